Source: an optimization exercise on an open RTL-to-GDS flow (aim: small area, a short achievable clock period and few clock cycles). Production flows keep margins and buffers that such runs may drop. The RTL was checked by simulation tests, not by an equivalence proof against the original design. Order is by start time. A run may have started before the one above it ended, and the first run may already hold edits. Not every run is shown, and edits may drop behaviour that the tests do not exercise.

==> design/flow/design.v <==
`default_nettype none
module alu_seq_handshake #(
    parameter int WIDTH    = 64,
    parameter int MUL_STEP = 1
) (
    input  logic             clk,
    input  logic             rst_n,
    input  logic             in_valid,
    output logic             in_ready,
    input  logic [WIDTH-1:0] a,
    input  logic [WIDTH-1:0] b,
    input  logic [3:0]       alu_op,
    output logic             out_valid,
    input  logic             out_ready,
    output logic [WIDTH-1:0] result,
    output logic             zero,
    output logic             bge,
    output logic             illegal
);
    localparam int SHW   = $clog2(WIDTH);
    localparam int NSTEP = WIDTH / MUL_STEP;
    localparam int CNT_W = $clog2(NSTEP + 1);
    localparam logic [CNT_W-1:0] CNT_LAST = CNT_W'(NSTEP - 1);
    localparam logic [3:0] OP_AND = 4'b0000;
    localparam logic [3:0] OP_OR  = 4'b0001;
    localparam logic [3:0] OP_ADD = 4'b0010;
    localparam logic [3:0] OP_SLL = 4'b0011;
    localparam logic [3:0] OP_SRL = 4'b0100;
    localparam logic [3:0] OP_SRA = 4'b0101;
    localparam logic [3:0] OP_SUB = 4'b0110;
    localparam logic [3:0] OP_SLT = 4'b0111;
    localparam logic [3:0] OP_MUL = 4'b1000;
    localparam logic [3:0] OP_NOR = 4'b1100;
    localparam logic [1:0] ST_IDLE    = 2'd0;
    localparam logic [1:0] ST_MUL_RUN = 2'd1;
    localparam logic [1:0] ST_DONE    = 2'd2;
    logic [1:0]       state_q, state_d;
    logic [WIDTH-1:0] result_q;
    logic             zero_q, bge_q, illegal_q;
    logic [WIDTH-1:0] mul_a_q, mul_b_q, acc_q;
    logic [CNT_W-1:0] cnt_q;
    logic             accept;
    logic             is_mul;
    logic             mul_last;
    logic             load;
    logic [SHW-1:0]   shamt;
    logic [WIDTH-1:0] alu_res;
    logic             alu_illegal;
    logic [WIDTH-1:0] partial;
    logic [WIDTH-1:0] acc_sum;
    logic [WIDTH-1:0] load_val;
    logic             load_illegal;
    assign accept   = in_valid & in_ready;
    assign is_mul   = (alu_op == OP_MUL);
    assign mul_last = (state_q == ST_MUL_RUN) && (cnt_q == CNT_LAST);
    assign shamt    = b[SHW-1:0];
    always_comb begin
        alu_res     = '0;
        alu_illegal = 1'b0;
        case (alu_op)
            OP_AND: alu_res = a & b;
            OP_OR:  alu_res = a | b;
            OP_ADD: alu_res = a + b;
            OP_SUB: alu_res = a - b;
            OP_NOR: alu_res = ~(a | b);
            OP_SLL: alu_res = a << shamt;
            OP_SRL: alu_res = a >> shamt;
            OP_SRA: alu_res = $signed(a) >>> shamt;
            OP_SLT: alu_res = {{(WIDTH-1){1'b0}}, ($signed(a) < $signed(b))};
            OP_MUL: alu_res = '0;    
            default: alu_illegal = 1'b1;
        endcase
    end
    always_comb begin
        partial = '0;
        for (int j = 0; j < MUL_STEP; j++) begin
            if (mul_b_q[j]) begin
                partial = partial + (mul_a_q << j);
            end
        end
    end
    assign acc_sum = acc_q + partial;
    assign load         = (accept & ~is_mul) | mul_last;
    assign load_val     = (state_q == ST_MUL_RUN) ? acc_sum : alu_res;
    assign load_illegal = (state_q == ST_MUL_RUN) ? 1'b0 : alu_illegal;
    always_ff @(posedge clk) begin
        if (!rst_n) begin
            state_q <= ST_IDLE;
        end else begin
            state_q <= state_d;
        end
    end
    always_comb begin
        state_d = state_q;
        case (state_q)
            ST_IDLE: begin
                if (in_valid) begin
                    state_d = is_mul ? ST_MUL_RUN : ST_DONE;
                end
            end
            ST_MUL_RUN: begin
                if (mul_last) begin
                    state_d = ST_DONE;
                end
            end
            ST_DONE: begin
                if (out_ready) begin
                    if (in_valid) begin
                        state_d = is_mul ? ST_MUL_RUN : ST_DONE;
                    end else begin
                        state_d = ST_IDLE;
                    end
                end
            end
            default: state_d = ST_IDLE;
        endcase
    end
    always_comb begin
        in_ready  = 1'b0;
        out_valid = 1'b0;
        case (state_q)
            ST_IDLE: in_ready = 1'b1;
            ST_DONE: begin
                in_ready  = out_ready;
                out_valid = 1'b1;
            end
            default: begin
                in_ready  = 1'b0;
                out_valid = 1'b0;
            end
        endcase
    end
    always_ff @(posedge clk) begin
        if (!rst_n) begin
            result_q  <= '0;
            zero_q    <= 1'b1;
            bge_q     <= 1'b1;
            illegal_q <= 1'b0;
            mul_a_q   <= '0;
            mul_b_q   <= '0;
            acc_q     <= '0;
            cnt_q     <= '0;
        end else begin
            if (load) begin
                result_q  <= load_val;
                zero_q    <= (load_val == '0);
                bge_q     <= ~load_val[WIDTH-1];
                illegal_q <= load_illegal;
            end
            if (accept && is_mul) begin
                mul_a_q <= a;
                mul_b_q <= b;
                acc_q   <= '0;
                cnt_q   <= '0;
            end else if (state_q == ST_MUL_RUN) begin
                acc_q   <= acc_sum;
                mul_a_q <= mul_a_q << MUL_STEP;
                mul_b_q <= mul_b_q >> MUL_STEP;
                cnt_q   <= cnt_q + 1'b1;
            end
        end
    end
    assign result  = result_q;
    assign zero    = zero_q;
    assign bge     = bge_q;
    assign illegal = illegal_q;
endmodule
`default_nettype wire
==> design/flow/run.sh <==
#!/bin/bash
# synth_recipe.tcl (not shown) runs the flow's synth.tcl, then flattens the netlist and writes it again
# the make line also repeats each setting of config.mk as NAME=value (left out here)
make -C /OpenROAD-flow-scripts/flow DESIGN_CONFIG=/design/flow/config.mk WORK_HOME=/design/flow/orfs CLKGATE_MAP_FILE= SYNTH_SCRIPT=/design/flow/synth_recipe.tcl finish
==> design/flow/config.mk <==
export PLATFORM = sky130hd
export DESIGN_NAME = alu_seq_handshake
export DESIGN_NICKNAME = alu_seq_handshake
export VERILOG_FILES = /design/flow/design.v
export SDC_FILE = /design/flow/constraint.sdc
export NUM_CORES = 4
export LEC_CHECK = 0
export CAP_MARGIN = 20
export CORE_MARGIN = 2
export CORE_UTILIZATION = 40
export SLEW_MARGIN = 20
==> design/flow/constraint.sdc <==
create_clock -name core_clock -period 6.5 [get_ports {clk}]
set_input_delay 1.3000 -clock core_clock [delete_from_list [all_inputs] [get_ports {clk}]]
set_output_delay 1.3000 -clock core_clock [all_outputs]
set_load 0.01 [all_outputs]
==> impl_metrics.yaml, run 1 <==
die:
  fp.dieH_um: 308
  dieArea_um2: 94900
  die_w_um: 308
  num_rows: 111
  coreArea_um2: 91700
  start_util_pct: 40.3
  io_pins: 205
timing:
  tightest_slew_ns: 1.25
  hold_violations: 0
  fin_crit_sh_pct: 96.6
  rsz0062_at_grt: "false"
  period_minus_slack_ns: 6.28
  skew_ns: 0.0465
  slew_violations: 0
  tns_ns: 0
  slew_headroom_pct: 16.6
  max_freq_mhz: 159
  holdWs_ns: 0.462
  setup_viol: 0
grt:
  grt_pass1_wl_um: 340000
  antenna_found_initial: 26
  grt_pass1_vias: 44700
  overflow: 0
  grt_max_degree: 90
  track_usage_pct: 50.3
min_path:
  min_path_type: "reg -> reg"
  holdPathStages: 2
clocking:
  cts_resized: 0
  root_buffer: "clkbuf_16"
  cts.path.max_buffers: 3
  clk_latency_ns: 0.65
  cts_hold_buf: 0
  cts_tree: "done"
  cts_buffers: 37
  clkTransAtPathRegs_ns: 0.08
  cts.sinks: 268
  cts_max_level: 2
  cts_setup_buffers: 0
synth:
  synth.avg_cell_area_um2: 7.20
  synth_area_um2: 37000
  syn_nets: 5535
  ys_ff_latch: 268
  yosysSeqAreaShare_pct: 14.5
  synth_edf_count: 0
  syn-instance-count: 5135
  ys.flop_type: "dfxtp_1"
  yosys.area.top_type_share_pct: 14.5
  yosys.area.top_type: "dfxtp_1"
  ys_types: 104
  yosysWarningCount: 1
  async_reset_ff_share_pct: 0
  synthTopCellsByArea: "dfxtp_1, ha_1, nand2_1"
worst_setup_path:
  cp_max_fo: 4
  crit_slowest_cell: "clkdlybuf4s50_1"
  critPathKind: "in -> reg"
  slowest_delay_ns: 0.65
  crit_chain: "clkdlybuf4s50_1, buf_4, mux2_2, mux2_2, mux2_2, a2111oi_0, buf_4, a211oi_1, a2111oi_0, o21ai_0, o31ai_1, and4b_1, nand4_1, nor4_2, buf_4, nand4b_1, o31ai_1"
  r2r_cells: 20
  cp-end-kind: "flop"
  crit_path_start_kind: "primary input"
  arrival_ns: 6.81
  worstPathRequired_ns: 7.04
cells_and_area:
  drive_above_1_share_pct: 18.1
  area_growth_pct: 25.4
  final_cell_mix: "nand2_1, buf_4, a21oi_1, nor2_1, o21ai_0"
  final_common_cell: "nand2_1"
  nNetsFinal: 6084
drt:
  dr.pass1.iters: 10
  vias: 48300
  drt_iter0_markers: 8297
  ant_nets: 0
  drt-total-wl_um: 248000
  drc: 0
  routed_via_density: 6.99
  wl_per_cell_um: 35.9
job:
  maxCapViolCount: 0
status:
  status: "finished clean"
place:
  place_congestion: 1.16
  dp_hpwl_um: 200000
  port_buffers: 204
synthesized netlist by cell type, types with 16 or more instances:
master / n
o211a_1: 103
ha_1: 261
a211o_1: 26
and2_1: 96
mux2i_1: 151
nand2b_1: 35
nor2_1: 414
a22oi_1: 93
o21ai_0: 271
o21a_1: 40
or3_1: 24
nor3_1: 95
nand4_1: 68
clkbuf_1: 311
nor2b_1: 46
nor3b_1: 21
a21oi_1: 421
dfxtp_1: 268
nor4_1: 44
o21bai_1: 33
or2_2: 16
a2111oi_0: 19
o2111ai_1: 33
o221ai_1: 41
nand2_1: 724
a21o_1: 69
nand3_1: 135
buf_1: 40
o211ai_1: 54
xnor2_1: 64
mux4_2: 94
a21boi_0: 87
xor2_1: 28
a211oi_1: 60
o22ai_1: 54
and3_1: 29
a31oi_1: 56
o31ai_1: 50
a221oi_1: 42
inv_1: 211
a221o_1: 27
mux2_2: 52
buf_2: 44
path summary, 6_finish.rpt:
check / slack (ns) / to / start
max: 0.22 / zero_q / a[53]
min: 0.46 / mul_b_q[12] / mul_b_q[12]
max reg2reg: 0.26 / zero_q / mul_b_q[0]
min reg2reg: 0.46 / mul_b_q[12] / mul_b_q[12]
routing by layer:
layer | share of wire (%) | global-route usage, %
met1 | 38 | 63.2
met5 | 0.17 | 0
met2 | 39 | 70.7
met4 | 7.2 | 29.3
met3 | 15 | 22.0
flip-flops by register name, summed over array words and instances (netlist names), 2 cells and up:
| signal | count |
|---|---|
| acc_q | 64 |
| state_q | 2 |
| cnt_q | 7 |
| mul_a_q | 64 |
| result_q | 64 |
| mul_b_q | 64 |
critical path, delay by kind of cell:
kind,cells,cell delay (ns)
AO/OA/AOI/OAI,6,2.37
buffers and inverters,4,1.34
multiplexers,3,0.98
AND/OR/NAND/NOR,4,0.82
per-stage QoR:
step | instance area [um2] | std cells | util [%] | setup slack [ns]
detailed placement | 45000 | 6831 | 49.1 | -0.387
global route | 46400 | 6896 | 50.6 | 0.0911
finish | 46400 | 6907 | 50.6 | 0.224
floorplan | 37000 | 5135 | - | 0.0465
CTS | 46300 | 6893 | 50.5 | 0.205
global placement | 45000 | 6831 | 49.1 | -0.306
layout make-up:
cell class	count	area [um2]
Sequential cell	268	5370
Timing Repair Buffer	929	8200
Antenna cell	14	35.0
Multi-Input combinational cell	4231	29200
Inverter	217	816
Clock buffer	47	1010
Fill cell	9053	45300
Clock inverter	15	268
Tap cell	1186	1480
logic make-up after synthesis:
family | count (synthesis) | share of synthesized area (%)
fa+ha+maj | 264 | 8.99
mux | 307 | 11.8
simple gates | 1809 | 22.6
buf+inv | 636 | 6.98
xor+xnor | 92 | 2.18
flops | 268 | 14.5
compound gates | 1759 | 33.0
Testbench counts, summed over its fixed seeds: cycles 18,120.
Power of run 1 is not shown: the default activity estimate is doubtful for this run.
==> run 2: changes to the inputs <==
==> design/flow/design.v (replaced) <==
`default_nettype none
module alu_seq_handshake (
    input  logic        clk,
    input  logic        rst_n,
    input  logic        in_valid,
    output logic        in_ready,
    input  logic [63:0] a,
    input  logic [63:0] b,
    input  logic [3:0]  alu_op,
    output logic        out_valid,
    input  logic        out_ready,
    output logic [63:0] result,
    output logic        zero,
    output logic        bge,
    output logic        illegal
);
    localparam logic [3:0] OP_AND = 4'b0000;
    localparam logic [3:0] OP_OR  = 4'b0001;
    localparam logic [3:0] OP_ADD = 4'b0010;
    localparam logic [3:0] OP_SLL = 4'b0011;
    localparam logic [3:0] OP_SRL = 4'b0100;
    localparam logic [3:0] OP_SRA = 4'b0101;
    localparam logic [3:0] OP_SUB = 4'b0110;
    localparam logic [3:0] OP_SLT = 4'b0111;
    localparam logic [3:0] OP_MUL = 4'b1000;
    localparam logic [3:0] OP_NOR = 4'b1100;
    logic        iv_q;
    logic [3:0]  op_q;
    logic [63:0] a_q, b_q;
    logic        bprev_q;      
    logic        started_q;    
    logic        ov_q;
    logic [63:0] res_q;
    logic        ill_q;
    logic [63:0] c_q;          
    logic is_mul, or_free, exec_alu, step, last;
    assign is_mul   = (op_q == OP_MUL);
    assign or_free  = ~ov_q | out_ready;
    assign exec_alu = iv_q & ~is_mul & or_free;
    assign step     = iv_q & is_mul & (started_q | or_free);
    assign last     = (&b_q[63:7]) | ~(|b_q[63:7]);
    assign in_ready = ~iv_q | exec_alu;
    logic [3:0]  bone, btwo, bneg;
    logic [63:0] pp0, pp1, pp2, pp3;
    logic [63:0] acc_s, acc_c;
    logic [63:0] tree_s, tree_c;
    always_comb begin
        logic [2:0] g;
        for (int i = 0; i < 4; i++) begin
            g = {b_q[2*i+1], b_q[2*i], (i == 0) ? bprev_q : b_q[2*i-1]};
            bone[i] = g[1] ^ g[0];
            btwo[i] = (g == 3'b011) | (g == 3'b100);
            bneg[i] = g[2] & ~(g[1] & g[0]);
        end
    end
    function automatic logic [63:0] booth_row(input logic [63:0] x, input logic one,
                                              input logic two, input logic neg,
                                              input int sh);
        logic [63:0] m, r;
        m = ({64{one}} & x) | ({64{two}} & {x[62:0], 1'b0});
        r = m ^ {64{neg}};
        booth_row = r << sh;
    endfunction
    assign pp0 = booth_row(a_q, bone[0], btwo[0], bneg[0], 0);
    assign pp1 = booth_row(a_q, bone[1], btwo[1], bneg[1], 2);
    assign pp2 = booth_row(a_q, bone[2], btwo[2], bneg[2], 4);
    assign pp3 = booth_row(a_q, bone[3], btwo[3], bneg[3], 6);
    assign acc_s = started_q ? res_q : 64'd0;
    assign acc_c = started_q ? c_q   : 64'd0;
    wire fa0_s = acc_s[0] ^ bneg[0] ^ pp0[0];
    wire fa0_c = (acc_s[0] & bneg[0]) | (acc_s[0] & pp0[0]) | (bneg[0] & pp0[0]);
    wire fa1_s = acc_s[1] ^ acc_c[1] ^ pp0[1];
    wire fa1_c = (acc_s[1] & acc_c[1]) | (acc_s[1] & pp0[1]) | (acc_c[1] & pp0[1]);
    wire fa2_s = acc_s[2] ^ acc_c[2] ^ bneg[1];
    wire fa2_c = (acc_s[2] & acc_c[2]) | (acc_s[2] & bneg[1]) | (acc_c[2] & bneg[1]);
    wire fa3_s = pp0[2] ^ pp1[2] ^ fa2_s;
    wire fa3_c = (pp0[2] & pp1[2]) | (pp0[2] & fa2_s) | (pp1[2] & fa2_s);
    wire fa4_s = acc_s[3] ^ acc_c[3] ^ pp0[3];
    wire fa4_c = (acc_s[3] & acc_c[3]) | (acc_s[3] & pp0[3]) | (acc_c[3] & pp0[3]);
    wire fa5_s = pp1[3] ^ fa2_c ^ fa4_s;
    wire fa5_c = (pp1[3] & fa2_c) | (pp1[3] & fa4_s) | (fa2_c & fa4_s);
    wire fa6_s = acc_s[4] ^ acc_c[4] ^ bneg[2];
    wire fa6_c = (acc_s[4] & acc_c[4]) | (acc_s[4] & bneg[2]) | (acc_c[4] & bneg[2]);
    wire fa7_s = pp0[4] ^ pp1[4] ^ pp2[4];
    wire fa7_c = (pp0[4] & pp1[4]) | (pp0[4] & pp2[4]) | (pp1[4] & pp2[4]);
    wire fa8_s = fa6_s ^ fa4_c ^ fa7_s;
    wire fa8_c = (fa6_s & fa4_c) | (fa6_s & fa7_s) | (fa4_c & fa7_s);
    wire fa9_s = acc_s[5] ^ acc_c[5] ^ pp0[5];
    wire fa9_c = (acc_s[5] & acc_c[5]) | (acc_s[5] & pp0[5]) | (acc_c[5] & pp0[5]);
    wire fa10_s = pp1[5] ^ pp2[5] ^ fa6_c;
    wire fa10_c = (pp1[5] & pp2[5]) | (pp1[5] & fa6_c) | (pp2[5] & fa6_c);
    wire fa11_s = fa7_c ^ fa9_s ^ fa10_s;
    wire fa11_c = (fa7_c & fa9_s) | (fa7_c & fa10_s) | (fa9_s & fa10_s);
    wire fa12_s = acc_s[6] ^ acc_c[6] ^ bneg[3];
    wire fa12_c = (acc_s[6] & acc_c[6]) | (acc_s[6] & bneg[3]) | (acc_c[6] & bneg[3]);
    wire fa13_s = pp0[6] ^ pp1[6] ^ pp2[6];
    wire fa13_c = (pp0[6] & pp1[6]) | (pp0[6] & pp2[6]) | (pp1[6] & pp2[6]);
    wire fa14_s = pp3[6] ^ fa12_s ^ fa9_c;
    wire fa14_c = (pp3[6] & fa12_s) | (pp3[6] & fa9_c) | (fa12_s & fa9_c);
    wire fa15_s = fa10_c ^ fa13_s ^ fa14_s;
    wire fa15_c = (fa10_c & fa13_s) | (fa10_c & fa14_s) | (fa13_s & fa14_s);
    wire fa16_s = acc_s[7] ^ acc_c[7] ^ pp0[7];
    wire fa16_c = (acc_s[7] & acc_c[7]) | (acc_s[7] & pp0[7]) | (acc_c[7] & pp0[7]);
    wire fa17_s = pp1[7] ^ pp2[7] ^ pp3[7];
    wire fa17_c = (pp1[7] & pp2[7]) | (pp1[7] & pp3[7]) | (pp2[7] & pp3[7]);
    wire fa18_s = fa12_c ^ fa13_c ^ fa16_s;
    wire fa18_c = (fa12_c & fa13_c) | (fa12_c & fa16_s) | (fa13_c & fa16_s);
    wire fa19_s = fa17_s ^ fa14_c ^ fa18_s;
    wire fa19_c = (fa17_s & fa14_c) | (fa17_s & fa18_s) | (fa14_c & fa18_s);
    wire fa20_s = acc_s[8] ^ acc_c[8] ^ pp0[8];
    wire fa20_c = (acc_s[8] & acc_c[8]) | (acc_s[8] & pp0[8]) | (acc_c[8] & pp0[8]);
    wire fa21_s = pp1[8] ^ pp2[8] ^ pp3[8];
    wire fa21_c = (pp1[8] & pp2[8]) | (pp1[8] & pp3[8]) | (pp2[8] & pp3[8]);
    wire fa22_s = fa16_c ^ fa17_c ^ fa20_s;
    wire fa22_c = (fa16_c & fa17_c) | (fa16_c & fa20_s) | (fa17_c & fa20_s);
    wire fa23_s = fa21_s ^ fa18_c ^ fa22_s;
    wire fa23_c = (fa21_s & fa18_c) | (fa21_s & fa22_s) | (fa18_c & fa22_s);
    wire fa24_s = acc_s[9] ^ acc_c[9] ^ pp0[9];
    wire fa24_c = (acc_s[9] & acc_c[9]) | (acc_s[9] & pp0[9]) | (acc_c[9] & pp0[9]);
    wire fa25_s = pp1[9] ^ pp2[9] ^ pp3[9];
    wire fa25_c = (pp1[9] & pp2[9]) | (pp1[9] & pp3[9]) | (pp2[9] & pp3[9]);
    wire fa26_s = fa20_c ^ fa21_c ^ fa24_s;
    wire fa26_c = (fa20_c & fa21_c) | (fa20_c & fa24_s) | (fa21_c & fa24_s);
    wire fa27_s = fa25_s ^ fa22_c ^ fa26_s;
    wire fa27_c = (fa25_s & fa22_c) | (fa25_s & fa26_s) | (fa22_c & fa26_s);
    wire fa28_s = acc_s[10] ^ acc_c[10] ^ pp0[10];
    wire fa28_c = (acc_s[10] & acc_c[10]) | (acc_s[10] & pp0[10]) | (acc_c[10] & pp0[10]);
    wire fa29_s = pp1[10] ^ pp2[10] ^ pp3[10];
    wire fa29_c = (pp1[10] & pp2[10]) | (pp1[10] & pp3[10]) | (pp2[10] & pp3[10]);
    wire fa30_s = fa24_c ^ fa25_c ^ fa28_s;
    wire fa30_c = (fa24_c & fa25_c) | (fa24_c & fa28_s) | (fa25_c & fa28_s);
    wire fa31_s = fa29_s ^ fa26_c ^ fa30_s;
    wire fa31_c = (fa29_s & fa26_c) | (fa29_s & fa30_s) | (fa26_c & fa30_s);
    wire fa32_s = acc_s[11] ^ acc_c[11] ^ pp0[11];
    wire fa32_c = (acc_s[11] & acc_c[11]) | (acc_s[11] & pp0[11]) | (acc_c[11] & pp0[11]);
    wire fa33_s = pp1[11] ^ pp2[11] ^ pp3[11];
    wire fa33_c = (pp1[11] & pp2[11]) | (pp1[11] & pp3[11]) | (pp2[11] & pp3[11]);
    wire fa34_s = fa28_c ^ fa29_c ^ fa32_s;
    wire fa34_c = (fa28_c & fa29_c) | (fa28_c & fa32_s) | (fa29_c & fa32_s);
    wire fa35_s = fa33_s ^ fa30_c ^ fa34_s;
    wire fa35_c = (fa33_s & fa30_c) | (fa33_s & fa34_s) | (fa30_c & fa34_s);
    wire fa36_s = acc_s[12] ^ acc_c[12] ^ pp0[12];
    wire fa36_c = (acc_s[12] & acc_c[12]) | (acc_s[12] & pp0[12]) | (acc_c[12] & pp0[12]);
    wire fa37_s = pp1[12] ^ pp2[12] ^ pp3[12];
    wire fa37_c = (pp1[12] & pp2[12]) | (pp1[12] & pp3[12]) | (pp2[12] & pp3[12]);
    wire fa38_s = fa32_c ^ fa33_c ^ fa36_s;
    wire fa38_c = (fa32_c & fa33_c) | (fa32_c & fa36_s) | (fa33_c & fa36_s);
    wire fa39_s = fa37_s ^ fa34_c ^ fa38_s;
    wire fa39_c = (fa37_s & fa34_c) | (fa37_s & fa38_s) | (fa34_c & fa38_s);
    wire fa40_s = acc_s[13] ^ acc_c[13] ^ pp0[13];
    wire fa40_c = (acc_s[13] & acc_c[13]) | (acc_s[13] & pp0[13]) | (acc_c[13] & pp0[13]);
    wire fa41_s = pp1[13] ^ pp2[13] ^ pp3[13];
    wire fa41_c = (pp1[13] & pp2[13]) | (pp1[13] & pp3[13]) | (pp2[13] & pp3[13]);
    wire fa42_s = fa36_c ^ fa37_c ^ fa40_s;
    wire fa42_c = (fa36_c & fa37_c) | (fa36_c & fa40_s) | (fa37_c & fa40_s);
    wire fa43_s = fa41_s ^ fa38_c ^ fa42_s;
    wire fa43_c = (fa41_s & fa38_c) | (fa41_s & fa42_s) | (fa38_c & fa42_s);
    wire fa44_s = acc_s[14] ^ acc_c[14] ^ pp0[14];
    wire fa44_c = (acc_s[14] & acc_c[14]) | (acc_s[14] & pp0[14]) | (acc_c[14] & pp0[14]);
    wire fa45_s = pp1[14] ^ pp2[14] ^ pp3[14];
    wire fa45_c = (pp1[14] & pp2[14]) | (pp1[14] & pp3[14]) | (pp2[14] & pp3[14]);
    wire fa46_s = fa40_c ^ fa41_c ^ fa44_s;
    wire fa46_c = (fa40_c & fa41_c) | (fa40_c & fa44_s) | (fa41_c & fa44_s);
    wire fa47_s = fa45_s ^ fa42_c ^ fa46_s;
    wire fa47_c = (fa45_s & fa42_c) | (fa45_s & fa46_s) | (fa42_c & fa46_s);
    wire fa48_s = acc_s[15] ^ acc_c[15] ^ pp0[15];
    wire fa48_c = (acc_s[15] & acc_c[15]) | (acc_s[15] & pp0[15]) | (acc_c[15] & pp0[15]);
    wire fa49_s = pp1[15] ^ pp2[15] ^ pp3[15];
    wire fa49_c = (pp1[15] & pp2[15]) | (pp1[15] & pp3[15]) | (pp2[15] & pp3[15]);
    wire fa50_s = fa44_c ^ fa45_c ^ fa48_s;
    wire fa50_c = (fa44_c & fa45_c) | (fa44_c & fa48_s) | (fa45_c & fa48_s);
    wire fa51_s = fa49_s ^ fa46_c ^ fa50_s;
    wire fa51_c = (fa49_s & fa46_c) | (fa49_s & fa50_s) | (fa46_c & fa50_s);
    wire fa52_s = acc_s[16] ^ acc_c[16] ^ pp0[16];
    wire fa52_c = (acc_s[16] & acc_c[16]) | (acc_s[16] & pp0[16]) | (acc_c[16] & pp0[16]);
    wire fa53_s = pp1[16] ^ pp2[16] ^ pp3[16];
    wire fa53_c = (pp1[16] & pp2[16]) | (pp1[16] & pp3[16]) | (pp2[16] & pp3[16]);
    wire fa54_s = fa48_c ^ fa49_c ^ fa52_s;
    wire fa54_c = (fa48_c & fa49_c) | (fa48_c & fa52_s) | (fa49_c & fa52_s);
    wire fa55_s = fa53_s ^ fa50_c ^ fa54_s;
    wire fa55_c = (fa53_s & fa50_c) | (fa53_s & fa54_s) | (fa50_c & fa54_s);
    wire fa56_s = acc_s[17] ^ acc_c[17] ^ pp0[17];
    wire fa56_c = (acc_s[17] & acc_c[17]) | (acc_s[17] & pp0[17]) | (acc_c[17] & pp0[17]);
    wire fa57_s = pp1[17] ^ pp2[17] ^ pp3[17];
    wire fa57_c = (pp1[17] & pp2[17]) | (pp1[17] & pp3[17]) | (pp2[17] & pp3[17]);
    wire fa58_s = fa52_c ^ fa53_c ^ fa56_s;
    wire fa58_c = (fa52_c & fa53_c) | (fa52_c & fa56_s) | (fa53_c & fa56_s);
    wire fa59_s = fa57_s ^ fa54_c ^ fa58_s;
    wire fa59_c = (fa57_s & fa54_c) | (fa57_s & fa58_s) | (fa54_c & fa58_s);
    wire fa60_s = acc_s[18] ^ acc_c[18] ^ pp0[18];
    wire fa60_c = (acc_s[18] & acc_c[18]) | (acc_s[18] & pp0[18]) | (acc_c[18] & pp0[18]);
    wire fa61_s = pp1[18] ^ pp2[18] ^ pp3[18];
    wire fa61_c = (pp1[18] & pp2[18]) | (pp1[18] & pp3[18]) | (pp2[18] & pp3[18]);
    wire fa62_s = fa56_c ^ fa57_c ^ fa60_s;
    wire fa62_c = (fa56_c & fa57_c) | (fa56_c & fa60_s) | (fa57_c & fa60_s);
    wire fa63_s = fa61_s ^ fa58_c ^ fa62_s;
    wire fa63_c = (fa61_s & fa58_c) | (fa61_s & fa62_s) | (fa58_c & fa62_s);
    wire fa64_s = acc_s[19] ^ acc_c[19] ^ pp0[19];
    wire fa64_c = (acc_s[19] & acc_c[19]) | (acc_s[19] & pp0[19]) | (acc_c[19] & pp0[19]);
    wire fa65_s = pp1[19] ^ pp2[19] ^ pp3[19];
    wire fa65_c = (pp1[19] & pp2[19]) | (pp1[19] & pp3[19]) | (pp2[19] & pp3[19]);
    wire fa66_s = fa60_c ^ fa61_c ^ fa64_s;
    wire fa66_c = (fa60_c & fa61_c) | (fa60_c & fa64_s) | (fa61_c & fa64_s);
    wire fa67_s = fa65_s ^ fa62_c ^ fa66_s;
    wire fa67_c = (fa65_s & fa62_c) | (fa65_s & fa66_s) | (fa62_c & fa66_s);
    wire fa68_s = acc_s[20] ^ acc_c[20] ^ pp0[20];
    wire fa68_c = (acc_s[20] & acc_c[20]) | (acc_s[20] & pp0[20]) | (acc_c[20] & pp0[20]);
    wire fa69_s = pp1[20] ^ pp2[20] ^ pp3[20];
    wire fa69_c = (pp1[20] & pp2[20]) | (pp1[20] & pp3[20]) | (pp2[20] & pp3[20]);
    wire fa70_s = fa64_c ^ fa65_c ^ fa68_s;
    wire fa70_c = (fa64_c & fa65_c) | (fa64_c & fa68_s) | (fa65_c & fa68_s);
    wire fa71_s = fa69_s ^ fa66_c ^ fa70_s;
    wire fa71_c = (fa69_s & fa66_c) | (fa69_s & fa70_s) | (fa66_c & fa70_s);
    wire fa72_s = acc_s[21] ^ acc_c[21] ^ pp0[21];
    wire fa72_c = (acc_s[21] & acc_c[21]) | (acc_s[21] & pp0[21]) | (acc_c[21] & pp0[21]);
    wire fa73_s = pp1[21] ^ pp2[21] ^ pp3[21];
    wire fa73_c = (pp1[21] & pp2[21]) | (pp1[21] & pp3[21]) | (pp2[21] & pp3[21]);
    wire fa74_s = fa68_c ^ fa69_c ^ fa72_s;
    wire fa74_c = (fa68_c & fa69_c) | (fa68_c & fa72_s) | (fa69_c & fa72_s);
    wire fa75_s = fa73_s ^ fa70_c ^ fa74_s;
    wire fa75_c = (fa73_s & fa70_c) | (fa73_s & fa74_s) | (fa70_c & fa74_s);
    wire fa76_s = acc_s[22] ^ acc_c[22] ^ pp0[22];
    wire fa76_c = (acc_s[22] & acc_c[22]) | (acc_s[22] & pp0[22]) | (acc_c[22] & pp0[22]);
    wire fa77_s = pp1[22] ^ pp2[22] ^ pp3[22];
    wire fa77_c = (pp1[22] & pp2[22]) | (pp1[22] & pp3[22]) | (pp2[22] & pp3[22]);
    wire fa78_s = fa72_c ^ fa73_c ^ fa76_s;
    wire fa78_c = (fa72_c & fa73_c) | (fa72_c & fa76_s) | (fa73_c & fa76_s);
    wire fa79_s = fa77_s ^ fa74_c ^ fa78_s;
    wire fa79_c = (fa77_s & fa74_c) | (fa77_s & fa78_s) | (fa74_c & fa78_s);
    wire fa80_s = acc_s[23] ^ acc_c[23] ^ pp0[23];
    wire fa80_c = (acc_s[23] & acc_c[23]) | (acc_s[23] & pp0[23]) | (acc_c[23] & pp0[23]);
    wire fa81_s = pp1[23] ^ pp2[23] ^ pp3[23];
    wire fa81_c = (pp1[23] & pp2[23]) | (pp1[23] & pp3[23]) | (pp2[23] & pp3[23]);
    wire fa82_s = fa76_c ^ fa77_c ^ fa80_s;
    wire fa82_c = (fa76_c & fa77_c) | (fa76_c & fa80_s) | (fa77_c & fa80_s);
    wire fa83_s = fa81_s ^ fa78_c ^ fa82_s;
    wire fa83_c = (fa81_s & fa78_c) | (fa81_s & fa82_s) | (fa78_c & fa82_s);
    wire fa84_s = acc_s[24] ^ acc_c[24] ^ pp0[24];
    wire fa84_c = (acc_s[24] & acc_c[24]) | (acc_s[24] & pp0[24]) | (acc_c[24] & pp0[24]);
    wire fa85_s = pp1[24] ^ pp2[24] ^ pp3[24];
    wire fa85_c = (pp1[24] & pp2[24]) | (pp1[24] & pp3[24]) | (pp2[24] & pp3[24]);
    wire fa86_s = fa80_c ^ fa81_c ^ fa84_s;
    wire fa86_c = (fa80_c & fa81_c) | (fa80_c & fa84_s) | (fa81_c & fa84_s);
    wire fa87_s = fa85_s ^ fa82_c ^ fa86_s;
    wire fa87_c = (fa85_s & fa82_c) | (fa85_s & fa86_s) | (fa82_c & fa86_s);
    wire fa88_s = acc_s[25] ^ acc_c[25] ^ pp0[25];
    wire fa88_c = (acc_s[25] & acc_c[25]) | (acc_s[25] & pp0[25]) | (acc_c[25] & pp0[25]);
    wire fa89_s = pp1[25] ^ pp2[25] ^ pp3[25];
    wire fa89_c = (pp1[25] & pp2[25]) | (pp1[25] & pp3[25]) | (pp2[25] & pp3[25]);
    wire fa90_s = fa84_c ^ fa85_c ^ fa88_s;
    wire fa90_c = (fa84_c & fa85_c) | (fa84_c & fa88_s) | (fa85_c & fa88_s);
    wire fa91_s = fa89_s ^ fa86_c ^ fa90_s;
    wire fa91_c = (fa89_s & fa86_c) | (fa89_s & fa90_s) | (fa86_c & fa90_s);
    wire fa92_s = acc_s[26] ^ acc_c[26] ^ pp0[26];
    wire fa92_c = (acc_s[26] & acc_c[26]) | (acc_s[26] & pp0[26]) | (acc_c[26] & pp0[26]);
    wire fa93_s = pp1[26] ^ pp2[26] ^ pp3[26];
    wire fa93_c = (pp1[26] & pp2[26]) | (pp1[26] & pp3[26]) | (pp2[26] & pp3[26]);
    wire fa94_s = fa88_c ^ fa89_c ^ fa92_s;
    wire fa94_c = (fa88_c & fa89_c) | (fa88_c & fa92_s) | (fa89_c & fa92_s);
    wire fa95_s = fa93_s ^ fa90_c ^ fa94_s;
    wire fa95_c = (fa93_s & fa90_c) | (fa93_s & fa94_s) | (fa90_c & fa94_s);
    wire fa96_s = acc_s[27] ^ acc_c[27] ^ pp0[27];
    wire fa96_c = (acc_s[27] & acc_c[27]) | (acc_s[27] & pp0[27]) | (acc_c[27] & pp0[27]);
    wire fa97_s = pp1[27] ^ pp2[27] ^ pp3[27];
    wire fa97_c = (pp1[27] & pp2[27]) | (pp1[27] & pp3[27]) | (pp2[27] & pp3[27]);
    wire fa98_s = fa92_c ^ fa93_c ^ fa96_s;
    wire fa98_c = (fa92_c & fa93_c) | (fa92_c & fa96_s) | (fa93_c & fa96_s);
    wire fa99_s = fa97_s ^ fa94_c ^ fa98_s;
    wire fa99_c = (fa97_s & fa94_c) | (fa97_s & fa98_s) | (fa94_c & fa98_s);
    wire fa100_s = acc_s[28] ^ acc_c[28] ^ pp0[28];
    wire fa100_c = (acc_s[28] & acc_c[28]) | (acc_s[28] & pp0[28]) | (acc_c[28] & pp0[28]);
    wire fa101_s = pp1[28] ^ pp2[28] ^ pp3[28];
    wire fa101_c = (pp1[28] & pp2[28]) | (pp1[28] & pp3[28]) | (pp2[28] & pp3[28]);
    wire fa102_s = fa96_c ^ fa97_c ^ fa100_s;
    wire fa102_c = (fa96_c & fa97_c) | (fa96_c & fa100_s) | (fa97_c & fa100_s);
    wire fa103_s = fa101_s ^ fa98_c ^ fa102_s;
    wire fa103_c = (fa101_s & fa98_c) | (fa101_s & fa102_s) | (fa98_c & fa102_s);
    wire fa104_s = acc_s[29] ^ acc_c[29] ^ pp0[29];
    wire fa104_c = (acc_s[29] & acc_c[29]) | (acc_s[29] & pp0[29]) | (acc_c[29] & pp0[29]);
    wire fa105_s = pp1[29] ^ pp2[29] ^ pp3[29];
    wire fa105_c = (pp1[29] & pp2[29]) | (pp1[29] & pp3[29]) | (pp2[29] & pp3[29]);
    wire fa106_s = fa100_c ^ fa101_c ^ fa104_s;
    wire fa106_c = (fa100_c & fa101_c) | (fa100_c & fa104_s) | (fa101_c & fa104_s);
    wire fa107_s = fa105_s ^ fa102_c ^ fa106_s;
    wire fa107_c = (fa105_s & fa102_c) | (fa105_s & fa106_s) | (fa102_c & fa106_s);
    wire fa108_s = acc_s[30] ^ acc_c[30] ^ pp0[30];
    wire fa108_c = (acc_s[30] & acc_c[30]) | (acc_s[30] & pp0[30]) | (acc_c[30] & pp0[30]);
    wire fa109_s = pp1[30] ^ pp2[30] ^ pp3[30];
    wire fa109_c = (pp1[30] & pp2[30]) | (pp1[30] & pp3[30]) | (pp2[30] & pp3[30]);
    wire fa110_s = fa104_c ^ fa105_c ^ fa108_s;
    wire fa110_c = (fa104_c & fa105_c) | (fa104_c & fa108_s) | (fa105_c & fa108_s);
    wire fa111_s = fa109_s ^ fa106_c ^ fa110_s;
    wire fa111_c = (fa109_s & fa106_c) | (fa109_s & fa110_s) | (fa106_c & fa110_s);
    wire fa112_s = acc_s[31] ^ acc_c[31] ^ pp0[31];
    wire fa112_c = (acc_s[31] & acc_c[31]) | (acc_s[31] & pp0[31]) | (acc_c[31] & pp0[31]);
    wire fa113_s = pp1[31] ^ pp2[31] ^ pp3[31];
    wire fa113_c = (pp1[31] & pp2[31]) | (pp1[31] & pp3[31]) | (pp2[31] & pp3[31]);
    wire fa114_s = fa108_c ^ fa109_c ^ fa112_s;
    wire fa114_c = (fa108_c & fa109_c) | (fa108_c & fa112_s) | (fa109_c & fa112_s);
    wire fa115_s = fa113_s ^ fa110_c ^ fa114_s;
    wire fa115_c = (fa113_s & fa110_c) | (fa113_s & fa114_s) | (fa110_c & fa114_s);
    wire fa116_s = acc_s[32] ^ acc_c[32] ^ pp0[32];
    wire fa116_c = (acc_s[32] & acc_c[32]) | (acc_s[32] & pp0[32]) | (acc_c[32] & pp0[32]);
    wire fa117_s = pp1[32] ^ pp2[32] ^ pp3[32];
    wire fa117_c = (pp1[32] & pp2[32]) | (pp1[32] & pp3[32]) | (pp2[32] & pp3[32]);
    wire fa118_s = fa112_c ^ fa113_c ^ fa116_s;
    wire fa118_c = (fa112_c & fa113_c) | (fa112_c & fa116_s) | (fa113_c & fa116_s);
    wire fa119_s = fa117_s ^ fa114_c ^ fa118_s;
    wire fa119_c = (fa117_s & fa114_c) | (fa117_s & fa118_s) | (fa114_c & fa118_s);
    wire fa120_s = acc_s[33] ^ acc_c[33] ^ pp0[33];
    wire fa120_c = (acc_s[33] & acc_c[33]) | (acc_s[33] & pp0[33]) | (acc_c[33] & pp0[33]);
    wire fa121_s = pp1[33] ^ pp2[33] ^ pp3[33];
    wire fa121_c = (pp1[33] & pp2[33]) | (pp1[33] & pp3[33]) | (pp2[33] & pp3[33]);
    wire fa122_s = fa116_c ^ fa117_c ^ fa120_s;
    wire fa122_c = (fa116_c & fa117_c) | (fa116_c & fa120_s) | (fa117_c & fa120_s);
    wire fa123_s = fa121_s ^ fa118_c ^ fa122_s;
    wire fa123_c = (fa121_s & fa118_c) | (fa121_s & fa122_s) | (fa118_c & fa122_s);
    wire fa124_s = acc_s[34] ^ acc_c[34] ^ pp0[34];
    wire fa124_c = (acc_s[34] & acc_c[34]) | (acc_s[34] & pp0[34]) | (acc_c[34] & pp0[34]);
    wire fa125_s = pp1[34] ^ pp2[34] ^ pp3[34];
    wire fa125_c = (pp1[34] & pp2[34]) | (pp1[34] & pp3[34]) | (pp2[34] & pp3[34]);
    wire fa126_s = fa120_c ^ fa121_c ^ fa124_s;
    wire fa126_c = (fa120_c & fa121_c) | (fa120_c & fa124_s) | (fa121_c & fa124_s);
    wire fa127_s = fa125_s ^ fa122_c ^ fa126_s;
    wire fa127_c = (fa125_s & fa122_c) | (fa125_s & fa126_s) | (fa122_c & fa126_s);
    wire fa128_s = acc_s[35] ^ acc_c[35] ^ pp0[35];
    wire fa128_c = (acc_s[35] & acc_c[35]) | (acc_s[35] & pp0[35]) | (acc_c[35] & pp0[35]);
    wire fa129_s = pp1[35] ^ pp2[35] ^ pp3[35];
    wire fa129_c = (pp1[35] & pp2[35]) | (pp1[35] & pp3[35]) | (pp2[35] & pp3[35]);
    wire fa130_s = fa124_c ^ fa125_c ^ fa128_s;
    wire fa130_c = (fa124_c & fa125_c) | (fa124_c & fa128_s) | (fa125_c & fa128_s);
    wire fa131_s = fa129_s ^ fa126_c ^ fa130_s;
    wire fa131_c = (fa129_s & fa126_c) | (fa129_s & fa130_s) | (fa126_c & fa130_s);
    wire fa132_s = acc_s[36] ^ acc_c[36] ^ pp0[36];
    wire fa132_c = (acc_s[36] & acc_c[36]) | (acc_s[36] & pp0[36]) | (acc_c[36] & pp0[36]);
    wire fa133_s = pp1[36] ^ pp2[36] ^ pp3[36];
    wire fa133_c = (pp1[36] & pp2[36]) | (pp1[36] & pp3[36]) | (pp2[36] & pp3[36]);
    wire fa134_s = fa128_c ^ fa129_c ^ fa132_s;
    wire fa134_c = (fa128_c & fa129_c) | (fa128_c & fa132_s) | (fa129_c & fa132_s);
    wire fa135_s = fa133_s ^ fa130_c ^ fa134_s;
    wire fa135_c = (fa133_s & fa130_c) | (fa133_s & fa134_s) | (fa130_c & fa134_s);
    wire fa136_s = acc_s[37] ^ acc_c[37] ^ pp0[37];
    wire fa136_c = (acc_s[37] & acc_c[37]) | (acc_s[37] & pp0[37]) | (acc_c[37] & pp0[37]);
    wire fa137_s = pp1[37] ^ pp2[37] ^ pp3[37];
    wire fa137_c = (pp1[37] & pp2[37]) | (pp1[37] & pp3[37]) | (pp2[37] & pp3[37]);
    wire fa138_s = fa132_c ^ fa133_c ^ fa136_s;
    wire fa138_c = (fa132_c & fa133_c) | (fa132_c & fa136_s) | (fa133_c & fa136_s);
    wire fa139_s = fa137_s ^ fa134_c ^ fa138_s;
    wire fa139_c = (fa137_s & fa134_c) | (fa137_s & fa138_s) | (fa134_c & fa138_s);
    wire fa140_s = acc_s[38] ^ acc_c[38] ^ pp0[38];
    wire fa140_c = (acc_s[38] & acc_c[38]) | (acc_s[38] & pp0[38]) | (acc_c[38] & pp0[38]);
    wire fa141_s = pp1[38] ^ pp2[38] ^ pp3[38];
    wire fa141_c = (pp1[38] & pp2[38]) | (pp1[38] & pp3[38]) | (pp2[38] & pp3[38]);
    wire fa142_s = fa136_c ^ fa137_c ^ fa140_s;
    wire fa142_c = (fa136_c & fa137_c) | (fa136_c & fa140_s) | (fa137_c & fa140_s);
    wire fa143_s = fa141_s ^ fa138_c ^ fa142_s;
    wire fa143_c = (fa141_s & fa138_c) | (fa141_s & fa142_s) | (fa138_c & fa142_s);
    wire fa144_s = acc_s[39] ^ acc_c[39] ^ pp0[39];
    wire fa144_c = (acc_s[39] & acc_c[39]) | (acc_s[39] & pp0[39]) | (acc_c[39] & pp0[39]);
    wire fa145_s = pp1[39] ^ pp2[39] ^ pp3[39];
    wire fa145_c = (pp1[39] & pp2[39]) | (pp1[39] & pp3[39]) | (pp2[39] & pp3[39]);
    wire fa146_s = fa140_c ^ fa141_c ^ fa144_s;
    wire fa146_c = (fa140_c & fa141_c) | (fa140_c & fa144_s) | (fa141_c & fa144_s);
    wire fa147_s = fa145_s ^ fa142_c ^ fa146_s;
    wire fa147_c = (fa145_s & fa142_c) | (fa145_s & fa146_s) | (fa142_c & fa146_s);
    wire fa148_s = acc_s[40] ^ acc_c[40] ^ pp0[40];
    wire fa148_c = (acc_s[40] & acc_c[40]) | (acc_s[40] & pp0[40]) | (acc_c[40] & pp0[40]);
    wire fa149_s = pp1[40] ^ pp2[40] ^ pp3[40];
    wire fa149_c = (pp1[40] & pp2[40]) | (pp1[40] & pp3[40]) | (pp2[40] & pp3[40]);
    wire fa150_s = fa144_c ^ fa145_c ^ fa148_s;
    wire fa150_c = (fa144_c & fa145_c) | (fa144_c & fa148_s) | (fa145_c & fa148_s);
    wire fa151_s = fa149_s ^ fa146_c ^ fa150_s;
    wire fa151_c = (fa149_s & fa146_c) | (fa149_s & fa150_s) | (fa146_c & fa150_s);
    wire fa152_s = acc_s[41] ^ acc_c[41] ^ pp0[41];
    wire fa152_c = (acc_s[41] & acc_c[41]) | (acc_s[41] & pp0[41]) | (acc_c[41] & pp0[41]);
    wire fa153_s = pp1[41] ^ pp2[41] ^ pp3[41];
    wire fa153_c = (pp1[41] & pp2[41]) | (pp1[41] & pp3[41]) | (pp2[41] & pp3[41]);
    wire fa154_s = fa148_c ^ fa149_c ^ fa152_s;
    wire fa154_c = (fa148_c & fa149_c) | (fa148_c & fa152_s) | (fa149_c & fa152_s);
    wire fa155_s = fa153_s ^ fa150_c ^ fa154_s;
    wire fa155_c = (fa153_s & fa150_c) | (fa153_s & fa154_s) | (fa150_c & fa154_s);
    wire fa156_s = acc_s[42] ^ acc_c[42] ^ pp0[42];
    wire fa156_c = (acc_s[42] & acc_c[42]) | (acc_s[42] & pp0[42]) | (acc_c[42] & pp0[42]);
    wire fa157_s = pp1[42] ^ pp2[42] ^ pp3[42];
    wire fa157_c = (pp1[42] & pp2[42]) | (pp1[42] & pp3[42]) | (pp2[42] & pp3[42]);
    wire fa158_s = fa152_c ^ fa153_c ^ fa156_s;
    wire fa158_c = (fa152_c & fa153_c) | (fa152_c & fa156_s) | (fa153_c & fa156_s);
    wire fa159_s = fa157_s ^ fa154_c ^ fa158_s;
    wire fa159_c = (fa157_s & fa154_c) | (fa157_s & fa158_s) | (fa154_c & fa158_s);
    wire fa160_s = acc_s[43] ^ acc_c[43] ^ pp0[43];
    wire fa160_c = (acc_s[43] & acc_c[43]) | (acc_s[43] & pp0[43]) | (acc_c[43] & pp0[43]);
    wire fa161_s = pp1[43] ^ pp2[43] ^ pp3[43];
    wire fa161_c = (pp1[43] & pp2[43]) | (pp1[43] & pp3[43]) | (pp2[43] & pp3[43]);
    wire fa162_s = fa156_c ^ fa157_c ^ fa160_s;
    wire fa162_c = (fa156_c & fa157_c) | (fa156_c & fa160_s) | (fa157_c & fa160_s);
    wire fa163_s = fa161_s ^ fa158_c ^ fa162_s;
    wire fa163_c = (fa161_s & fa158_c) | (fa161_s & fa162_s) | (fa158_c & fa162_s);
    wire fa164_s = acc_s[44] ^ acc_c[44] ^ pp0[44];
    wire fa164_c = (acc_s[44] & acc_c[44]) | (acc_s[44] & pp0[44]) | (acc_c[44] & pp0[44]);
    wire fa165_s = pp1[44] ^ pp2[44] ^ pp3[44];
    wire fa165_c = (pp1[44] & pp2[44]) | (pp1[44] & pp3[44]) | (pp2[44] & pp3[44]);
    wire fa166_s = fa160_c ^ fa161_c ^ fa164_s;
    wire fa166_c = (fa160_c & fa161_c) | (fa160_c & fa164_s) | (fa161_c & fa164_s);
    wire fa167_s = fa165_s ^ fa162_c ^ fa166_s;
    wire fa167_c = (fa165_s & fa162_c) | (fa165_s & fa166_s) | (fa162_c & fa166_s);
    wire fa168_s = acc_s[45] ^ acc_c[45] ^ pp0[45];
    wire fa168_c = (acc_s[45] & acc_c[45]) | (acc_s[45] & pp0[45]) | (acc_c[45] & pp0[45]);
    wire fa169_s = pp1[45] ^ pp2[45] ^ pp3[45];
    wire fa169_c = (pp1[45] & pp2[45]) | (pp1[45] & pp3[45]) | (pp2[45] & pp3[45]);
    wire fa170_s = fa164_c ^ fa165_c ^ fa168_s;
    wire fa170_c = (fa164_c & fa165_c) | (fa164_c & fa168_s) | (fa165_c & fa168_s);
    wire fa171_s = fa169_s ^ fa166_c ^ fa170_s;
    wire fa171_c = (fa169_s & fa166_c) | (fa169_s & fa170_s) | (fa166_c & fa170_s);
    wire fa172_s = acc_s[46] ^ acc_c[46] ^ pp0[46];
    wire fa172_c = (acc_s[46] & acc_c[46]) | (acc_s[46] & pp0[46]) | (acc_c[46] & pp0[46]);
    wire fa173_s = pp1[46] ^ pp2[46] ^ pp3[46];
    wire fa173_c = (pp1[46] & pp2[46]) | (pp1[46] & pp3[46]) | (pp2[46] & pp3[46]);
    wire fa174_s = fa168_c ^ fa169_c ^ fa172_s;
    wire fa174_c = (fa168_c & fa169_c) | (fa168_c & fa172_s) | (fa169_c & fa172_s);
    wire fa175_s = fa173_s ^ fa170_c ^ fa174_s;
    wire fa175_c = (fa173_s & fa170_c) | (fa173_s & fa174_s) | (fa170_c & fa174_s);
    wire fa176_s = acc_s[47] ^ acc_c[47] ^ pp0[47];
    wire fa176_c = (acc_s[47] & acc_c[47]) | (acc_s[47] & pp0[47]) | (acc_c[47] & pp0[47]);
    wire fa177_s = pp1[47] ^ pp2[47] ^ pp3[47];
    wire fa177_c = (pp1[47] & pp2[47]) | (pp1[47] & pp3[47]) | (pp2[47] & pp3[47]);
    wire fa178_s = fa172_c ^ fa173_c ^ fa176_s;
    wire fa178_c = (fa172_c & fa173_c) | (fa172_c & fa176_s) | (fa173_c & fa176_s);
    wire fa179_s = fa177_s ^ fa174_c ^ fa178_s;
    wire fa179_c = (fa177_s & fa174_c) | (fa177_s & fa178_s) | (fa174_c & fa178_s);
    wire fa180_s = acc_s[48] ^ acc_c[48] ^ pp0[48];
    wire fa180_c = (acc_s[48] & acc_c[48]) | (acc_s[48] & pp0[48]) | (acc_c[48] & pp0[48]);
    wire fa181_s = pp1[48] ^ pp2[48] ^ pp3[48];
    wire fa181_c = (pp1[48] & pp2[48]) | (pp1[48] & pp3[48]) | (pp2[48] & pp3[48]);
    wire fa182_s = fa176_c ^ fa177_c ^ fa180_s;
    wire fa182_c = (fa176_c & fa177_c) | (fa176_c & fa180_s) | (fa177_c & fa180_s);
    wire fa183_s = fa181_s ^ fa178_c ^ fa182_s;
    wire fa183_c = (fa181_s & fa178_c) | (fa181_s & fa182_s) | (fa178_c & fa182_s);
    wire fa184_s = acc_s[49] ^ acc_c[49] ^ pp0[49];
    wire fa184_c = (acc_s[49] & acc_c[49]) | (acc_s[49] & pp0[49]) | (acc_c[49] & pp0[49]);
    wire fa185_s = pp1[49] ^ pp2[49] ^ pp3[49];
    wire fa185_c = (pp1[49] & pp2[49]) | (pp1[49] & pp3[49]) | (pp2[49] & pp3[49]);
    wire fa186_s = fa180_c ^ fa181_c ^ fa184_s;
    wire fa186_c = (fa180_c & fa181_c) | (fa180_c & fa184_s) | (fa181_c & fa184_s);
    wire fa187_s = fa185_s ^ fa182_c ^ fa186_s;
    wire fa187_c = (fa185_s & fa182_c) | (fa185_s & fa186_s) | (fa182_c & fa186_s);
    wire fa188_s = acc_s[50] ^ acc_c[50] ^ pp0[50];
    wire fa188_c = (acc_s[50] & acc_c[50]) | (acc_s[50] & pp0[50]) | (acc_c[50] & pp0[50]);
    wire fa189_s = pp1[50] ^ pp2[50] ^ pp3[50];
    wire fa189_c = (pp1[50] & pp2[50]) | (pp1[50] & pp3[50]) | (pp2[50] & pp3[50]);
    wire fa190_s = fa184_c ^ fa185_c ^ fa188_s;
    wire fa190_c = (fa184_c & fa185_c) | (fa184_c & fa188_s) | (fa185_c & fa188_s);
    wire fa191_s = fa189_s ^ fa186_c ^ fa190_s;
    wire fa191_c = (fa189_s & fa186_c) | (fa189_s & fa190_s) | (fa186_c & fa190_s);
    wire fa192_s = acc_s[51] ^ acc_c[51] ^ pp0[51];
    wire fa192_c = (acc_s[51] & acc_c[51]) | (acc_s[51] & pp0[51]) | (acc_c[51] & pp0[51]);
    wire fa193_s = pp1[51] ^ pp2[51] ^ pp3[51];
    wire fa193_c = (pp1[51] & pp2[51]) | (pp1[51] & pp3[51]) | (pp2[51] & pp3[51]);
    wire fa194_s = fa188_c ^ fa189_c ^ fa192_s;
    wire fa194_c = (fa188_c & fa189_c) | (fa188_c & fa192_s) | (fa189_c & fa192_s);
    wire fa195_s = fa193_s ^ fa190_c ^ fa194_s;
    wire fa195_c = (fa193_s & fa190_c) | (fa193_s & fa194_s) | (fa190_c & fa194_s);
    wire fa196_s = acc_s[52] ^ acc_c[52] ^ pp0[52];
    wire fa196_c = (acc_s[52] & acc_c[52]) | (acc_s[52] & pp0[52]) | (acc_c[52] & pp0[52]);
    wire fa197_s = pp1[52] ^ pp2[52] ^ pp3[52];
    wire fa197_c = (pp1[52] & pp2[52]) | (pp1[52] & pp3[52]) | (pp2[52] & pp3[52]);
    wire fa198_s = fa192_c ^ fa193_c ^ fa196_s;
    wire fa198_c = (fa192_c & fa193_c) | (fa192_c & fa196_s) | (fa193_c & fa196_s);
    wire fa199_s = fa197_s ^ fa194_c ^ fa198_s;
    wire fa199_c = (fa197_s & fa194_c) | (fa197_s & fa198_s) | (fa194_c & fa198_s);
    wire fa200_s = acc_s[53] ^ acc_c[53] ^ pp0[53];
    wire fa200_c = (acc_s[53] & acc_c[53]) | (acc_s[53] & pp0[53]) | (acc_c[53] & pp0[53]);
    wire fa201_s = pp1[53] ^ pp2[53] ^ pp3[53];
    wire fa201_c = (pp1[53] & pp2[53]) | (pp1[53] & pp3[53]) | (pp2[53] & pp3[53]);
    wire fa202_s = fa196_c ^ fa197_c ^ fa200_s;
    wire fa202_c = (fa196_c & fa197_c) | (fa196_c & fa200_s) | (fa197_c & fa200_s);
    wire fa203_s = fa201_s ^ fa198_c ^ fa202_s;
    wire fa203_c = (fa201_s & fa198_c) | (fa201_s & fa202_s) | (fa198_c & fa202_s);
    wire fa204_s = acc_s[54] ^ acc_c[54] ^ pp0[54];
    wire fa204_c = (acc_s[54] & acc_c[54]) | (acc_s[54] & pp0[54]) | (acc_c[54] & pp0[54]);
    wire fa205_s = pp1[54] ^ pp2[54] ^ pp3[54];
    wire fa205_c = (pp1[54] & pp2[54]) | (pp1[54] & pp3[54]) | (pp2[54] & pp3[54]);
    wire fa206_s = fa200_c ^ fa201_c ^ fa204_s;
    wire fa206_c = (fa200_c & fa201_c) | (fa200_c & fa204_s) | (fa201_c & fa204_s);
    wire fa207_s = fa205_s ^ fa202_c ^ fa206_s;
    wire fa207_c = (fa205_s & fa202_c) | (fa205_s & fa206_s) | (fa202_c & fa206_s);
    wire fa208_s = acc_s[55] ^ acc_c[55] ^ pp0[55];
    wire fa208_c = (acc_s[55] & acc_c[55]) | (acc_s[55] & pp0[55]) | (acc_c[55] & pp0[55]);
    wire fa209_s = pp1[55] ^ pp2[55] ^ pp3[55];
    wire fa209_c = (pp1[55] & pp2[55]) | (pp1[55] & pp3[55]) | (pp2[55] & pp3[55]);
    wire fa210_s = fa204_c ^ fa205_c ^ fa208_s;
    wire fa210_c = (fa204_c & fa205_c) | (fa204_c & fa208_s) | (fa205_c & fa208_s);
    wire fa211_s = fa209_s ^ fa206_c ^ fa210_s;
    wire fa211_c = (fa209_s & fa206_c) | (fa209_s & fa210_s) | (fa206_c & fa210_s);
    wire fa212_s = acc_s[56] ^ acc_c[56] ^ pp0[56];
    wire fa212_c = (acc_s[56] & acc_c[56]) | (acc_s[56] & pp0[56]) | (acc_c[56] & pp0[56]);
    wire fa213_s = pp1[56] ^ pp2[56] ^ pp3[56];
    wire fa213_c = (pp1[56] & pp2[56]) | (pp1[56] & pp3[56]) | (pp2[56] & pp3[56]);
    wire fa214_s = fa208_c ^ fa209_c ^ fa212_s;
    wire fa214_c = (fa208_c & fa209_c) | (fa208_c & fa212_s) | (fa209_c & fa212_s);
    wire fa215_s = fa213_s ^ fa210_c ^ fa214_s;
    wire fa215_c = (fa213_s & fa210_c) | (fa213_s & fa214_s) | (fa210_c & fa214_s);
    wire fa216_s = acc_s[57] ^ acc_c[57] ^ pp0[57];
    wire fa216_c = (acc_s[57] & acc_c[57]) | (acc_s[57] & pp0[57]) | (acc_c[57] & pp0[57]);
    wire fa217_s = pp1[57] ^ pp2[57] ^ pp3[57];
    wire fa217_c = (pp1[57] & pp2[57]) | (pp1[57] & pp3[57]) | (pp2[57] & pp3[57]);
    wire fa218_s = fa212_c ^ fa213_c ^ fa216_s;
    wire fa218_c = (fa212_c & fa213_c) | (fa212_c & fa216_s) | (fa213_c & fa216_s);
    wire fa219_s = fa217_s ^ fa214_c ^ fa218_s;
    wire fa219_c = (fa217_s & fa214_c) | (fa217_s & fa218_s) | (fa214_c & fa218_s);
    wire fa220_s = acc_s[58] ^ acc_c[58] ^ pp0[58];
    wire fa220_c = (acc_s[58] & acc_c[58]) | (acc_s[58] & pp0[58]) | (acc_c[58] & pp0[58]);
    wire fa221_s = pp1[58] ^ pp2[58] ^ pp3[58];
    wire fa221_c = (pp1[58] & pp2[58]) | (pp1[58] & pp3[58]) | (pp2[58] & pp3[58]);
    wire fa222_s = fa216_c ^ fa217_c ^ fa220_s;
    wire fa222_c = (fa216_c & fa217_c) | (fa216_c & fa220_s) | (fa217_c & fa220_s);
    wire fa223_s = fa221_s ^ fa218_c ^ fa222_s;
    wire fa223_c = (fa221_s & fa218_c) | (fa221_s & fa222_s) | (fa218_c & fa222_s);
    wire fa224_s = acc_s[59] ^ acc_c[59] ^ pp0[59];
    wire fa224_c = (acc_s[59] & acc_c[59]) | (acc_s[59] & pp0[59]) | (acc_c[59] & pp0[59]);
    wire fa225_s = pp1[59] ^ pp2[59] ^ pp3[59];
    wire fa225_c = (pp1[59] & pp2[59]) | (pp1[59] & pp3[59]) | (pp2[59] & pp3[59]);
    wire fa226_s = fa220_c ^ fa221_c ^ fa224_s;
    wire fa226_c = (fa220_c & fa221_c) | (fa220_c & fa224_s) | (fa221_c & fa224_s);
    wire fa227_s = fa225_s ^ fa222_c ^ fa226_s;
    wire fa227_c = (fa225_s & fa222_c) | (fa225_s & fa226_s) | (fa222_c & fa226_s);
    wire fa228_s = acc_s[60] ^ acc_c[60] ^ pp0[60];
    wire fa228_c = (acc_s[60] & acc_c[60]) | (acc_s[60] & pp0[60]) | (acc_c[60] & pp0[60]);
    wire fa229_s = pp1[60] ^ pp2[60] ^ pp3[60];
    wire fa229_c = (pp1[60] & pp2[60]) | (pp1[60] & pp3[60]) | (pp2[60] & pp3[60]);
    wire fa230_s = fa224_c ^ fa225_c ^ fa228_s;
    wire fa230_c = (fa224_c & fa225_c) | (fa224_c & fa228_s) | (fa225_c & fa228_s);
    wire fa231_s = fa229_s ^ fa226_c ^ fa230_s;
    wire fa231_c = (fa229_s & fa226_c) | (fa229_s & fa230_s) | (fa226_c & fa230_s);
    wire fa232_s = acc_s[61] ^ acc_c[61] ^ pp0[61];
    wire fa232_c = (acc_s[61] & acc_c[61]) | (acc_s[61] & pp0[61]) | (acc_c[61] & pp0[61]);
    wire fa233_s = pp1[61] ^ pp2[61] ^ pp3[61];
    wire fa233_c = (pp1[61] & pp2[61]) | (pp1[61] & pp3[61]) | (pp2[61] & pp3[61]);
    wire fa234_s = fa228_c ^ fa229_c ^ fa232_s;
    wire fa234_c = (fa228_c & fa229_c) | (fa228_c & fa232_s) | (fa229_c & fa232_s);
    wire fa235_s = fa233_s ^ fa230_c ^ fa234_s;
    wire fa235_c = (fa233_s & fa230_c) | (fa233_s & fa234_s) | (fa230_c & fa234_s);
    wire fa236_s = acc_s[62] ^ acc_c[62] ^ pp0[62];
    wire fa236_c = (acc_s[62] & acc_c[62]) | (acc_s[62] & pp0[62]) | (acc_c[62] & pp0[62]);
    wire fa237_s = pp1[62] ^ pp2[62] ^ pp3[62];
    wire fa237_c = (pp1[62] & pp2[62]) | (pp1[62] & pp3[62]) | (pp2[62] & pp3[62]);
    wire fa238_s = fa232_c ^ fa233_c ^ fa236_s;
    wire fa238_c = (fa232_c & fa233_c) | (fa232_c & fa236_s) | (fa233_c & fa236_s);
    wire fa239_s = fa237_s ^ fa234_c ^ fa238_s;
    wire fa239_c = (fa237_s & fa234_c) | (fa237_s & fa238_s) | (fa234_c & fa238_s);
    wire fa240_s = acc_s[63] ^ acc_c[63] ^ pp0[63];
    wire fa240_c = (acc_s[63] & acc_c[63]) | (acc_s[63] & pp0[63]) | (acc_c[63] & pp0[63]);
    wire fa241_s = pp1[63] ^ pp2[63] ^ pp3[63];
    wire fa241_c = (pp1[63] & pp2[63]) | (pp1[63] & pp3[63]) | (pp2[63] & pp3[63]);
    wire fa242_s = fa236_c ^ fa237_c ^ fa240_s;
    wire fa242_c = (fa236_c & fa237_c) | (fa236_c & fa240_s) | (fa237_c & fa240_s);
    wire fa243_s = fa241_s ^ fa238_c ^ fa242_s;
    wire fa243_c = (fa241_s & fa238_c) | (fa241_s & fa242_s) | (fa238_c & fa242_s);
    assign tree_s[0] = fa0_s;
    assign tree_c[0] = 1'b0;
    assign tree_s[1] = fa0_c;
    assign tree_c[1] = fa1_s;
    assign tree_s[2] = fa1_c;
    assign tree_c[2] = fa3_s;
    assign tree_s[3] = fa3_c;
    assign tree_c[3] = fa5_s;
    assign tree_s[4] = fa5_c;
    assign tree_c[4] = fa8_s;
    assign tree_s[5] = fa8_c;
    assign tree_c[5] = fa11_s;
    assign tree_s[6] = fa11_c;
    assign tree_c[6] = fa15_s;
    assign tree_s[7] = fa15_c;
    assign tree_c[7] = fa19_s;
    assign tree_s[8] = fa19_c;
    assign tree_c[8] = fa23_s;
    assign tree_s[9] = fa23_c;
    assign tree_c[9] = fa27_s;
    assign tree_s[10] = fa27_c;
    assign tree_c[10] = fa31_s;
    assign tree_s[11] = fa31_c;
    assign tree_c[11] = fa35_s;
    assign tree_s[12] = fa35_c;
    assign tree_c[12] = fa39_s;
    assign tree_s[13] = fa39_c;
    assign tree_c[13] = fa43_s;
    assign tree_s[14] = fa43_c;
    assign tree_c[14] = fa47_s;
    assign tree_s[15] = fa47_c;
    assign tree_c[15] = fa51_s;
    assign tree_s[16] = fa51_c;
    assign tree_c[16] = fa55_s;
    assign tree_s[17] = fa55_c;
    assign tree_c[17] = fa59_s;
    assign tree_s[18] = fa59_c;
    assign tree_c[18] = fa63_s;
    assign tree_s[19] = fa63_c;
    assign tree_c[19] = fa67_s;
    assign tree_s[20] = fa67_c;
    assign tree_c[20] = fa71_s;
    assign tree_s[21] = fa71_c;
    assign tree_c[21] = fa75_s;
    assign tree_s[22] = fa75_c;
    assign tree_c[22] = fa79_s;
    assign tree_s[23] = fa79_c;
    assign tree_c[23] = fa83_s;
    assign tree_s[24] = fa83_c;
    assign tree_c[24] = fa87_s;
    assign tree_s[25] = fa87_c;
    assign tree_c[25] = fa91_s;
    assign tree_s[26] = fa91_c;
    assign tree_c[26] = fa95_s;
    assign tree_s[27] = fa95_c;
    assign tree_c[27] = fa99_s;
    assign tree_s[28] = fa99_c;
    assign tree_c[28] = fa103_s;
    assign tree_s[29] = fa103_c;
    assign tree_c[29] = fa107_s;
    assign tree_s[30] = fa107_c;
    assign tree_c[30] = fa111_s;
    assign tree_s[31] = fa111_c;
    assign tree_c[31] = fa115_s;
    assign tree_s[32] = fa115_c;
    assign tree_c[32] = fa119_s;
    assign tree_s[33] = fa119_c;
    assign tree_c[33] = fa123_s;
    assign tree_s[34] = fa123_c;
    assign tree_c[34] = fa127_s;
    assign tree_s[35] = fa127_c;
    assign tree_c[35] = fa131_s;
    assign tree_s[36] = fa131_c;
    assign tree_c[36] = fa135_s;
    assign tree_s[37] = fa135_c;
    assign tree_c[37] = fa139_s;
    assign tree_s[38] = fa139_c;
    assign tree_c[38] = fa143_s;
    assign tree_s[39] = fa143_c;
    assign tree_c[39] = fa147_s;
    assign tree_s[40] = fa147_c;
    assign tree_c[40] = fa151_s;
    assign tree_s[41] = fa151_c;
    assign tree_c[41] = fa155_s;
    assign tree_s[42] = fa155_c;
    assign tree_c[42] = fa159_s;
    assign tree_s[43] = fa159_c;
    assign tree_c[43] = fa163_s;
    assign tree_s[44] = fa163_c;
    assign tree_c[44] = fa167_s;
    assign tree_s[45] = fa167_c;
    assign tree_c[45] = fa171_s;
    assign tree_s[46] = fa171_c;
    assign tree_c[46] = fa175_s;
    assign tree_s[47] = fa175_c;
    assign tree_c[47] = fa179_s;
    assign tree_s[48] = fa179_c;
    assign tree_c[48] = fa183_s;
    assign tree_s[49] = fa183_c;
    assign tree_c[49] = fa187_s;
    assign tree_s[50] = fa187_c;
    assign tree_c[50] = fa191_s;
    assign tree_s[51] = fa191_c;
    assign tree_c[51] = fa195_s;
    assign tree_s[52] = fa195_c;
    assign tree_c[52] = fa199_s;
    assign tree_s[53] = fa199_c;
    assign tree_c[53] = fa203_s;
    assign tree_s[54] = fa203_c;
    assign tree_c[54] = fa207_s;
    assign tree_s[55] = fa207_c;
    assign tree_c[55] = fa211_s;
    assign tree_s[56] = fa211_c;
    assign tree_c[56] = fa215_s;
    assign tree_s[57] = fa215_c;
    assign tree_c[57] = fa219_s;
    assign tree_s[58] = fa219_c;
    assign tree_c[58] = fa223_s;
    assign tree_s[59] = fa223_c;
    assign tree_c[59] = fa227_s;
    assign tree_s[60] = fa227_c;
    assign tree_c[60] = fa231_s;
    assign tree_s[61] = fa231_c;
    assign tree_c[61] = fa235_s;
    assign tree_s[62] = fa235_c;
    assign tree_c[62] = fa239_s;
    assign tree_s[63] = fa239_c;
    assign tree_c[63] = fa243_s;
    logic        sub, lt, sll, sra;
    logic [63:0] addy, sum, a_rev, sh_in, shr, shr_rev;
    logic [63:0] alu_res;
    logic        alu_ill;
    assign sub  = (op_q == OP_SUB) | (op_q == OP_SLT);
    assign addy = b_q ^ {64{sub}};
    assign sum  = a_q + addy + {63'd0, sub};
    assign lt   = (a_q[63] ^ b_q[63]) ? a_q[63] : sum[63];
    always_comb begin
        for (int i = 0; i < 64; i++) a_rev[i] = a_q[63-i];
    end
    assign sll   = (op_q == OP_SLL);
    assign sra   = (op_q == OP_SRA);
    assign sh_in = sll ? a_rev : a_q;
    always_comb begin
        logic [64:0] t;
        t   = $signed({sra & a_q[63], sh_in}) >>> b_q[5:0];
        shr = t[63:0];
        for (int i = 0; i < 64; i++) shr_rev[i] = shr[63-i];
    end
    always_comb begin
        alu_res = 64'd0;
        alu_ill = 1'b0;
        case (op_q)
            OP_AND:         alu_res = a_q & b_q;
            OP_OR:          alu_res = a_q | b_q;
            OP_NOR:         alu_res = ~(a_q | b_q);
            OP_ADD, OP_SUB,
            OP_MUL:         alu_res = sum;
            OP_SLT:         alu_res = {63'd0, lt};
            OP_SLL:         alu_res = shr_rev;
            OP_SRL, OP_SRA: alu_res = shr;
            default:        alu_ill = 1'b1;
        endcase
    end
    always_ff @(posedge clk) begin
        if (!rst_n) begin
            iv_q <= 1'b0;
            ov_q <= 1'b0;
        end else begin
            if (in_ready) iv_q <= in_valid;
            if (exec_alu) ov_q <= 1'b1;
            else if (out_ready) ov_q <= 1'b0;
        end
    end
    always_ff @(posedge clk) begin
        if (in_ready) begin
            a_q       <= a;
            b_q       <= b;
            op_q      <= alu_op;
            bprev_q   <= 1'b0;
            started_q <= 1'b0;
        end else if (step) begin
            if (last) begin
                a_q  <= tree_s;
                b_q  <= tree_c;
                op_q <= OP_ADD;
            end else begin
                a_q       <= {a_q[55:0], 8'd0};
                b_q       <= {{8{b_q[63]}}, b_q[63:8]};
                bprev_q   <= b_q[7];
                started_q <= 1'b1;
            end
        end
    end
    always_ff @(posedge clk) begin
        if (exec_alu) begin
            res_q <= alu_res;
            ill_q <= alu_ill;
        end else if (step & ~last) begin
            res_q <= tree_s;
            c_q   <= tree_c;
        end
    end
    assign out_valid = ov_q;
    assign result    = res_q;
    assign zero      = ~(|res_q);
    assign bge       = ~res_q[63];
    assign illegal   = ill_q;
endmodule
`default_nettype wire
==> run 2 against run 1 <==
Effect of this change:
- critical path depth is 7 lower
- non-clock buffer count is 578 lower
- fmax is 20% higher
- cell count is 29% lower
- synthesized cell count is 27% lower
- via count is 28% lower
- synthesized area is 5.4% lower
- register-to-register slack better by 1.0 ns
- largest cell class unchanged
==> impl_metrics.yaml, run 2 <==
status:
  status: "finished clean"
synth:
  yosys.area.top_type: "edfxtp_1"
  syn-instance-count: 3763
  synth_area_um2: 35000
  yosys.area.top_type_share_pct: 22.3
  synth_edf_count: 260
  ys_types: 89
  async_reset_ff_share_pct: 0
  yosysMostFrequentCell: "nand2_1"
  yosysSeqAreaShare_pct: 22.5
  syn_nets: 4213
  synth_common_cells: "nand2_1, clkbuf_1, xnor2_1"
  synthTopCellsByArea: "edfxtp_1, fa_1, mux2i_1"
  yosysWarningCount: 1
  ys.flop_type: "edfxtp_1"
  synth.avg_cell_area_um2: 9.30
  ys_ff_latch: 264
timing:
  slew_headroom_pct: 13.6
  fin_crit_sh_pct: 80.2
  setup_viol: 0
  rsz0062_at_grt: "false"
  slew_violations: 0
  tns_ns: 0
  hold_violations: 0
  period_minus_slack_ns: 5.21
  tightest_slew_ns: 1.29
  max_freq_mhz: 192
  skew_ns: 0.0379
clocking:
  cts_max_level: 2
  clkTransAtPathRegs_ns: 0.08
  cts_buffers: 38
  cts_resized: 0
  root_buffer: "clkbuf_16"
  cts_setup_buffers: 0
  cts.sinks: 264
  cts_tree: "done"
  cts_hold_buf: 0
  cts.path.max_buffers: 3
  clk_latency_ns: 0.60
grt:
  overflow: 0
  antenna_found_initial: 13
  track_usage_pct: 42.1
  grt_pass1_wl_um: 267000
  grt_pass1_vias: 33200
  grt_max_degree: 119
die:
  dieArea_um2: 89900
  io_pins: 205
  num_rows: 108
  fp.dieH_um: 300
  start_util_pct: 40.3
  coreArea_um2: 86800
  die_w_um: 300
worst_setup_path:
  crit_buf_inv: 0
  r2r_cells: 10
  crit_slowest_cell: "and4bb_4"
  critPathKind: "reg -> reg"
  arrival_ns: 5.53
  crit_chain: "and4bb_4, mux4_2, mux2i_1, nand2_1, and2_0, mux4_2, nand2_1, o21ai_1, a221oi_1, nor2_1"
  cp_max_fo: 42
  slowest_delay_ns: 0.94
  crit_family: "multiplexers"
  cp-end-kind: "flop"
  r2r_slack_ns: 1.29
  r2r-end: "res_q[4]"
  worstPathRequired_ns: 6.81
  reg2reg_from: "op_q[3]"
  crit_path_start_kind: "flop"
drt:
  wl_per_cell_um: 39.2
  drc: 0
  routed_via_density: 7.03
  ant_nets: 0
  drt-total-wl_um: 193000
  vias: 34600
  drt_iter0_markers: 5582
  dr.pass1.iters: 8
cells_and_area:
  reg_top3: "a_q (64), b_q (64), res_q (64)"
  final_cell_count_no_fill: 4928
  final_cell_mix: "nand2_1, xnor2_1, mux2i_1, edfxtp_1, a22oi_1"
  area_growth_pct: 12.7
  nNetsFinal: 4192
  drive_above_1_share_pct: 9.15
  final_common_cell: "nand2_1"
  fillerInstances: 8593
place:
  place_congestion: 1.10
  port_buffers: 204
  dp_hpwl_um: 145000
  dp.cells: 4857
min_path:
  min_to: "bprev_q"
  holdPathStages: 2
  worstHoldStart: "bprev_q"
  min_path_type: "reg -> reg"
job:
  maxCapViolCount: 0
[run 2: cell count changes in the layout (fill, tap and decap cells not counted), sizes merged, moves of 99 or more]
cell,delta
nand3,-99
edfxtp,+260
a22oi,+159
mux2i,+120
fa,+237
nand2,-376
ha,-187
a21oi,-238
nor2,-269
dfxtp,-264
xnor2,+210
inv,-167
buf,-585
[run 2: area by class of cell]
type	instances	area (um2)	share of cell area [%]
tap	1155	1450	3.66
antenna	4	10.0	0.0254
sequential	264	7890	20.0
inverter	49	193	0.489
clock inverter	23	244	0.619
clock buffer	44	1000	2.55
timing repair buffer	351	3230	8.20
multi-input combinational	3038	25400	64.4
[run 2: routing by layer]
metal / share of wire [%] / vias up / global-route usage, %
met3: 13 / 747 / 12.8
met2: 42 / 2864 / 61.4
li1: - / 13900 / -
met5: 0.033 / - / 0
met4: 8.6 / 10 / 28.7
met1: 37 / 17100 / 53.6
[run 2: worst max-delay path by stage]
| stage | start | endpoint | depth (start not counted) |
|---|---|---|---|
| 5_1_grt | op_q[3] | res_q[0] | 13 |
| 4_1_cts | op_q[3] | res_q[61] | 14 |
| 2_1_floorplan | op_q[0] | b_q[63] | 4 |
| 3_3_place_gp | out_ready | res_q[57] | 9 |
| 3_5_place_dp | op_q[3] | res_q[61] | 14 |
| 6_report | op_q[3] | res_q[4] | 10 |
[run 2: worst min-delay path, stage by stage (launching register included)]
cell and delay [ns]:
dfxtp_1 0.33, mux2i_1 0.12, nor2_1 0.05
[run 2: through the flow]
stage               hold slack (ns)  cell area [um2]  utilization [%]  setup WS, ns
global route                  0.571            39400             45.4         0.927
global placement              0.533            38100             44.0          1.45
detailed placement            0.524            38200             44.0          1.49
CTS                           0.543            39400             45.4          1.45
finish                        0.546            39400             45.5          1.29
floorplan                     0.487            35000                -         -1.42
[run 2: kinds of logic (layout without fill, tap and decap cells)]
family          count (synthesis)  count (layout)  synth area share [%]
compound gates               1117            1117                  21.7
other cells                     0               4                     0
fa+ha+maj                     314             314                  16.4
buf+inv                       461             467                  5.26
simple gates                  878             878                  11.9
flops                         264             264                  22.5
xor+xnor                      366             366                  9.20
mux                           363             363                  13.0
Testbench counts for the RTL of run 2, summed over its fixed seeds: cycles 3,702.
Power of run 2 is not shown: the default activity estimate is doubtful for this run.
==> run 3: changes to the inputs <==
--- a/design/flow/config.mk
+++ b/design/flow/config.mk
@@ -9,3 +9,4 @@
 export CORE_MARGIN = 2
 export CORE_UTILIZATION = 40
+export SETUP_SLACK_MARGIN = 3.0
 export SLEW_MARGIN = 20
==> run 3 against run 2 <==
Effect of this change:
- synthesized area unchanged
- non-clock buffer count rose by 288
- first-iteration DRC count shrank 5.4%
- critical endpoint is now res_q[57]
- highest routed layer unchanged
==> impl_metrics.yaml, run 3 <==
die:
  coreArea_um2: 86800
  io_pins: 205
  die_w_um: 300
  start_util_pct: 40.3
  num_rows: 108
  fp.dieH_um: 300
  dieArea_um2: 89900
timing:
  setup_viol: 0
  hold_violations: 0
  skew_ns: 0.0327
  rsz0062_at_grt: "true"
  holdWs_ns: 0.556
  tightest_slew_ns: 1.23
  slew_violations: 0
  period_minus_slack_ns: 4.33
  max_freq_mhz: 231
  slew_headroom_pct: 17.9
  fin_crit_sh_pct: 66.7
synth:
  yosysSeqAreaShare_pct: 22.5
  ys_types: 89
  synth_area_um2: 35000
  yosys.area.top_type_share_pct: 22.3
  yosysWarningCount: 1
  synth.avg_cell_area_um2: 9.30
  synth_common_cells: "nand2_1, clkbuf_1, xnor2_1"
  synthTopCellsByArea: "edfxtp_1, fa_1, mux2i_1"
  syn_nets: 4213
  yosysMostFrequentCell: "nand2_1"
  async_reset_ff_share_pct: 0
  syn-instance-count: 3763
  ys.flop_type: "edfxtp_1"
  yosys.area.top_type: "edfxtp_1"
  ys_ff_latch: 264
  synth_edf_count: 260
clocking:
  cts_hold_buf: 0
  cts_buffers: 38
  cts.sinks: 264
  clk_latency_ns: 0.60
  clkTransAtPathRegs_ns: 0.06
  cts_max_level: 2
  cts_tree: "done"
  cts.path.max_buffers: 3
  root_buffer: "clkbuf_16"
drt:
  ant_nets: 0
  wl_per_cell_um: 38.7
  routed_via_density: 6.99
  drt_iter0_markers: 5281
  drc: 0
  vias: 36600
  drt-total-wl_um: 202000
  dr.pass1.iters: 8
cells_and_area:
  final_common_cell: "nand2_1"
  final_cell_mix: "nand2_1, buf_4, edfxtp_1, xnor2_1, mux2i_1"
  fillerInstances: 7763
  reg_top3: "a_q (64), b_q (64), res_q (64)"
  drive_above_1_share_pct: 30.0
  nNetsFinal: 4498
  area_growth_pct: 32.7
worst_setup_path:
  slowest_delay_ns: 0.43
  crit_family: "simple AND/OR/NAND/NOR gates"
  cpMostUsedCell: "buf_4"
  crit_slowest_cell: "edfxtp_1"
  cp-end-kind: "flop"
  arrival_ns: 4.76
  critPathKind: "reg -> reg"
  worstPathRequired_ns: 6.93
  crit_chain: "buf_12, and3b_4, buf_12, buf_16, xor2_2, ha_4, nand4_1, nor3_4, buf_4, nand4_1, o211ai_1, buf_4, o211ai_1, buf_4, a2111oi_4, nor2_2, nor3_2, mux2_4, a31oi_1"
  crit_buf_inv: 6
  cp_max_fo: 6
  crit_path_start_kind: "flop"
place:
  place_congestion: 1.04
  port_buffers: 204
  dp_hpwl_um: 137000
grt:
  grt_max_degree: 151
  overflow: 0
  antenna_found_initial: 10
  grt_pass1_vias: 35000
  grt_pass1_wl_um: 278000
  track_usage_pct: 43.8
min_path:
  min_path_type: "reg -> reg"
job:
  maxCapViolCount: 0
status:
  status: "finished clean"
[run 3: timing repair]
item,4_1_cts,5_1_grt
setup buffers,217,76
setup endpoints to repair,346,329
hold endpoints to repair,0,0
cloned,25,3
pin swaps,296,181
resized for setup,725,292
[run 3: kinds of logic (layout without fill, tap and decap cells)]
group,after synthesis,after routing,share of synthesized area (%)
XOR/XNOR,366,366,9.20
buffers and inverters,461,759,5.26
adder cells (fa/ha/maj),314,314,16.4
AND/OR/NAND/NOR,878,888,11.9
AO/OA/AOI/OAI,1117,1117,21.7
multiplexers,363,366,13.0
other,0,5,0
flip-flops,264,264,22.5
[run 3: worst paths after layout]
check	start	endpoint	slack [ns]	cells after the start
setup / recovery	op_q[3]	res_q[57]	2.17	19
hold / removal	ov_q	ov_q	0.56	2
setup reg to reg	op_q[3]	res_q[57]	2.17	19
hold reg to reg	ov_q	ov_q	0.56	2
[run 3: cell type report]
type                    instances  area, um2  area share (%)
multi-input cells            3051      28900            62.2
flip-flops and latches        264       7890            17.0
repair buffers                639       6710            14.4
well taps                    1155       1450            3.11
clock buffers                  50       1030            2.21
inverters                      49        245           0.528
clock inverters                16        186           0.401
repair inverters                5       43.8          0.0943
diodes                          5       12.5          0.0269
[run 3: worst register-to-register path, stage by stage (launching register included)]
cell and delay [ns]:
edfxtp_1 0.43, buf_12 0.18, and3b_4 0.34, buf_12 0.14, buf_16 0.14, xor2_2 0.08
ha_4 0.32, nand4_1 0.17, nor3_4 0.35, buf_4 0.17, nand4_1 0.10, o211ai_1 0.12
buf_4 0.18, o211ai_1 0.10, buf_4 0.18, a2111oi_4 0.37, nor2_2 0.13, nor3_2 0.24
mux2_4 0.32, a31oi_1 0.12
[run 3: per-layer routing]
layer | routed length [um] | up-vias | GRT usage (%)
met5 | 159 | - | 0.741
met1 | 73500 | 18100 | 55.8
met3 | 29200 | 818 | 16.0
met4 | 17600 | 10 | 27.5
li1 | - | 14600 | -
met2 | 82000 | 3104 | 62.9
[run 3: through the flow]
step / area [um2] / setup TNS (ns) / instances / setup WS (ns) / util [%]
2_1_floorplan: 35400 / -234.57 / 3763 / -1.42 / -
3_3_place_gp: 38200 / 0 / 4840 / 0.913 / 44.0
3_5_place_dp: 38200 / 0 / 4841 / 0.881 / 44.0
4_1_cts: 44500 / 0 / 5149 / 2.32 / 51.3
5_1_grt: 46400 / 0 / 5232 / 2.05 / 53.5
6_report: 46400 / 0 / 5234 / 2.17 / 53.5
Power of run 3 is not shown: the default activity estimate is doubtful for this run.
==> run 4: changes to the inputs <==
--- a/design/flow/design.v
+++ b/design/flow/design.v
@@ -26,32 +26,32 @@
     localparam logic [3:0] OP_NOR = 4'b1100;
     logic        iv_q;
-    logic [3:0]  op_q;
     logic [63:0] a_q, b_q;
-    logic        bprev_q;      
+    logic        f_and_q, f_or_q, f_nor_q, f_add_q, f_slt_q, f_sr_q, f_sll_q;
+    logic        f_sub_q;      
+    logic        f_fill_q;     
+    logic        f_mul_q, f_ill_q;
     logic        started_q;    
+    logic        last_q;       
+    logic [3:0]  bone_q, btwo_q, bneg_q;    
     logic        ov_q;
     logic [63:0] res_q;
     logic        ill_q;
     logic [63:0] c_q;          
-    logic is_mul, or_free, exec_alu, step, last;
-    assign is_mul   = (op_q == OP_MUL);
+    logic or_free, exec_alu, step;
     assign or_free  = ~ov_q | out_ready;
-    assign exec_alu = iv_q & ~is_mul & or_free;
-    assign step     = iv_q & is_mul & (started_q | or_free);
-    assign last     = (&b_q[63:7]) | ~(|b_q[63:7]);
+    assign exec_alu = iv_q & ~f_mul_q & or_free;
+    assign step     = iv_q & f_mul_q & (started_q | or_free);
     assign in_ready = ~iv_q | exec_alu;
-    logic [3:0]  bone, btwo, bneg;
-    logic [63:0] pp0, pp1, pp2, pp3;
-    logic [63:0] acc_s, acc_c;
-    logic [63:0] tree_s, tree_c;
-    always_comb begin
+    function automatic logic [11:0] booth8(input logic [7:0] m, input logic p);
         logic [2:0] g;
+        logic [3:0] one, two, neg;
         for (int i = 0; i < 4; i++) begin
-            g = {b_q[2*i+1], b_q[2*i], (i == 0) ? bprev_q : b_q[2*i-1]};
-            bone[i] = g[1] ^ g[0];
-            btwo[i] = (g == 3'b011) | (g == 3'b100);
-            bneg[i] = g[2] & ~(g[1] & g[0]);
+            g = {m[2*i+1], m[2*i], (i == 0) ? p : m[2*i-1]};
+            one[i] = g[1] ^ g[0];
+            two[i] = (g == 3'b011) | (g == 3'b100);
+            neg[i] = g[2] & ~(g[1] & g[0]);
         end
-    end
+        booth8 = {neg, two, one};
+    endfunction
     function automatic logic [63:0] booth_row(input logic [63:0] x, input logic one,
                                               input logic two, input logic neg,
@@ -62,8 +62,13 @@
         booth_row = r << sh;
     endfunction
-    assign pp0 = booth_row(a_q, bone[0], btwo[0], bneg[0], 0);
-    assign pp1 = booth_row(a_q, bone[1], btwo[1], bneg[1], 2);
-    assign pp2 = booth_row(a_q, bone[2], btwo[2], bneg[2], 4);
-    assign pp3 = booth_row(a_q, bone[3], btwo[3], bneg[3], 6);
+    logic [3:0]  bneg;
+    logic [63:0] pp0, pp1, pp2, pp3;
+    logic [63:0] acc_s, acc_c;
+    logic [63:0] tree_s, tree_c;
+    assign bneg = bneg_q;
+    assign pp0 = booth_row(a_q, bone_q[0], btwo_q[0], bneg_q[0], 0);
+    assign pp1 = booth_row(a_q, bone_q[1], btwo_q[1], bneg_q[1], 2);
+    assign pp2 = booth_row(a_q, bone_q[2], btwo_q[2], bneg_q[2], 4);
+    assign pp3 = booth_row(a_q, bone_q[3], btwo_q[3], bneg_q[3], 6);
     assign acc_s = started_q ? res_q : 64'd0;
     assign acc_c = started_q ? c_q   : 64'd0;
@@ -684,39 +689,32 @@
     assign tree_s[63] = fa239_c;
     assign tree_c[63] = fa243_s;
-    logic        sub, lt, sll, sra;
-    logic [63:0] addy, sum, a_rev, sh_in, shr, shr_rev;
-    logic [63:0] alu_res;
-    logic        alu_ill;
-    assign sub  = (op_q == OP_SUB) | (op_q == OP_SLT);
-    assign addy = b_q ^ {64{sub}};
-    assign sum  = a_q + addy + {63'd0, sub};
-    assign lt   = (a_q[63] ^ b_q[63]) ? a_q[63] : sum[63];
-    always_comb begin
-        for (int i = 0; i < 64; i++) a_rev[i] = a_q[63-i];
-    end
-    assign sll   = (op_q == OP_SLL);
-    assign sra   = (op_q == OP_SRA);
-    assign sh_in = sll ? a_rev : a_q;
+    logic [63:0] sum, shr, shr_rev, alu_res;
+    logic        lt;
+    assign sum = a_q + b_q + {63'd0, f_sub_q};
+    assign lt  = (a_q[63] ^ ~b_q[63]) ? a_q[63] : sum[63];
     always_comb begin
         logic [64:0] t;
-        t   = $signed({sra & a_q[63], sh_in}) >>> b_q[5:0];
+        t   = $signed({f_fill_q, a_q}) >>> b_q[5:0];
         shr = t[63:0];
         for (int i = 0; i < 64; i++) shr_rev[i] = shr[63-i];
     end
+    assign alu_res = ({64{f_and_q}} & (a_q & b_q))
+                   | ({64{f_or_q}}  & (a_q | b_q))
+                   | ({64{f_nor_q}} & ~(a_q | b_q))
+                   | ({64{f_add_q}} & sum)
+                   | ({64{f_sr_q}}  & shr)
+                   | ({64{f_sll_q}} & shr_rev)
+                   | {63'd0, f_slt_q & lt};
+    logic        d_sub, d_sll, d_mul;
+    logic [63:0] a_rev;
+    logic [11:0] bth_in, bth_step;
+    assign d_sub = (alu_op == OP_SUB) | (alu_op == OP_SLT);
+    assign d_sll = (alu_op == OP_SLL);
+    assign d_mul = (alu_op == OP_MUL);
     always_comb begin
-        alu_res = 64'd0;
-        alu_ill = 1'b0;
-        case (op_q)
-            OP_AND:         alu_res = a_q & b_q;
-            OP_OR:          alu_res = a_q | b_q;
-            OP_NOR:         alu_res = ~(a_q | b_q);
-            OP_ADD, OP_SUB,
-            OP_MUL:         alu_res = sum;
-            OP_SLT:         alu_res = {63'd0, lt};
-            OP_SLL:         alu_res = shr_rev;
-            OP_SRL, OP_SRA: alu_res = shr;
-            default:        alu_ill = 1'b1;
-        endcase
+        for (int i = 0; i < 64; i++) a_rev[i] = a[63-i];
     end
+    assign bth_in   = booth8(b[7:0], 1'b0);
+    assign bth_step = booth8(b_q[15:8], b_q[7]);
     always_ff @(posedge clk) begin
         if (!rst_n) begin
@@ -731,19 +729,35 @@
     always_ff @(posedge clk) begin
         if (in_ready) begin
-            a_q       <= a;
-            b_q       <= b;
-            op_q      <= alu_op;
-            bprev_q   <= 1'b0;
+            a_q       <= d_sll ? a_rev : a;
+            b_q       <= b ^ {64{d_sub}};
+            f_and_q   <= (alu_op == OP_AND);
+            f_or_q    <= (alu_op == OP_OR);
+            f_nor_q   <= (alu_op == OP_NOR);
+            f_add_q   <= (alu_op == OP_ADD) | (alu_op == OP_SUB);
+            f_slt_q   <= (alu_op == OP_SLT);
+            f_sr_q    <= (alu_op == OP_SRL) | (alu_op == OP_SRA);
+            f_sll_q   <= d_sll;
+            f_sub_q   <= d_sub;
+            f_fill_q  <= (alu_op == OP_SRA) & a[63];
+            f_mul_q   <= d_mul;
+            f_ill_q   <= ~((alu_op == OP_AND) | (alu_op == OP_OR) | (alu_op == OP_ADD) |
+                           (alu_op == OP_SLL) | (alu_op == OP_SRL) | (alu_op == OP_SRA) |
+                           (alu_op == OP_SUB) | (alu_op == OP_SLT) | d_mul |
+                           (alu_op == OP_NOR));
             started_q <= 1'b0;
+            last_q    <= (&b[63:7]) | ~(|b[63:7]);
+            {bneg_q, btwo_q, bone_q} <= bth_in;
         end else if (step) begin
-            if (last) begin
-                a_q  <= tree_s;
-                b_q  <= tree_c;
-                op_q <= OP_ADD;
+            if (last_q) begin
+                a_q     <= tree_s;
+                b_q     <= tree_c;
+                f_mul_q <= 1'b0;
+                f_add_q <= 1'b1;
             end else begin
                 a_q       <= {a_q[55:0], 8'd0};
                 b_q       <= {{8{b_q[63]}}, b_q[63:8]};
-                bprev_q   <= b_q[7];
                 started_q <= 1'b1;
+                last_q    <= (&b_q[63:15]) | ~(|b_q[63:15]);
+                {bneg_q, btwo_q, bone_q} <= bth_step;
             end
         end
@@ -752,6 +766,6 @@
         if (exec_alu) begin
             res_q <= alu_res;
-            ill_q <= alu_ill;
-        end else if (step & ~last) begin
+            ill_q <= f_ill_q;
+        end else if (step & ~last_q) begin
             res_q <= tree_s;
             c_q   <= tree_c;
--- a/design/flow/config.mk
+++ b/design/flow/config.mk
@@ -9,4 +9,4 @@
 export CORE_MARGIN = 2
 export CORE_UTILIZATION = 40
-export SETUP_SLACK_MARGIN = 3.0
+export SETUP_SLACK_MARGIN = 3.5
 export SLEW_MARGIN = 20
==> run 4 against run 3 <==
Effect of this change:
- register-to-register slack better by 0.18 ns
- die area is 1.7% higher
- wire length is 15% higher
- sequential share of layout area fell by 0.64 points
- global-route usage up 4.9 points
- highest routed layer unchanged
==> impl_metrics.yaml, run 4 <==
status:
  status: "finished clean"
synth:
  synth_compound_area_share_pct: 19.4
  synth-xor-area-share_pct: 8.91
  ys.flop_type: "edfxtp_1"
  yosysWarningCount: 1
  yosysSeqAreaShare_pct: 23.8
  synth.avg_cell_area_um2: 8.97
  yosys.area.top_type_share_pct: 23.6
  async_reset_ff_share_pct: 0
  yosys.area_share.adder_pct: 18.6
  ys_types: 77
  synthSimpleGateAreaFrac_pct: 14.3
  synthMuxAreaShare_pct: 8.91
  syn-instance-count: 3967
  synth_area_um2: 35600
  synth_common_cells: "nand2_1, xnor2_1, clkbuf_1"
  synth_comb_area_leader: "compound AO/OA/AOI/OAI gates"
  synthTopCellsByArea: "edfxtp_1, fa_1, xnor2_1"
  synth_edf_count: 280
  yosysMostFrequentCell: "nand2_1"
  syn_nets: 4487
  ys_ff_latch: 283
  yosys.area.top_type: "edfxtp_1"
timing:
  slew_headroom_pct: 22.0
  skew_ns: 0.0305
  rsz0062_at_grt: "true"
  slew_violations: 0
  period_minus_slack_ns: 4.16
  hold_violations: 0
  tightest_slew_ns: 1.16
  setup_ws_ns: 2.34
  tns_ns: 0
  setup_viol: 0
  max_freq_mhz: 241
  fin_crit_sh_pct: 63.9
die:
  dieArea_um2: 91400
  die_w_um: 302
  fp.dieH_um: 302
  coreArea_um2: 88200
  start_util_pct: 40.3
  num_rows: 109
  io_pins: 205
drt:
  vias: 40800
  drt-total-wl_um: 232000
  ant_nets: 0
  routed_via_density: 7.11
  dr.pass1.iters: 7
  drt_iter0_markers: 7538
  drc: 0
  wl_per_cell_um: 40.4
place:
  dp_hpwl_um: 148000
  place_congestion: 1.11
  dp.cells: 5053
  post-place-ws_ns: 1.62
  port_buffers: 204
worst_setup_path:
  critPathKind: "reg -> reg"
  arrival_ns: 4.51
  cp-startpoint: "b_q[30]"
  cp-end-kind: "flop"
  worstPathRequired_ns: 6.85
  reg2reg_from: "b_q[30]"
  cp_max_fo: 3
  r2r_cells: 16
  crit_path_start_kind: "flop"
cells_and_area:
  final_cell_count_no_fill: 5742
  nNetsFinal: 5046
  reg_top3: "a_q (64), b_q (64), res_q (64)"
  area_growth_pct: 45.6
  final_common_cell: "nand2_1"
  fillerInstances: 7366
  final_cell_mix: "nand2_1, buf_4, xnor2_1, edfxtp_1, buf_6"
  drive_above_1_share_pct: 38.1
grt:
  grt_max_degree: 96
  antenna_found_initial: 26
  overflow: 0
  track_usage_pct: 48.7
  grt_pass1_wl_um: 307000
  grt_pass1_vias: 37600
clocking:
  cts.path.max_buffers: 3
  cts.sinks: 283
  cts_max_level: 2
  clk_latency_ns: 0.61
  root_buffer: "clkbuf_16"
  clkTransAtPathRegs_ns: 0.07
  cts_tree: "done"
  cts_hold_buf: 0
  cts_buffers: 39
min_path:
  holdPathStages: 0
  worstHoldStart: "f_ill_q"
  min_path_type: "reg -> reg"
job:
  maxCapViolCount: 0
run 4: cell types whose count changed after synthesis, moves of 62 or more:
cell / previous run / this run
a21o_1: 102 / 21
mux2i_1: 273 / 165
o21ai_0: 238 / 169
ha_1: 74 / 142
inv_1: 46 / 191
nand2_1: 348 / 563
xor2_1: 91 / 29
run 4: cell type report:
cell class | instances | area, um2 | area share, %
clock inverters | 28 | 355 | 0.686
flip-flops and latches | 283 | 8470 | 16.3
multi-input cells | 3126 | 30300 | 58.4
well taps | 1165 | 1460 | 2.81
diodes | 20 | 50.0 | 0.0966
repair inverters | 5 | 43.8 | 0.0845
inverters | 194 | 832 | 1.61
repair buffers | 877 | 9310 | 18.0
clock buffers | 44 | 1020 | 1.96
run 4: critical path, stage by stage, from the launching register on:
cell,delay (ns)
edfxtp_1,0.53
inv_2,0.09
ha_4,0.26
a21o_1,0.22
o41ai_4,0.37
o21a_1,0.25
o211ai_1,0.15
a21oi_4,0.26
o21bai_1,0.13
a221o_1,0.38
o211ai_1,0.18
nand2_1,0.09
fa_2,0.42
a22oi_2,0.14
nand3_2,0.11
a221oi_2,0.23
nor2_1,0.08
run 4: logic make-up (layout without fill, tap and decap cells):
logic type               count (synthesis)  after routing
AND/OR/NAND/NOR                       1131           1133
XOR/XNOR                               362            362
buffers and inverters                  560           1148
adder cells (fa/ha/maj)                384            384
other                                    0             20
AO/OA/AOI/OAI                         1010           1010
flip-flops                             283            283
multiplexers                           237            237
run 4: metal layers:
metal / GRT usage (%) / part of all wire, %
met5: 2.90 / 0.25
met4: 34.3 / 9.8
met3: 25.8 / 18
met2: 66.1 / 39
met1: 58.3 / 33
run 4: repair_timing:
action                                  in CTS  in global routing
pin swaps                                  398                285
endpoints found under the setup margin     388                327
gates cloned                                32                  5
gates resized for setup                   1172                387
setup buffers                              446                114
run 4: final timing paths:
kind / endpoint / slack, ns
worst min-delay path: ill_q / 0.42
worst max register to register: res_q[63] / 2.34
worst max-delay path: res_q[63] / 2.34
worst min register to register: ill_q / 0.42
run 4: metrics by stage:
stage          util (%)  area, um2  hold WS, ns
2_1_floorplan         -      36200        0.400
3_3_place_gp       43.8      38600        0.407
3_5_place_dp       43.8      38700        0.410
4_1_cts            55.6      49100        0.424
5_1_grt            58.7      51800        0.440
6_report           58.7      51800        0.422
Testbench counts for the RTL of run 4, summed over its fixed seeds: cycles 3,702.
Power of run 4 is not shown: the default activity estimate is doubtful for this run.
==> run 5: changes to the inputs <==
--- a/design/flow/design.v
+++ b/design/flow/design.v
@@ -691,5 +691,25 @@
     logic [63:0] sum, shr, shr_rev, alu_res;
     logic        lt;
-    assign sum = a_q + b_q + {63'd0, f_sub_q};
+    always_comb begin
+        logic [63:0] p, g, gg, pp, ng, np;
+        p = a_q ^ b_q;
+        g = (a_q & b_q);
+        g[0] = g[0] | (p[0] & f_sub_q);
+        gg = g;
+        pp = p;
+        for (int l = 0; l < 6; l++) begin
+            ng = gg;
+            np = pp;
+            for (int i = 0; i < 64; i++) begin
+                if (((i >> l) & 1) == 1) begin
+                    ng[i] = gg[i] | (pp[i] & gg[((i >> l) << l) - 1]);
+                    np[i] = pp[i] & pp[((i >> l) << l) - 1];
+                end
+            end
+            gg = ng;
+            pp = np;
+        end
+        sum = p ^ {gg[62:0], f_sub_q};
+    end
     assign lt  = (a_q[63] ^ ~b_q[63]) ? a_q[63] : sum[63];
     always_comb begin
@@ -727,27 +747,31 @@
         end
     end
+    logic mul_busy, ir_en, res_en;
+    assign mul_busy = iv_q & f_mul_q;
+    assign ir_en    = in_ready | step;
+    assign res_en   = exec_alu | (step & ~last_q);
     always_ff @(posedge clk) begin
-        if (in_ready) begin
-            a_q       <= d_sll ? a_rev : a;
-            b_q       <= b ^ {64{d_sub}};
-            f_and_q   <= (alu_op == OP_AND);
-            f_or_q    <= (alu_op == OP_OR);
-            f_nor_q   <= (alu_op == OP_NOR);
-            f_add_q   <= (alu_op == OP_ADD) | (alu_op == OP_SUB);
-            f_slt_q   <= (alu_op == OP_SLT);
-            f_sr_q    <= (alu_op == OP_SRL) | (alu_op == OP_SRA);
-            f_sll_q   <= d_sll;
-            f_sub_q   <= d_sub;
-            f_fill_q  <= (alu_op == OP_SRA) & a[63];
-            f_mul_q   <= d_mul;
-            f_ill_q   <= ~((alu_op == OP_AND) | (alu_op == OP_OR) | (alu_op == OP_ADD) |
-                           (alu_op == OP_SLL) | (alu_op == OP_SRL) | (alu_op == OP_SRA) |
-                           (alu_op == OP_SUB) | (alu_op == OP_SLT) | d_mul |
-                           (alu_op == OP_NOR));
-            started_q <= 1'b0;
-            last_q    <= (&b[63:7]) | ~(|b[63:7]);
-            {bneg_q, btwo_q, bone_q} <= bth_in;
-        end else if (step) begin
-            if (last_q) begin
+        if (ir_en) begin
+            if (!mul_busy) begin
+                a_q       <= d_sll ? a_rev : a;
+                b_q       <= b ^ {64{d_sub}};
+                f_and_q   <= (alu_op == OP_AND);
+                f_or_q    <= (alu_op == OP_OR);
+                f_nor_q   <= (alu_op == OP_NOR);
+                f_add_q   <= (alu_op == OP_ADD) | (alu_op == OP_SUB);
+                f_slt_q   <= (alu_op == OP_SLT);
+                f_sr_q    <= (alu_op == OP_SRL) | (alu_op == OP_SRA);
+                f_sll_q   <= d_sll;
+                f_sub_q   <= d_sub;
+                f_fill_q  <= (alu_op == OP_SRA) & a[63];
+                f_mul_q   <= d_mul;
+                f_ill_q   <= ~((alu_op == OP_AND) | (alu_op == OP_OR) | (alu_op == OP_ADD) |
+                               (alu_op == OP_SLL) | (alu_op == OP_SRL) | (alu_op == OP_SRA) |
+                               (alu_op == OP_SUB) | (alu_op == OP_SLT) | d_mul |
+                               (alu_op == OP_NOR));
+                started_q <= 1'b0;
+                last_q    <= (&b[63:7]) | ~(|b[63:7]);
+                {bneg_q, btwo_q, bone_q} <= bth_in;
+            end else if (last_q) begin
                 a_q     <= tree_s;
                 b_q     <= tree_c;
@@ -764,12 +788,12 @@
     end
     always_ff @(posedge clk) begin
-        if (exec_alu) begin
-            res_q <= alu_res;
+        if (res_en) begin
+            res_q <= f_mul_q ? tree_s : alu_res;
             ill_q <= f_ill_q;
-        end else if (step & ~last_q) begin
-            res_q <= tree_s;
-            c_q   <= tree_c;
         end
     end
+    always_ff @(posedge clk) begin
+        c_q <= tree_c;
+    end
     assign out_valid = ov_q;
     assign result    = res_q;
--- a/design/flow/config.mk
+++ b/design/flow/config.mk
@@ -9,4 +9,4 @@
 export CORE_MARGIN = 2
 export CORE_UTILIZATION = 40
-export SETUP_SLACK_MARGIN = 3.5
+export SETUP_SLACK_MARGIN = 2
 export SLEW_MARGIN = 20
==> run 5 against run 4 <==
Effect of this change:
- still clean on timing, DRC and antenna
- clock-buffer cell count increased by 10
- flip-flop and latch count did not move
- die area shrank 3.9%
- cell count down 15%
- synthesized area down 3.9%
- fmax fell by 7.9%
- sequential share of layout area rose by 3.7 points
==> impl_metrics.yaml, run 5 <==
synth:
  ys_types: 80
  synth_common_cells: "nand2_1, xnor2_1, clkbuf_1"
  ys.flop_type: "edfxtp_1"
  yosysMostFrequentCell: "nand2_1"
  synth.avg_cell_area_um2: 9.37
  syn_nets: 4177
  synthTopCellsByArea: "edfxtp_1, fa_1, xnor2_1"
  synth_edf_count: 218
  yosys.area.top_type: "edfxtp_1"
  ys_ff_latch: 283
  synth_area_um2: 34200
  syn-instance-count: 3652
  yosysSeqAreaShare_pct: 22.9
  async_reset_ff_share_pct: 0
  yosys.area.top_type_share_pct: 19.1
  yosysWarningCount: 1
cells_and_area:
  area_growth_pct: 14.2
  final_cell_mix: "nand2_1, xnor2_1, fa_1, a22oi_1, edfxtp_1"
  drive_above_1_share_pct: 9.84
  reg_top3: "a_q (64), b_q (64), res_q (64)"
  fillerInstances: 8221
  nNetsFinal: 4222
  final_common_cell: "nand2_1"
worst_setup_path:
  r2r_slack_ns: 2.01
  cp-end-kind: "output pin"
  critPathKind: "reg -> out"
  r2r_cells: 15
  cp_max_fo: 2
  worstPathRequired_ns: 5.20
  reg2reg_from: "a_q[26]"
  r2r-end: "res_q[63]"
  crit_path_start_kind: "flop"
  arrival_ns: 3.21
timing:
  rsz0062_at_grt: "true"
  setup_viol: 0
  tightest_slew_ns: 1.33
  slew_violations: 0
  fin_crit_sh_pct: 69.4
  max_freq_mhz: 222
  holdWs_ns: 0.423
  skew_ns: 0.0216
  tns_ns: 0
  hold_violations: 0
  slew_headroom_pct: 11.0
  period_minus_slack_ns: 4.51
drt:
  wl_per_cell_um: 36.0
  ant_nets: 0
  drt-total-wl_um: 176000
  routed_via_density: 6.62
  drc: 0
  dr.pass1.iters: 8
  drt_iter0_markers: 5012
  vias: 32300
grt:
  grt_pass1_wl_um: 243000
  overflow: 0
  track_usage_pct: 39.5
  grt_max_degree: 102
  antenna_found_initial: 12
  grt_pass1_vias: 30500
min_path:
  min_path_type: "reg -> reg"
  min_to: "ill_q"
  holdPathStages: 0
  worstHoldStart: "f_ill_q"
die:
  die_w_um: 296
  num_rows: 107
  fp.dieH_um: 296
  start_util_pct: 40.2
  io_pins: 205
  coreArea_um2: 85000
  dieArea_um2: 87900
clocking:
  cts_tree: "done"
  clk_latency_ns: 0.60
  cts.path.max_buffers: 3
  cts_max_level: 2
  cts_buffers: 40
  cts.sinks: 283
  cts_hold_buf: 0
  root_buffer: "clkbuf_16"
  clkTransAtPathRegs_ns: 0.07
job:
  maxCapViolCount: 0
status:
  status: "finished clean"
place:
  dp_hpwl_um: 134000
  place_congestion: 1.04
  port_buffers: 204
==> run 5: cell count changes after synthesis, sizes merged, moves of 28 or more <==
cell	delta
nor2	-109
mux2	+33
o21ai	-46
edfxtp	-62
mux2i	-29
dfxtp	+62
nand3	-33
nand2	-123
clkbuf	-31
xnor2	-28
==> run 5: through the flow <==
step	worst slack (ns)	instance area (um2)	std cells	utilization, %
after floorplan	2.01	34200	3652	-
after global placement	1.80	37100	4734	43.6
after detailed placement	1.74	37100	4734	43.6
after CTS	2.01	38800	4836	45.6
after global routing	1.89	39100	4873	45.9
final	1.99	39100	4877	46.0
==> run 5: cell type report <==
class                      count  area (um2)  share of cell area, %
clock buffer                  54        1140                   2.91
clock inverter                20         285                  0.730
timing repair buffer         347        3290                   8.42
antenna                        4        10.0                 0.0256
multi-input combinational   2814       24300                   62.1
inverter                     211         792                   2.03
sequential                   283        7850                   20.1
tap                         1144        1430                   3.66
==> run 5: kinds of logic after synthesis <==
family                     Yosys count  synth area share [%]
buffers and inverters              555                  6.40
adders and majority gates          389                  19.6
AOI/OAI and AO/OA                  957                  19.7
and+or+nand+nor                    875                  12.1
muxes                              257                  10.6
DFF                                283                  22.9
xor gates and xnor gates           336                  8.60
==> run 5: how the worst max path moves through the flow <==
stage	to	from	depth (start not counted)	slack (ns)
detailed placement	res_q[63]	a_q[0]	16	1.74
global placement	res_q[63]	a_q[0]	16	1.80
finish	zero	res_q[32]	5	1.99
floorplan	res_q[63]	b_q[4]	18	2.01
CTS	res_q[63]	b_q[0]	16	2.01
global route	res_q[63]	a_q[26]	15	1.89
==> run 5: critical path: stages (launching register included) <==
cell,delay [ns]
edfxtp_1,0.57
nor4_4,0.43
buf_4,0.20
nand4_1,0.43
nor4_2,0.37
clkdlybuf4s50_1,0.61
==> run 5: timing repair <==
action                                  4_1_cts  5_1_grt
gates resized for setup                      12        2
setup buffers                                28       37
endpoints found under the setup margin        3       10
pin swaps                                     8        1
==> run 5: metal layers <==
metal | global-route usage, % | routed length (um) | vias up
li1 | - | - | 13300
met1 | 54.3 | 70400 | 16100
met2 | 56.0 | 71900 | 2516
met3 | 14.2 | 24400 | 405
met4 | 16.4 | 8990 | 16
met5 | 0 | 113 | -
Testbench counts for the RTL of run 5, summed over its fixed seeds: cycles 3,702.
Power of run 5 is not shown: the default activity estimate is doubtful for this run.
==> run 6: changes to the inputs <==
--- a/design/flow/config.mk
+++ b/design/flow/config.mk
@@ -8,5 +8,5 @@
 export CAP_MARGIN = 20
 export CORE_MARGIN = 2
-export CORE_UTILIZATION = 40
+export CORE_UTILIZATION = 55
 export SETUP_SLACK_MARGIN = 2
 export SLEW_MARGIN = 20
==> run 6 against run 5 <==
Effect of this change:
- non-clock buffer count increased by 57
- register-to-register slack lost 0.16 ns
- wire length is 3.0% lower
- via count grew 6.4%
- global-route usage rose by 13 points
- setup slack got worse by 0.13 ns
==> impl_metrics.yaml, run 6 <==
status:
  status: "finished clean"
grt:
  grt_pass1_wl_um: 236000
  antenna_found_initial: 22
  overflow: 0
  grt_max_degree: 141
  grt_pass1_vias: 32000
  track_usage_pct: 52.1
worst_setup_path:
  cp-startpoint: "bone_q[2]"
  worstPathRequired_ns: 6.77
  arrival_ns: 4.92
  reg2reg_from: "bone_q[2]"
  critPathKind: "reg -> reg"
  cp-end-kind: "flop"
  crit_path_start_kind: "flop"
  cp_max_fo: 18
synth:
  yosys.area.top_type: "edfxtp_1"
  yosys.area.top_type_share_pct: 19.1
  ys_types: 80
  synth_area_um2: 34200
  synthSimpleGateAreaFrac_pct: 12.1
  synth_edf_count: 218
  yosysWarningCount: 1
  synthTopCellsByArea: "edfxtp_1, fa_1, xnor2_1"
  yosys.area_share.adder_pct: 19.6
  yosysMostFrequentCell: "nand2_1"
  synth_compound_area_share_pct: 19.7
  syn-instance-count: 3652
  synth_common_cells: "nand2_1, xnor2_1, clkbuf_1"
  async_reset_ff_share_pct: 0
  synth_comb_area_leader: "compound AO/OA/AOI/OAI gates"
  synth-xor-area-share_pct: 8.60
  ys_ff_latch: 283
  syn_nets: 4177
  synthMuxAreaShare_pct: 10.6
  ys.flop_type: "edfxtp_1"
  synth.avg_cell_area_um2: 9.37
  yosysSeqAreaShare_pct: 22.9
cells_and_area:
  final_common_cell: "nand2_1"
  final_cell_count_no_fill: 4628
  stdcell_area_um2: 39000
  reg_top3: "a_q (64), b_q (64), res_q (64)"
  drive_above_1_share_pct: 11.1
  final_cell_mix: "nand2_1, xnor2_1, fa_1, a22oi_1, edfxtp_1"
  nNetsFinal: 4277
  area_growth_pct: 14.0
drt:
  drt-total-wl_um: 171000
  wl_per_cell_um: 36.8
  drc: 0
  routed_via_density: 7.43
  drt_iter0_markers: 6976
  vias: 34400
  ant_nets: 0
  dr.pass1.iters: 12
die:
  coreArea_um2: 61600
  io_pins: 205
  die_w_um: 253
  fp.dieH_um: 253
  num_rows: 91
  start_util_pct: 55.5
  dieArea_um2: 64200
min_path:
  min_path_type: "reg -> reg"
  worstHoldStart: "f_ill_q"
clocking:
  clk_latency_ns: 0.59
  cts_tree: "done"
  root_buffer: "clkbuf_16"
  cts.path.max_buffers: 3
  cts_max_level: 2
  cts.sinks: 283
  cts_hold_buf: 0
  cts_buffers: 38
  clkTransAtPathRegs_ns: 0.06
timing:
  slew_violations: 0
  max_freq_mhz: 215
  slew_headroom_pct: 14.4
  setup_viol: 0
  rsz0062_at_grt: "true"
  tightest_slew_ns: 1.28
  fin_crit_sh_pct: 71.5
  tns_ns: 0
  setup_ws_ns: 1.85
  period_minus_slack_ns: 4.65
  skew_ns: 0.0235
  hold_violations: 0
place:
  port_buffers: 204
  dp.cells: 4419
  dp_hpwl_um: 127000
  dpl_cell_area_um2: 36600
  place_congestion: 1.13
  post-place-ws_ns: 1.69
job:
  maxCapViolCount: 0
-- run 6: stage by stage --
stage	hold slack, ns	util, %
detailed placement	0.408	59.5
global route	0.430	63.3
finish	0.428	63.3
global placement	0.412	59.5
floorplan	0.400	-
CTS	0.430	61.8
-- run 6: layer usage --
metal / track usage [%] / vias to the layer above / share of wire [%]
li1: - / 13400 / -
met1: 65.9 / 16600 / 34
met2: 71.3 / 3444 / 39
met3: 24.7 / 877 / 18
met4: 31.6 / 24 / 8.2
met5: 0 / - / 0.10
-- run 6: critical path, cell delays in order, from the launching register on --
cell	delay, ns
edfxtp_1	1.20
buf_4	0.32
a22oi_1	0.14
xnor2_1	0.21
fa_1	0.47
fa_1	0.57
fa_1	0.25
nand2_1	0.15
o211a_1	0.31
a31oi_1	0.69
-- run 6: repair_timing --
| action | CTS | global route |
|---|---|---|
| setup buffers | 16 | 113 |
| gates resized for setup | 4 | 16 |
| pin swaps | 0 | 6 |
| endpoints found under the setup margin | 3 | 3 |
| hold endpoints to repair | 0 | 0 |
-- run 6: final cells by class --
cell class	count	area (um2)
Antenna cell	10	25.0
Clock buffer	52	1040
Fill cell	5109	22600
Timing Repair Buffer	404	3730
Clock inverter	17	223
Sequential cell	283	7850
Multi-Input combinational cell	2814	24300
Inverter	211	792
Tap cell	837	1050
-- run 6: kinds of logic (layout without fill, tap and decap cells) --
logic type	after synthesis	after routing
fa+ha+maj	389	389
simple gates	875	875
compound gates	957	957
xor+xnor	336	336
mux	257	257
flops	283	283
buf+inv	555	684
other cells	0	10
-- run 6: path summary, 6_finish.rpt --
path | end | slack (ns) | cells past startpoint
setup / recovery | a_q[43] | 1.85 | 9
hold / removal | ill_q | 0.43 | 0
setup reg to reg | a_q[43] | 1.85 | 9
hold reg to reg | ill_q | 0.43 | 0
Power of run 6 is not shown: the default activity estimate is doubtful for this run.

port drivers added, routing unchanged:
The results above use ideal ports. As a check the final layouts listed here were re-extracted and re-timed, cells and wires unchanged.
Step 1 sets driving cells, clkbuf_16 on the clock port and buf_2 on the other inputs (assumed; they add their load-dependent delay and slew).
Step 2 times the ports against the registers' clock, not the clock port: input delays grow and output delays shrink by t, the midpoint of the rising clock arrivals with the driver on.
Slacks: ideal ports / drivers / drivers and shift; pairs: ideal ports / drivers.
| run | t (ns) | setup slack, ns | worst register clock-pin slew, ns |
|---|---|---|---|
| run 1 | 0.701 | 0.224 / 0.263 / -0.429 | 0.08 / 0.08 |
| run 2 | 0.659 | 1.287 / 1.266 / 1.287 | 0.08 / 0.08 |
| run 3 | 0.649 | 2.167 / 2.167 / 1.948 | 0.07 / 0.07 |
| run 4 | 0.671 | 2.345 / 2.345 / 2.345 | 0.07 / 0.07 |
| run 5 | 0.667 | 1.988 / 1.914 / 2.010 | 0.07 / 0.07 |
| run 6 | 0.652 | 1.853 / 1.853 / 1.853 | 0.07 / 0.07 |
With both steps, setup timing fails in run 1, where it was met with ideal ports. For run 1, which loses most, drivers alone change the setup slack by +0.039 ns; drivers and shift together by -0.653 ns.
